Source: an optimization exercise on an open RTL-to-GDS flow (aim: small area, a short achievable clock period and few clock cycles per item). Production flows keep margins and buffers that such runs may drop. Where RTL was checked, it was by simulation tests only, not by an equivalence proof against the original. Order is by start time. A run may have started before the one above it ended, and the first run may already hold edits. The series may have gaps, and a smaller design here may also do less where the tests do not look. For run 3, only the layout was checked, not whether the RTL still works.

$ cat design/flow/config.mk
export PLATFORM = sky130hd
export DESIGN_NAME = vec_unit
export DESIGN_NICKNAME = vec_unit
export VERILOG_FILES = /design/flow/design.v
export SDC_FILE = /design/flow/constraint.sdc
export NUM_CORES = 4
export LEC_CHECK = 0
export CAP_MARGIN = 20
export CORE_MARGIN = 2
export CORE_UTILIZATION = 40
export SLEW_MARGIN = 20
$ cat design/flow/constraint.sdc
create_clock -name core_clock -period 11.0 [get_ports {clk_i}]
set_input_delay 2.2000 -clock core_clock [delete_from_list [all_inputs] [get_ports {clk_i}]]
set_output_delay 2.2000 -clock core_clock [all_outputs]
set_load 0.01 [all_outputs]
$ cat design/flow/design.v
package vec_cfg_pkg;
  localparam int unsigned ELEN = 32;
  localparam int unsigned VLMAX = 8;
  localparam int unsigned NR_VREGS = 8;
  localparam int unsigned VREG_IDX_W = 3;
  localparam int unsigned VL_W = 4;
  localparam int unsigned RESP_FIFO_DEPTH = 2;
  localparam int unsigned RESP_PTR_W = (RESP_FIFO_DEPTH > 1) ? $clog2(RESP_FIFO_DEPTH) : 1;
  localparam int unsigned RESP_CNT_W = $clog2(RESP_FIFO_DEPTH + 1);
  typedef logic [ELEN-1:0] elem_t;
  typedef logic [VL_W-1:0] vl_t;
  typedef logic [VREG_IDX_W-1:0] vreg_idx_t;
  typedef logic [RESP_PTR_W-1:0] resp_ptr_t;
  typedef logic [RESP_CNT_W-1:0] resp_cnt_t;
endpackage
package vec_isa_pkg;
  typedef enum logic [1:0] {
    KIND_SETVL  = 2'd0,
    KIND_ARITH  = 2'd1,
    KIND_REDSUM = 2'd2,
    KIND_MOVX   = 2'd3
  } insn_kind_e;
  typedef enum logic [2:0] {
    OP_ADD = 3'd0,
    OP_SUB = 3'd1,
    OP_AND = 3'd2,
    OP_OR  = 3'd3,
    OP_XOR = 3'd4,
    OP_MV  = 3'd5
  } alu_op_e;
  typedef struct packed {
    insn_kind_e             kind;
    alu_op_e                op;
    logic [2:0]             vd;
    logic [2:0]             vs1;
    logic [2:0]             vs2;
    logic                   scalar_op;
    logic [16:0]            pad;
  } insn_arith_t;
  typedef struct packed {
    insn_kind_e  kind;
    logic [4:0]  avl;
    logic [24:0] pad;
  } insn_cfg_t;
  typedef union packed {
    insn_arith_t arith;
    insn_cfg_t   cfg;
  } vec_insn_u;
  typedef struct packed {
    vec_insn_u          insn;
    logic [31:0]        rs1;
  } acc_req_t;
  typedef struct packed {
    insn_kind_e             kind;
    alu_op_e                op;
    logic [2:0]             vd;
    logic [2:0]             vs1;
    logic [2:0]             vs2;
    logic                   scalar_op;
    logic [31:0]            scalar;
    logic [3:0]             vl;
  } vec_issue_t;
  typedef struct packed {
    insn_kind_e         kind;
    logic [31:0]        data;
    logic               last;
  } elem_res_t;
  typedef struct packed {
    insn_kind_e         kind;
    logic [31:0]        data;
  } acc_resp_t;
endpackage
module vec_alu (
  input  vec_isa_pkg::alu_op_e op_i,
  input  vec_cfg_pkg::elem_t   a_i,
  input  vec_cfg_pkg::elem_t   b_i,
  output vec_cfg_pkg::elem_t   res_o
);
  always_comb begin
    case (op_i)
      vec_isa_pkg::OP_ADD: begin
        res_o = a_i + b_i;
      end
      vec_isa_pkg::OP_SUB: begin
        res_o = a_i - b_i;
      end
      vec_isa_pkg::OP_AND: begin
        res_o = a_i & b_i;
      end
      vec_isa_pkg::OP_OR: begin
        res_o = a_i | b_i;
      end
      vec_isa_pkg::OP_XOR: begin
        res_o = a_i ^ b_i;
      end
      vec_isa_pkg::OP_MV: begin
        res_o = b_i;
      end
      default: begin
        res_o = '0;
      end
    endcase
  end
endmodule
module vec_dispatcher (
  input  logic                    clk_i,
  input  logic                    rst_n_i,
  input  vec_isa_pkg::acc_req_t   acc_req_i,
  input  logic                    acc_req_valid_i,
  output logic                    acc_req_ready_o,
  output vec_isa_pkg::vec_issue_t issue_o,
  output logic                    issue_valid_o,
  input  logic                    issue_ready_i
);
  vec_cfg_pkg::vl_t        vl_q;
  vec_cfg_pkg::vl_t        new_vl;
  vec_isa_pkg::vec_issue_t issue_d;
  vec_isa_pkg::vec_issue_t issue_q;
  logic                    issue_valid_q;
  logic                    req_hs;
  assign acc_req_ready_o = !issue_valid_q || issue_ready_i;
  assign req_hs          = acc_req_valid_i && acc_req_ready_o;
  vec_isa_pkg::insn_arith_t arith;
  vec_isa_pkg::insn_cfg_t   cfg;
  always_comb begin
    arith = acc_req_i[63:32];
    cfg   = acc_req_i[63:32];
    if (cfg.avl > vec_cfg_pkg::VLMAX) begin
      new_vl = vec_cfg_pkg::vl_t'(vec_cfg_pkg::VLMAX);
    end else begin
      new_vl = vec_cfg_pkg::vl_t'(cfg.avl);
    end
    issue_d        = '0;
    issue_d.kind   = arith.kind;
    issue_d.scalar = acc_req_i.rs1;
    issue_d.vl     = vl_q;
    if (arith.kind == vec_isa_pkg::KIND_SETVL) begin
      issue_d.vl = new_vl;
    end else begin
      issue_d.op        = arith.op;
      issue_d.vd        = arith.vd;
      issue_d.vs1       = arith.vs1;
      issue_d.vs2       = arith.vs2;
      issue_d.scalar_op = arith.scalar_op;
    end
  end
  always_ff @(posedge clk_i or negedge rst_n_i) begin
    if (!rst_n_i) begin
      vl_q          <= vec_cfg_pkg::vl_t'(vec_cfg_pkg::VLMAX);
      issue_valid_q <= 1'b0;
    end else begin
      if (req_hs) begin
        issue_valid_q <= 1'b1;
      end else if (issue_ready_i) begin
        issue_valid_q <= 1'b0;
      end
      if (req_hs && issue_d.kind == vec_isa_pkg::KIND_SETVL) begin
        vl_q <= new_vl;
      end
    end
  end
  always_ff @(posedge clk_i) begin
    if (req_hs) begin
      issue_q <= issue_d;
    end
  end
  assign issue_o       = issue_q;
  assign issue_valid_o = issue_valid_q;
endmodule
module vec_lane (
  input  logic                    clk_i,
  input  logic                    rst_n_i,
  input  vec_isa_pkg::vec_issue_t issue_i,
  input  logic                    issue_valid_i,
  output logic                    issue_ready_o,
  output vec_isa_pkg::elem_res_t  elem_o,
  output logic                    elem_valid_o,
  input  logic                    elem_ready_i
);
  typedef struct packed {
    vec_cfg_pkg::vreg_idx_t vd;
    vec_cfg_pkg::vl_t       idx;
    vec_cfg_pkg::elem_t     data;
  } wb_t;
  vec_cfg_pkg::elem_t [vec_cfg_pkg::NR_VREGS-1:0][vec_cfg_pkg::VLMAX-1:0] vrf_q;
  vec_isa_pkg::vec_issue_t cur_q;
  logic                    busy_q;
  vec_cfg_pkg::vl_t        idx_q;
  wb_t                     wb_q;
  logic                    wb_valid_q;
  vec_cfg_pkg::elem_t   vs1_elem;
  vec_cfg_pkg::elem_t   vs2_elem;
  vec_cfg_pkg::elem_t   alu_a;
  vec_cfg_pkg::elem_t   alu_b;
  vec_cfg_pkg::elem_t   alu_res;
  vec_isa_pkg::alu_op_e alu_op;
  logic                 in_range;
  logic                 last;
  logic                 reads_vs1;
  logic                 reads_vs2;
  logic                 hazard;
  logic                 advance;
  logic                 wr_en;
  assign vs1_elem = vrf_q[cur_q.vs1][idx_q];
  assign vs2_elem = vrf_q[cur_q.vs2][idx_q];
  assign in_range = idx_q < cur_q.vl;
  assign last = (cur_q.kind == vec_isa_pkg::KIND_SETVL) || (cur_q.vl == '0) ||
                (idx_q == cur_q.vl - 1'b1);
  assign reads_vs2 = cur_q.kind != vec_isa_pkg::KIND_SETVL;
  assign reads_vs1 = (cur_q.kind == vec_isa_pkg::KIND_ARITH) && !cur_q.scalar_op;
  assign hazard = wb_valid_q && (idx_q == '0) &&
                  ((reads_vs2 && cur_q.vs2 == wb_q.vd) || (reads_vs1 && cur_q.vs1 == wb_q.vd));
  assign elem_valid_o  = busy_q && !hazard;
  assign advance       = elem_valid_o && elem_ready_i;
  assign issue_ready_o = !busy_q || (advance && last);
  assign wr_en = advance && (cur_q.kind == vec_isa_pkg::KIND_ARITH) && in_range;
  always_comb begin
    alu_op = vec_isa_pkg::OP_ADD;
    alu_a  = in_range ? vs2_elem : '0;
    alu_b  = '0;
    if (cur_q.kind == vec_isa_pkg::KIND_ARITH) begin
      alu_op = cur_q.op;
      alu_b  = cur_q.scalar_op ? cur_q.scalar : vs1_elem;
    end else if (idx_q == '0) begin
      alu_b = cur_q.scalar;
    end
  end
  vec_alu i_alu (
    .op_i  (alu_op ),
    .a_i   (alu_a  ),
    .b_i   (alu_b  ),
    .res_o (alu_res)
  );
  always_comb begin
    elem_o.kind = cur_q.kind;
    elem_o.last = last;
    case (cur_q.kind)
      vec_isa_pkg::KIND_SETVL: elem_o.data = vec_cfg_pkg::elem_t'(cur_q.vl);
      vec_isa_pkg::KIND_MOVX:  elem_o.data = vrf_q[cur_q.vs2][0];
      default:                 elem_o.data = alu_res;
    endcase
  end
  always_ff @(posedge clk_i or negedge rst_n_i) begin
    if (!rst_n_i) begin
      busy_q <= 1'b0;
      idx_q  <= '0;
    end else if (issue_valid_i && issue_ready_o) begin
      busy_q <= 1'b1;
      idx_q  <= '0;
    end else if (advance) begin
      if (last) begin
        busy_q <= 1'b0;
      end else begin
        idx_q <= idx_q + 1'b1;
      end
    end
  end
  always_ff @(posedge clk_i) begin
    if (issue_valid_i && issue_ready_o) begin
      cur_q <= issue_i;
    end
  end
  always_ff @(posedge clk_i or negedge rst_n_i) begin
    if (!rst_n_i) begin
      wb_valid_q <= 1'b0;
    end else begin
      wb_valid_q <= wr_en;
    end
  end
  always_ff @(posedge clk_i) begin
    if (wr_en) begin
      wb_q.vd   <= cur_q.vd;
      wb_q.idx  <= idx_q;
      wb_q.data <= alu_res;
    end
  end
  always_ff @(posedge clk_i or negedge rst_n_i) begin
    if (!rst_n_i) begin
      vrf_q <= '0;
    end else if (wb_valid_q) begin
      vrf_q[wb_q.vd][wb_q.idx] <= wb_q.data;
    end
  end
endmodule
module vec_result_unit (
  input  logic                   clk_i,
  input  logic                   rst_n_i,
  input  vec_isa_pkg::elem_res_t elem_i,
  input  logic                   elem_valid_i,
  output logic                   elem_ready_o,
  output vec_isa_pkg::acc_resp_t acc_resp_o,
  output logic                   acc_resp_valid_o,
  input  logic                   acc_resp_ready_i
);
  vec_cfg_pkg::elem_t     acc_q;
  vec_cfg_pkg::elem_t     elem0_q;
  vec_cfg_pkg::elem_t     red_sum;
  vec_cfg_pkg::elem_t     elem0;
  logic                   first_q;
  logic                   elem_hs;
  vec_isa_pkg::acc_resp_t resp_d;
  vec_isa_pkg::acc_resp_t pend_q;
  logic                   pend_valid_q;
  logic [vec_cfg_pkg::RESP_FIFO_DEPTH-1:0][33:0] fifo_q;
  vec_cfg_pkg::resp_ptr_t wr_ptr_q;
  vec_cfg_pkg::resp_ptr_t rd_ptr_q;
  vec_cfg_pkg::resp_cnt_t cnt_q;
  logic                   push;
  logic                   pop;
  function automatic vec_cfg_pkg::resp_ptr_t ptr_next(input vec_cfg_pkg::resp_ptr_t ptr);
    ptr_next = (ptr == vec_cfg_pkg::resp_ptr_t'(vec_cfg_pkg::RESP_FIFO_DEPTH - 1)) ?
               vec_cfg_pkg::resp_ptr_t'(0) : vec_cfg_pkg::resp_ptr_t'(ptr + 1'b1);
  endfunction
  assign elem_ready_o = (cnt_q + pend_valid_q) < vec_cfg_pkg::RESP_FIFO_DEPTH;
  assign elem_hs      = elem_valid_i && elem_ready_o;
  always_comb begin
    red_sum     = (first_q ? '0 : acc_q) + elem_i.data;
    elem0       = first_q ? elem_i.data : elem0_q;
    resp_d.kind = elem_i.kind;
    case (elem_i.kind)
      vec_isa_pkg::KIND_SETVL:  resp_d.data = elem_i.data;
      vec_isa_pkg::KIND_REDSUM: resp_d.data = red_sum;
      vec_isa_pkg::KIND_MOVX:   resp_d.data = elem0;
      default:                  resp_d.data = '0;
    endcase
  end
  always_ff @(posedge clk_i or negedge rst_n_i) begin
    if (!rst_n_i) begin
      first_q      <= 1'b1;
      acc_q        <= '0;
      elem0_q      <= '0;
      pend_valid_q <= 1'b0;
    end else begin
      pend_valid_q <= elem_hs && elem_i.last;
      if (elem_hs) begin
        first_q <= elem_i.last;
        acc_q   <= red_sum;
        elem0_q <= elem0;
      end
    end
  end
  always_ff @(posedge clk_i) begin
    if (elem_hs && elem_i.last) begin
      pend_q <= resp_d;
    end
  end
  assign push             = pend_valid_q;
  assign pop              = acc_resp_valid_o && acc_resp_ready_i;
  assign acc_resp_valid_o = cnt_q != '0;
  assign acc_resp_o       = fifo_q[rd_ptr_q];
  always_ff @(posedge clk_i or negedge rst_n_i) begin
    if (!rst_n_i) begin
      wr_ptr_q <= '0;
      rd_ptr_q <= '0;
      cnt_q    <= '0;
    end else begin
      if (push) begin
        wr_ptr_q <= ptr_next(wr_ptr_q);
      end
      if (pop) begin
        rd_ptr_q <= ptr_next(rd_ptr_q);
      end
      cnt_q <= cnt_q + vec_cfg_pkg::resp_cnt_t'(push) - vec_cfg_pkg::resp_cnt_t'(pop);
    end
  end
  always_ff @(posedge clk_i) begin
    if (push) begin
      fifo_q[wr_ptr_q] <= pend_q;
    end
  end
endmodule
module vec_unit (
  input  logic                   clk_i,
  input  logic                   rst_n_i,
  input  logic [63:0]            acc_req_i,
  input  logic                   acc_req_valid_i,
  output logic                   acc_req_ready_o,
  output logic [33:0]            acc_resp_o,
  output logic                   acc_resp_valid_o,
  input  logic                   acc_resp_ready_i
);
  vec_isa_pkg::acc_req_t  acc_req;
  vec_isa_pkg::acc_resp_t acc_resp;
  assign acc_req    = acc_req_i;
  assign acc_resp_o = acc_resp;
  vec_isa_pkg::vec_issue_t issue;
  logic                    issue_valid;
  logic                    issue_ready;
  vec_dispatcher i_dispatcher (
    .clk_i           (clk_i          ),
    .rst_n_i         (rst_n_i        ),
    .acc_req_i       (acc_req        ),
    .acc_req_valid_i (acc_req_valid_i),
    .acc_req_ready_o (acc_req_ready_o),
    .issue_o         (issue          ),
    .issue_valid_o   (issue_valid    ),
    .issue_ready_i   (issue_ready    )
  );
  vec_isa_pkg::elem_res_t elem;
  logic                   elem_valid;
  logic                   elem_ready;
  vec_lane i_lane (
    .clk_i         (clk_i      ),
    .rst_n_i       (rst_n_i    ),
    .issue_i       (issue      ),
    .issue_valid_i (issue_valid),
    .issue_ready_o (issue_ready),
    .elem_o        (elem       ),
    .elem_valid_o  (elem_valid ),
    .elem_ready_i  (elem_ready )
  );
  vec_result_unit i_result_unit (
    .clk_i            (clk_i           ),
    .rst_n_i          (rst_n_i         ),
    .elem_i           (elem            ),
    .elem_valid_i     (elem_valid      ),
    .elem_ready_o     (elem_ready      ),
    .acc_resp_o       (acc_resp        ),
    .acc_resp_valid_o (acc_resp_valid_o),
    .acc_resp_ready_i (acc_resp_ready_i)
  );
endmodule
$ cat design/flow/run.sh
#!/bin/bash
# synth_recipe.tcl (not shown) runs the flow's synth.tcl, then flattens the netlist and writes it again
# the make line also repeats each setting of config.mk as NAME=value (left out here)
make -C /OpenROAD-flow-scripts/flow DESIGN_CONFIG=/design/flow/config.mk WORK_HOME=/design/flow/orfs CLKGATE_MAP_FILE= SYNTH_SCRIPT=/design/flow/synth_recipe.tcl finish
==> flow_summary.yaml, run 1 <==
setup_path:
  crit_path_top_delay_cell: "dfrtp_4"
  crit_arrival_ns: 10.73
  cp_top_family: "compound AO/OA/AOI/OAI gates"
  worst-path-buf-inv: 4
  path_class: "flop to flop"
  cpPeakStageDelay_ns: 1.14
  worst_setup_path_start_kind: "flop"
  end_kind: "flop"
  required_ns: 11.66
  crit_fanout: 39
  cp_common_cell: "nand3_1"
place:
  dp_hpwl_mm: 264
  placed_area_um2: 124000
  numPortBuffers: 86
  globalplace.congestion: 0.983
logic_synthesis:
  netlist_instances: 8409
  synth_top_area_cell: "dfrtp_1"
  synthTopCellsByArea: "dfrtp_1 45%, mux2_2 21%, mux4_2 11%, edfxtp_1 6.2%, mux2i_1 2.8%"
  ys.flop_type: "dfrtp_1"
  synth_top_area_share_pct: 45.2
  ys_warn_count: 4
  async_flop_share_pct: 89.8
  synth_area_um2: 118000
  yosysSeqAreaShare_pct: 51.4
  syn_nets: 8628
  synth-seq-cells: 2372
  synth_edf_count: 243
  synthDistinctLibCells: 92
  postSynthAreaPerCell_um2: 14.0
floorplan:
  row_count: 199
  core_um2: 294000
  die-area_um2: 299000
  io_pins: 104
  fp.dieW_um: 547
  die_y_um: 547
  start_util_pct: 40.1
grt:
  gr-total-overflow: 0
  met3_usage_pct: 7.01
  grt_pass1_wl_mm: 603
  grt_busiest_layer: "met2"
  grt_pass1_vias: 77500
  groute.usage.overall_pct: 28.4
  antenna_found_initial: 30
  grt_max_degree: 174
  met2_usage_pct: 42.4
  met1_usage_pct: 38.5
clocking:
  max-clock-path-buffers: 4
  clk_latency_ns: 0.94
  clkSinkCount: 2372
  root_buffer: "clkbuf_16"
  cts_hold_buffers: 0
  postCtsSetupRepairBufs: 0
  cts_tree: "done"
  cts_htree_levels: 5
  cts_resized: 0
  numCtsBuffers: 273
  clk_pin_slew_ns: 0.06
drt:
  first_pass_iters: 9
  viasPerCell: 6.16
  wl_mm: 429
  first_iter_violations: 8799
  drc: 0
  ant_nets: 0
  vias: 77000
  detail_route.wl_per_cell_um: 34.3
timing:
  hold_viol_final: 0
  timing_max_transition_violations_final: 0
  tightest_slew_ns: 1.24
  fmax_mhz: 99.3
  clock_skew_ns: 0.0612
  setup_viol: 0
  fin_tns_setup_ns: 0
  period_minus_slack_ns: 10.07
  rsz0062_at_grt: "no"
  relSlewSlack_pct: 17.0
  fin_crit_sh_pct: 91.5
final_layout:
  layout.nets: 8594
  multi_input_area_um2: 54100
  final_cell_area_um2: 133000
  seq_area_um2: 60600
  drive_gt1_share_pct: 42.3
  nFillCells: 25800
  area_growth_pct: 12.9
run_status:
  run_status: "finished clean"
min_path:
  hold_path.class: "flop to flop"
run:
  max_cap_violations: 0
[layer usage]
layer	part of all wire, %	routed length, um	vias to the layer above
li1	-	-	31100
met1	41	176000	41300
met2	44	189000	3608
met3	9.2	39600	971
met4	5.7	24500	8
met5	0.014	58	-
[registers in the layout (all words and copies together) (netlist names), 32 cells and up, named ones only]
signal and cells:
i_dispatcher.issue_q 51, i_lane.vrf_q 2048, i_result_unit.elem0_q 32, i_lane.wb_q 39, i_result_unit.acc_q 32, i_lane.cur_q 51, i_result_unit.pend_q 34
[metrics by stage]
| step | hold WS [ns] | util (%) | setup WS [ns] | instances |
|---|---|---|---|---|
| global route | 0.408 | 45.3 | 0.479 | 12500 |
| finish | 0.404 | 45.3 | 0.933 | 12500 |
| CTS | 0.407 | 45.3 | 1.12 | 12500 |
| detailed placement | 0.405 | 42.2 | 1.15 | 12000 |
| global placement | 0.402 | 42.2 | 1.12 | 12000 |
| floorplan | 0.400 | - | 0.943 | 8409 |
[kinds of logic (layout without fill, tap and decap cells)]
logic type	after synthesis	in the layout	synth area share, %
AO/OA/AOI/OAI	728	728	4.27
multiplexers	3062	3062	34.3
buffers and inverters	858	1023	3.13
AND/OR/NAND/NOR	1127	1127	4.40
other	0	15	0
adder cells (fa/ha/maj)	151	151	1.62
flip-flops	2372	2372	51.4
XOR/XNOR	111	111	0.832
[worst register-to-register path, delay by kind of cell, from the launching register on]
| kind | cells | cell delay [ns] |
|---|---|---|
| flops | 1 | 1.14 |
| fa+ha+maj | 3 | 1.16 |
| buf+inv | 4 | 1.00 |
| xor+xnor | 1 | 0.17 |
| simple gates | 10 | 1.92 |
| compound gates | 14 | 3.64 |
| mux | 2 | 0.73 |
[final timing paths]
| kind | from | end | cells after the start | slack [ns] |
|---|---|---|---|---|
| worst max-delay path | i_lane.idx_q[2]$_DFFE_PN0P_ | i_result_unit.pend_q[31]$_DFFE_PP_ | 34 | 0.93 |
| worst min-delay path | i_dispatcher.issue_q[11]$_DFFE_PP_ | i_lane.cur_q[11]$_DFFE_PP_ | 0 | 0.40 |
| worst max register to register | i_lane.idx_q[2]$_DFFE_PN0P_ | i_result_unit.pend_q[31]$_DFFE_PP_ | 34 | 0.93 |
| worst min register to register | i_dispatcher.issue_q[11]$_DFFE_PP_ | i_lane.cur_q[11]$_DFFE_PP_ | 0 | 0.40 |
| max in group asynchronous | rst_n_i | i_result_unit.elem0_q[24]$_DFFE_PN0P_ | 3 | 7.41 |
| min in group asynchronous | rst_n_i | i_lane.vrf_q[2010]$_DFFE_PN0P_ | 1 | 1.29 |
[cells in the mapped netlist (16+ instances only)]
library cell / count
a21oi_1: 124
mux2_2: 2168
nand2_1: 465
clkbuf_1: 430
a222oi_1: 22
o211ai_1: 53
and2_1: 58
a221oi_1: 34
buf_1: 176
a31oi_1: 21
xor2_1: 32
nand3_1: 71
dfrtp_1: 2127
buf_2: 90
nand2b_1: 36
o21a_1: 32
ha_1: 149
nand4_1: 20
nor2b_1: 80
buf_4: 23
nor2_1: 262
o221ai_1: 16
nor3_1: 46
inv_1: 102
o22ai_1: 34
a211oi_1: 28
a21o_1: 25
xnor2_1: 78
buf_6: 27
a22oi_1: 80
o21ai_0: 139
and3_1: 21
mux2i_1: 328
mux4_2: 562
edfxtp_1: 243
[placed cells by master, fill, tap and decap left out, types with 57 or more instances in the layout]
cell                n
edfxtp_1          243
nor2_1            226
xnor2_1            77
a21oi_1           124
a22oi_1            80
dfrtp_1          2124
mux4_2            562
mux2_2           2168
nor2b_1            77
clkbuf_16         277
inv_1             100
clkdlybuf4s50_1    85
ha_1              144
and2_1             57
nand3_1            70
o21ai_0           137
buf_4             322
nand2_1           434
mux2i_1           327
[final cells by class]
| cell class | instances | area share [%] |
|---|---|---|
| clock buffers | 372 | 5.80 |
| repair buffers | 441 | 2.99 |
| inverters | 108 | 0.311 |
| clock inverters | 102 | 0.942 |
| flip-flops and latches | 2372 | 45.6 |
| diodes | 15 | 0.0282 |
| well taps | 3919 | 3.69 |
| multi-input cells | 5179 | 40.7 |
Testbench counts, summed over its fixed seeds: cycles 21,906, insns 3,200.
Power of run 1 is not shown: the default activity estimate is doubtful for this run.
==> inputs of run 2 (changes only) <==
==> design/flow/design.v (replaced) <==
package vec_cfg_pkg;
  localparam int unsigned ELEN = 32;
  localparam int unsigned VLMAX = 8;
  localparam int unsigned NR_VREGS = 8;
  localparam int unsigned VREG_IDX_W = 3;
  localparam int unsigned VL_W = 4;
  localparam int unsigned RESP_FIFO_DEPTH = 2;
  localparam int unsigned RESP_PTR_W = (RESP_FIFO_DEPTH > 1) ? $clog2(RESP_FIFO_DEPTH) : 1;
  localparam int unsigned RESP_CNT_W = $clog2(RESP_FIFO_DEPTH + 1);
  typedef logic [ELEN-1:0] elem_t;
  typedef logic [VL_W-1:0] vl_t;
  typedef logic [VREG_IDX_W-1:0] vreg_idx_t;
  typedef logic [RESP_PTR_W-1:0] resp_ptr_t;
  typedef logic [RESP_CNT_W-1:0] resp_cnt_t;
endpackage
package vec_isa_pkg;
  typedef enum logic [1:0] {
    KIND_SETVL  = 2'd0,
    KIND_ARITH  = 2'd1,
    KIND_REDSUM = 2'd2,
    KIND_MOVX   = 2'd3
  } insn_kind_e;
  typedef enum logic [2:0] {
    OP_ADD = 3'd0,
    OP_SUB = 3'd1,
    OP_AND = 3'd2,
    OP_OR  = 3'd3,
    OP_XOR = 3'd4,
    OP_MV  = 3'd5
  } alu_op_e;
  typedef struct packed {
    insn_kind_e             kind;
    alu_op_e                op;
    logic [2:0]             vd;
    logic [2:0]             vs1;
    logic [2:0]             vs2;
    logic                   scalar_op;
    logic [16:0]            pad;
  } insn_arith_t;
  typedef struct packed {
    insn_kind_e  kind;
    logic [4:0]  avl;
    logic [24:0] pad;
  } insn_cfg_t;
  typedef union packed {
    insn_arith_t arith;
    insn_cfg_t   cfg;
  } vec_insn_u;
  typedef struct packed {
    vec_insn_u          insn;
    logic [31:0]        rs1;
  } acc_req_t;
  typedef struct packed {
    insn_kind_e             kind;
    alu_op_e                op;
    logic [2:0]             vd;
    logic [2:0]             vs1;
    logic [2:0]             vs2;
    logic                   scalar_op;
    logic [31:0]            scalar;
    logic [3:0]             vl;
  } vec_issue_t;
  typedef struct packed {
    insn_kind_e         kind;
    logic [31:0]        data;
    logic               last;
  } elem_res_t;
  typedef struct packed {
    insn_kind_e         kind;
    logic [31:0]        data;
  } acc_resp_t;
endpackage
module vec_alu (
  input  vec_isa_pkg::alu_op_e op_i,
  input  vec_cfg_pkg::elem_t   a_i,
  input  vec_cfg_pkg::elem_t   b_i,
  output vec_cfg_pkg::elem_t   res_o
);
  logic               sub;
  vec_cfg_pkg::elem_t b_x;
  vec_cfg_pkg::elem_t sum;
  logic [32:0]        sum_x;
  assign sub = (op_i == vec_isa_pkg::OP_SUB);
  assign b_x = b_i ^ {32{sub}};
  assign sum_x = {a_i, 1'b1} + {b_x, sub};
  assign sum   = sum_x[32:1];
  always_comb begin
    case (op_i)
      vec_isa_pkg::OP_ADD: res_o = sum;
      vec_isa_pkg::OP_SUB: res_o = sum;
      vec_isa_pkg::OP_AND: res_o = a_i & b_i;
      vec_isa_pkg::OP_OR:  res_o = a_i | b_i;
      vec_isa_pkg::OP_XOR: res_o = a_i ^ b_i;
      vec_isa_pkg::OP_MV:  res_o = b_i;
      default:             res_o = '0;
    endcase
  end
endmodule
module vec_unit (
  input  logic                   clk_i,
  input  logic                   rst_n_i,
  input  logic [63:0]            acc_req_i,
  input  logic                   acc_req_valid_i,
  output logic                   acc_req_ready_o,
  output logic [33:0]            acc_resp_o,
  output logic                   acc_resp_valid_o,
  input  logic                   acc_resp_ready_i
);
  localparam int unsigned NE   = vec_cfg_pkg::VLMAX;      
  localparam int unsigned NR   = vec_cfg_pkg::NR_VREGS;   
  localparam int unsigned QD   = 4;                       
  logic [1:0]  in_kind;
  logic [2:0]  in_op;
  logic [2:0]  in_vd;
  logic [2:0]  in_vs1;
  logic [2:0]  in_vs2;
  logic        in_sop;
  logic [4:0]  in_avl;
  logic [31:0] in_rs1;
  logic [3:0]  in_new_vl;
  logic        in_setvl;
  logic        in_arith;
  logic        in_movx;
  assign in_kind   = acc_req_i[63:62];
  assign in_op     = acc_req_i[61:59];
  assign in_vd     = acc_req_i[58:56];
  assign in_vs1    = acc_req_i[55:53];
  assign in_vs2    = acc_req_i[52:50];
  assign in_sop    = acc_req_i[49];
  assign in_avl    = acc_req_i[61:57];
  assign in_rs1    = acc_req_i[31:0];
  assign in_new_vl = (in_avl > 5'd8) ? 4'd8 : in_avl[3:0];
  assign in_setvl  = (in_kind == vec_isa_pkg::KIND_SETVL);
  assign in_arith  = (in_kind == vec_isa_pkg::KIND_ARITH);
  assign in_movx   = (in_kind == vec_isa_pkg::KIND_MOVX);
  logic       ready_q;
  logic [2:0] outst_q;    
  logic [2:0] outst_d;
  logic       accept;
  logic       pop;
  assign acc_req_ready_o = ready_q;
  assign accept          = acc_req_valid_i && ready_q;
  assign pop             = acc_resp_valid_o && acc_resp_ready_i;
  assign outst_d         = outst_q + {2'd0, accept} - {2'd0, pop};
  logic [NE-1:0] vl_therm_q;
  logic [NE-1:0] new_therm;
  always_comb begin
    for (int e = 0; e < NE; e++) begin
      new_therm[e] = (4'(e) < in_new_vl);
    end
  end
  always_ff @(posedge clk_i or negedge rst_n_i) begin
    if (!rst_n_i) begin
      ready_q    <= 1'b1;
      outst_q    <= '0;
      vl_therm_q <= '1;
    end else begin
      outst_q <= outst_d;
      ready_q <= (outst_d < 3'(QD));
      if (accept && in_setvl) begin
        vl_therm_q <= new_therm;
      end
    end
  end
  logic          r_valid;
  logic [1:0]    r_kind;
  logic [2:0]    r_op;
  logic          r_sop;        
  logic [NR-1:0] r_sel1;       
  logic [NR-1:0] r_sel2;       
  logic [NR-1:0] r_wsel;       
  logic [NE-1:0] r_mask;       
  logic [31:0]   r_rs1;        
  always_ff @(posedge clk_i or negedge rst_n_i) begin
    if (!rst_n_i) begin
      r_valid <= 1'b0;
      r_wsel  <= '0;
    end else begin
      r_valid <= accept;
      for (int r = 0; r < NR; r++) begin
        r_wsel[r] <= accept && in_arith && (in_vd == 3'(r));
      end
    end
  end
  always_ff @(posedge clk_i) begin
    r_kind <= in_kind;
    r_op   <= in_op;
    r_sop  <= in_sop;
    for (int r = 0; r < NR; r++) begin
      r_sel1[r] <= in_arith && !in_sop && (in_vs1 == 3'(r));
      r_sel2[r] <= !in_setvl && (in_vs2 == 3'(r));
    end
    if (in_movx) begin
      r_mask <= {{(NE-1){1'b0}}, 1'b1};
    end else begin
      r_mask <= vl_therm_q;
    end
    if (in_setvl) begin
      r_rs1 <= {28'd0, in_new_vl};
    end else if (in_movx) begin
      r_rs1 <= '0;
    end else begin
      r_rs1 <= in_rs1;
    end
  end
  vec_cfg_pkg::elem_t [NR-1:0][NE-1:0] rf_q;
  logic [NR-1:0][NE-1:0]               rf_vld_q;
  vec_cfg_pkg::elem_t [NE-1:0] rd1;    
  vec_cfg_pkg::elem_t [NE-1:0] rd2;    
  vec_cfg_pkg::elem_t [NE-1:0] opb;
  vec_cfg_pkg::elem_t [NE-1:0] res;
  logic [NR-1:0][NE-1:0]       g1;
  logic [NR-1:0][NE-1:0]       g2;
  logic [NR-1:0][NE-1:0]       we;
  always_comb begin
    for (int e = 0; e < NE; e++) begin
      rd1[e] = '0;
      rd2[e] = '0;
      for (int r = 0; r < NR; r++) begin
        g1[r][e] = r_sel1[r] && rf_vld_q[r][e];
        g2[r][e] = r_sel2[r] && rf_vld_q[r][e] && r_mask[e];
        we[r][e] = r_wsel[r] && r_mask[e];
        rd1[e]   = rd1[e] | (rf_q[r][e] & {32{g1[r][e]}});
        rd2[e]   = rd2[e] | (rf_q[r][e] & {32{g2[r][e]}});
      end
      opb[e] = rd1[e] | (r_rs1 & {32{r_sop}});
    end
  end
  for (genvar e = 0; e < NE; e++) begin : gen_lane
    vec_alu i_alu (
      .op_i  (vec_isa_pkg::alu_op_e'(r_op)),
      .a_i   (rd2[e]),
      .b_i   (opb[e]),
      .res_o (res[e])
    );
  end
  always_ff @(posedge clk_i or negedge rst_n_i) begin
    if (!rst_n_i) begin
      rf_vld_q <= '0;
    end else begin
      for (int r = 0; r < NR; r++) begin
        for (int e = 0; e < NE; e++) begin
          if (we[r][e]) begin
            rf_vld_q[r][e] <= 1'b1;
          end
        end
      end
    end
  end
  always_ff @(posedge clk_i) begin
    for (int r = 0; r < NR; r++) begin
      for (int e = 0; e < NE; e++) begin
        if (we[r][e]) begin
          rf_q[r][e] <= res[e];
        end
      end
    end
  end
  function automatic logic [63:0] csa(input logic [31:0] x, input logic [31:0] y,
                                      input logic [31:0] z);
    logic [31:0] s;
    logic [31:0] c;
    s = x ^ y ^ z;
    c = (x & y) | (x & z) | (y & z);
    csa = {c[30:0], 1'b0, s};
  endfunction
  logic [63:0] l1a, l1b, l1c, l2a, l2b, l3a, l4a;
  assign l1a = csa(rd2[0], rd2[1], rd2[2]);
  assign l1b = csa(rd2[3], rd2[4], rd2[5]);
  assign l1c = csa(rd2[6], rd2[7], r_rs1);
  assign l2a = csa(l1a[31:0], l1a[63:32], l1b[31:0]);
  assign l2b = csa(l1b[63:32], l1c[31:0], l1c[63:32]);
  assign l3a = csa(l2a[31:0], l2a[63:32], l2b[31:0]);
  assign l4a = csa(l3a[31:0], l3a[63:32], l2b[63:32]);
  logic        e2_valid;
  logic [1:0]  e2_kind;
  logic [31:0] e2_s;
  logic [31:0] e2_c;
  logic [33:0] e2_resp;
  always_ff @(posedge clk_i or negedge rst_n_i) begin
    if (!rst_n_i) begin
      e2_valid <= 1'b0;
    end else begin
      e2_valid <= r_valid;
    end
  end
  always_ff @(posedge clk_i) begin
    e2_kind <= r_kind;
    e2_s    <= l4a[31:0];
    e2_c    <= l4a[63:32];
  end
  assign e2_resp[33:32] = e2_kind;
  assign e2_resp[31:0]  = (e2_kind == vec_isa_pkg::KIND_ARITH) ? 32'd0 :
                          (e2_s + e2_c);
  logic [QD-1:0][33:0] q_q;
  logic [QD:0]         q_vld;    
  logic [QD-1:0]       q_vld_q;
  logic [QD:0]         q_prev;   
  assign q_vld            = {1'b0, q_vld_q};
  assign q_prev           = {q_vld_q, 1'b1};
  assign acc_resp_o       = q_q[0];
  assign acc_resp_valid_o = q_vld_q[0];
  always_ff @(posedge clk_i or negedge rst_n_i) begin
    if (!rst_n_i) begin
      q_vld_q <= '0;
    end else begin
      for (int i = 0; i < QD; i++) begin
        if (pop) begin
          q_vld_q[i] <= q_vld[i+1] || (e2_valid && q_vld[i]);
        end else begin
          q_vld_q[i] <= q_vld[i] || (e2_valid && q_prev[i]);
        end
      end
    end
  end
  always_ff @(posedge clk_i) begin
    for (int i = 0; i < QD; i++) begin
      if (pop) begin
        if (i + 1 < QD && q_vld[i+1]) begin
          q_q[i] <= q_q[(i+1) % QD];
        end else begin
          q_q[i] <= e2_resp;
        end
      end else if (!q_vld[i]) begin
        q_q[i] <= e2_resp;
      end
    end
  end
endmodule
==> run 2 against run 1 <==
  * Largest cell class unchanged
  * Routed wire length up 26%
  * Final area up 14%
  * Flip-flop and latch count up 28
==> flow_summary.yaml, run 2 <==
logic_synthesis:
  synthXorXnorAreaFrac_pct: 3.35
  synth_top_area_share_pct: 45.9
  synth_comb_area_leader: "compound AO/OA/AOI/OAI gates"
  synthDistinctLibCells: 95
  synth_area_um2: 136000
  synth_mux_area_share_pct: 1.43
  synth.most_common_cell: "edfxtp_1"
  synthTopCellsByCount: "2,082 x edfxtp_1, 1,131 x a22o_1, 987 x inv_1, 792 x ha_1, 704 x clkbuf_1"
  postSynthAreaPerCell_um2: 11.5
  ys_warn_count: 2
  netlist_instances: 11900
  synthAdderAreaFrac_pct: 10.4
  synth_top_area_cell: "edfxtp_1"
  synthTopCellsByArea: "edfxtp_1 46%, ha_1 7.3%, a22o_1 7.3%, a22oi_1 3.5%, dfxtp_1 3.4%"
  ys.flop_type: "edfxtp_1"
  synth_edf_count: 2082
  synth_compound_area_share_pct: 20.5
  async_flop_share_pct: 3.75
  yosysSeqAreaShare_pct: 50.9
  synth-seq-cells: 2400
  synth-simple-area-share_pct: 8.16
  syn_nets: 12900
timing:
  rsz0062_at_grt: "no"
  timing_max_transition_violations_final: 0
  tightest_slew_ns: 1.34
  period_minus_slack_ns: 7.43
  fin_tns_setup_ns: 0
  fin_crit_sh_pct: 67.5
  setup_viol: 0
  clock_skew_ns: 0.0901
  fmax_mhz: 135
  hold_viol_final: 0
  relSlewSlack_pct: 10.6
clocking:
  clk_pin_slew_ns: 0.06
  cts_hold_buffers: 0
  max-clock-path-buffers: 4
  cts_htree_levels: 5
  clk_latency_ns: 0.96
  cts_tree: "done"
  clkSinkCount: 2400
  postCtsSetupRepairBufs: 0
  root_buffer: "clkbuf_16"
  numCtsBuffers: 282
  cts_resized: 0
drt:
  first_iter_violations: 16100
  vias: 109000
  ant_nets: 0
  viasPerCell: 6.59
  detail_route.wl_per_cell_um: 32.7
  first_pass_iters: 7
  drc: 0
  wl_mm: 541
setup_path:
  end_kind: "flop"
  startpoint: "r_mask[5]$_SDFF_PP0_"
  r2r_slack_ns: 3.57
  worst_setup_path_start_kind: "flop"
  required_ns: 11.66
  worst_r2r_endpoint: "rf_q[1471]$_DFFE_PP_"
  path_class: "flop to flop"
  worst-path-buf-inv: 2
  crit_fanout: 27
  cpPeakStageDelay_ns: 1.01
  path_cells: "and3_1 -> buf_4 -> a22o_1 -> a221oi_1 -> and3_1 -> inv_1 -> ha_1 -> nand4_1 -> nor2_1 -> a211o_1 -> nand2b_1 -> a21oi_1 -> a311o_1 -> a21oi_1 -> o211ai_1 -> a221oi_1 -> o211ai_1 -> o21ai_1 -> xnor2_1 -> o221ai_1"
  crit_path_top_delay_cell: "and3_1"
  reg2regPathDepth: 20
  worstReg2RegStart: "r_mask[5]$_SDFF_PP0_"
  cp_top_family: "compound AO/OA/AOI/OAI gates"
  crit_arrival_ns: 8.09
final_layout:
  largestRegisters: "rf_q (2048), q_q (136), rf_vld_q (64)"
  largest_reg_flops: 2048
  top_register: "rf_q"
  post-route-util_pct: 44.6
  area_growth_pct: 11.0
  mostFrequentLayoutCells: "2,082 x edfxtp_1, 1,131 x a22o_1, 987 x inv_1"
  drive_gt1_share_pct: 7.93
  layout.nets: 12700
  final_common_cell: "edfxtp_1"
place:
  globalplace.congestion: 0.974
  dp_hpwl_mm: 323
  numPortBuffers: 86
grt:
  groute.usage.overall_pct: 30.0
  grt_max_degree: 121
  grt_pass1_vias: 103000
  grt_pass1_wl_mm: 748
  antenna_found_initial: 54
  gr-total-overflow: 0
floorplan:
  die_y_um: 587
  row_count: 214
  fp.dieW_um: 587
  io_pins: 104
  start_util_pct: 40.1
  die-area_um2: 345000
  core_um2: 339000
min_path:
  holdCritStartpoint: "r_kind[1]$_DFF_P_"
  min_to: "e2_kind[1]$_DFF_P_"
  hold_path.class: "flop to flop"
  whs_path_depth: 0
run:
  max_cap_violations: 0
run_status:
  run_status: "finished clean"
==> run 2: cell count changes in the layout (fill, tap and decap cells not counted), moves of 561 or more <==
cell,change
mux2_2,-2159
ha_1,+647
mux4_2,-562
inv_1,+887
edfxtp_1,+1839
a22oi_1,+561
dfrtp_1,-2046
a22o_1,+1116
==> run 2: worst max path at each step <==
stage	endpoint	cells after the start
2_1_floorplan	rf_q[1112]$_DFFE_PP_	21
3_3_place_gp	rf_q[1983]$_DFFE_PP_	20
3_5_place_dp	rf_q[1471]$_DFFE_PP_	20
4_1_cts	rf_q[1471]$_DFFE_PP_	20
5_1_grt	rf_q[191]$_DFFE_PP_	20
6_report	rf_q[1471]$_DFFE_PP_	20
==> run 2: worst register-to-register path, cell delays in order (launching register included) <==
cell	delay, ns
dfxtp_1	0.93
and3_1	1.01
buf_4	0.52
a22o_1	0.19
a221oi_1	0.05
and3_1	0.25
inv_1	0.35
ha_1	0.37
nand4_1	0.20
nor2_1	0.07
a211o_1	0.31
nand2b_1	0.08
a21oi_1	0.06
a311o_1	0.35
a21oi_1	0.39
o211ai_1	0.26
a221oi_1	0.56
o211ai_1	0.24
o21ai_1	0.35
xnor2_1	0.12
o221ai_1	0.49
==> run 2: routing by layer <==
metal  global-route usage (%)  wire length (um)  share of wire [%]  up-vias
met5                        0               156              0.029        -
met4                     20.7             40500                7.5       26
met3                     9.78             73100                 14     1874
met2                     44.5            232000                 43     8417
met1                     37.0            195000                 36    53800
li1                         -                 -                  -    44800
==> run 2: through the flow <==
stage	hold WS (ns)	cell area, um2	worst slack [ns]	cells
6_report	0.326	151000	3.57	16500
5_1_grt	0.347	151000	3.45	16400
4_1_cts	0.323	151000	3.89	16400
3_5_place_dp	0.312	142000	3.88	15900
3_3_place_gp	0.311	142000	3.90	15900
2_1_floorplan	0.310	136000	5.51	11900
==> run 2: final cells by class <==
cell class                      count  area, um2
Multi-Input combinational cell   7617      59900
Fill cell                       30600     188000
Antenna cell                      100        250
Clock buffer                      366       7680
Timing Repair Buffer              385       3180
Clock inverter                    140       1420
Sequential cell                  2400      69400
Tap cell                         4536       5680
Inverter                          988       3710
==> run 2: kinds of logic after synthesis <==
logic type,Yosys count
flops,2400
mux,193
simple gates,2121
fa+ha+maj,1004
xor+xnor,519
compound gates,3780
buf+inv,1852
Testbench counts for the RTL of run 2, summed over its fixed seeds: cycles 3,224, insns 3,200.
Power of run 2 is not shown: the default activity estimate is doubtful for this run.
==> inputs of run 3 (changes only) <==
--- a/design/flow/design.v
+++ b/design/flow/design.v
@@ -71,30 +71,47 @@
   } acc_resp_t;
 endpackage
 module vec_alu (
-  input  vec_isa_pkg::alu_op_e op_i,
+  input  logic                 sub_i,
+  input  logic                 sum_i,
+  input  logic                 and_i,
+  input  logic                 or_i,
+  input  logic                 xor_i,
+  input  logic                 mv_i,
   input  vec_cfg_pkg::elem_t   a_i,
   input  vec_cfg_pkg::elem_t   b_i,
   output vec_cfg_pkg::elem_t   res_o
 );
-  logic               sub;
-  vec_cfg_pkg::elem_t b_x;
-  vec_cfg_pkg::elem_t sum;
-  logic [32:0]        sum_x;
-  assign sub = (op_i == vec_isa_pkg::OP_SUB);
-  assign b_x = b_i ^ {32{sub}};
-  assign sum_x = {a_i, 1'b1} + {b_x, sub};
-  assign sum   = sum_x[32:1];
+  vec_cfg_pkg::elem_t       b_x;
+  vec_cfg_pkg::elem_t       p0;
+  vec_cfg_pkg::elem_t [5:0] gg;
+  vec_cfg_pkg::elem_t [5:0] pp;
+  vec_cfg_pkg::elem_t       cin;
+  vec_cfg_pkg::elem_t       sum;
+  assign b_x = b_i ^ {32{sub_i}};
+  assign p0  = a_i ^ b_x;
   always_comb begin
-    case (op_i)
-      vec_isa_pkg::OP_ADD: res_o = sum;
-      vec_isa_pkg::OP_SUB: res_o = sum;
-      vec_isa_pkg::OP_AND: res_o = a_i & b_i;
-      vec_isa_pkg::OP_OR:  res_o = a_i | b_i;
-      vec_isa_pkg::OP_XOR: res_o = a_i ^ b_i;
-      vec_isa_pkg::OP_MV:  res_o = b_i;
-      default:             res_o = '0;
-    endcase
+    gg[0]    = a_i & b_x;
+    gg[0][0] = gg[0][0] | (p0[0] & sub_i);
+    pp[0]    = p0;
+    for (int k = 1; k < 6; k++) begin
+      for (int i = 0; i < 32; i++) begin
+        if (i >= (1 << (k - 1))) begin
+          gg[k][i] = gg[k-1][i] | (pp[k-1][i] & gg[k-1][i - (1 << (k - 1))]);
+          pp[k][i] = pp[k-1][i] & pp[k-1][i - (1 << (k - 1))];
+        end else begin
+          gg[k][i] = gg[k-1][i];
+          pp[k][i] = pp[k-1][i];
+        end
+      end
+    end
   end
+  assign cin = {gg[5][30:0], sub_i};
+  assign sum = p0 ^ cin;
+  assign res_o = (sum & {32{sum_i}}) |
+                 (gg[0] & {32{and_i}}) |
+                 ((p0 | gg[0]) & {32{or_i}}) |
+                 (p0 & {32{xor_i}}) |
+                 (b_i & {32{mv_i}});
 endmodule
 module vec_unit (
   input  logic                   clk_i,
@@ -108,7 +125,7 @@
 );
   localparam int unsigned NE   = vec_cfg_pkg::VLMAX;      
   localparam int unsigned NR   = vec_cfg_pkg::NR_VREGS;   
-  localparam int unsigned QD   = 4;                       
+  localparam int unsigned QD   = 5;                       
   logic [1:0]  in_kind;
   logic [2:0]  in_op;
   logic [2:0]  in_vd;
@@ -164,13 +181,20 @@
   end
   logic          r_valid;
   logic [1:0]    r_kind;
-  logic [2:0]    r_op;
-  logic          r_sop;        
+  logic [NE-1:0] in_lane_on;   
+  logic [NE-1:0] r_sub;
+  logic [NE-1:0] r_sum;
+  logic [NE-1:0] r_and;
+  logic [NE-1:0] r_or;
+  logic [NE-1:0] r_xor;
+  logic [NE-1:0] r_mv;
+  logic [NE-1:0] r_binc;       
   logic [NR-1:0] r_sel1;       
   logic [NR-1:0] r_sel2;       
   logic [NR-1:0] r_wsel;       
   logic [NE-1:0] r_mask;       
   logic [31:0]   r_rs1;        
+  assign in_lane_on = in_arith ? vl_therm_q : '0;
   always_ff @(posedge clk_i or negedge rst_n_i) begin
     if (!rst_n_i) begin
       r_valid <= 1'b0;
@@ -184,8 +208,16 @@
   end
   always_ff @(posedge clk_i) begin
     r_kind <= in_kind;
-    r_op   <= in_op;
-    r_sop  <= in_sop;
+    for (int e = 0; e < NE; e++) begin
+      r_sub[e]  <= in_lane_on[e] && (in_op == vec_isa_pkg::OP_SUB);
+      r_sum[e]  <= in_lane_on[e] && ((in_op == vec_isa_pkg::OP_ADD) ||
+                                     (in_op == vec_isa_pkg::OP_SUB));
+      r_and[e]  <= in_lane_on[e] && (in_op == vec_isa_pkg::OP_AND);
+      r_or[e]   <= in_lane_on[e] && (in_op == vec_isa_pkg::OP_OR);
+      r_xor[e]  <= in_lane_on[e] && (in_op == vec_isa_pkg::OP_XOR);
+      r_mv[e]   <= in_lane_on[e] && (in_op == vec_isa_pkg::OP_MV);
+      r_binc[e] <= (in_lane_on[e] && in_sop) || (e == 0 && !in_arith);
+    end
     for (int r = 0; r < NR; r++) begin
       r_sel1[r] <= in_arith && !in_sop && (in_vs1 == 3'(r));
       r_sel2[r] <= !in_setvl && (in_vs2 == 3'(r));
@@ -205,32 +237,76 @@
   end
   vec_cfg_pkg::elem_t [NR-1:0][NE-1:0] rf_q;
   logic [NR-1:0][NE-1:0]               rf_vld_q;
-  vec_cfg_pkg::elem_t [NE-1:0] rd1;    
-  vec_cfg_pkg::elem_t [NE-1:0] rd2;    
-  vec_cfg_pkg::elem_t [NE-1:0] opb;
-  vec_cfg_pkg::elem_t [NE-1:0] res;
+  logic                        x_valid;
+  logic [1:0]                  x_kind;
+  vec_cfg_pkg::elem_t [NE-1:0] x_a;      
+  vec_cfg_pkg::elem_t [NE-1:0] x_b;      
+  logic [NE-1:0]               x_sub;
+  logic [NE-1:0]               x_sum;
+  logic [NE-1:0]               x_and;
+  logic [NE-1:0]               x_or;
+  logic [NE-1:0]               x_xor;
+  logic [NE-1:0]               x_mv;
+  logic [NR-1:0][NE-1:0]       x_we;     
+  vec_cfg_pkg::elem_t [NE-1:0] res;      
+  vec_cfg_pkg::elem_t [NE-1:0] rd1;
+  vec_cfg_pkg::elem_t [NE-1:0] rd2;
   logic [NR-1:0][NE-1:0]       g1;
   logic [NR-1:0][NE-1:0]       g2;
-  logic [NR-1:0][NE-1:0]       we;
+  logic [NE-1:0]               f1;       
+  logic [NE-1:0]               f2;       
   always_comb begin
     for (int e = 0; e < NE; e++) begin
-      rd1[e] = '0;
-      rd2[e] = '0;
+      f1[e] = 1'b0;
+      f2[e] = 1'b0;
+      for (int r = 0; r < NR; r++) begin
+        g1[r][e] = r_sel1[r] && rf_vld_q[r][e] && !x_we[r][e];
+        g2[r][e] = r_sel2[r] && rf_vld_q[r][e] && !x_we[r][e] && r_mask[e];
+        f1[e]    = f1[e] || (r_sel1[r] && x_we[r][e]);
+        f2[e]    = f2[e] || (r_sel2[r] && x_we[r][e] && r_mask[e]);
+      end
+      rd1[e] = (res[e] & {32{f1[e]}}) | (r_rs1 & {32{r_binc[e]}});
+      rd2[e] = (res[e] & {32{f2[e]}});
+      for (int r = 0; r < NR; r++) begin
+        rd1[e] = rd1[e] | (rf_q[r][e] & {32{g1[r][e]}});
+        rd2[e] = rd2[e] | (rf_q[r][e] & {32{g2[r][e]}});
+      end
+    end
+  end
+  always_ff @(posedge clk_i or negedge rst_n_i) begin
+    if (!rst_n_i) begin
+      x_valid <= 1'b0;
+      x_we    <= '0;
+    end else begin
+      x_valid <= r_valid;
       for (int r = 0; r < NR; r++) begin
-        g1[r][e] = r_sel1[r] && rf_vld_q[r][e];
-        g2[r][e] = r_sel2[r] && rf_vld_q[r][e] && r_mask[e];
-        we[r][e] = r_wsel[r] && r_mask[e];
-        rd1[e]   = rd1[e] | (rf_q[r][e] & {32{g1[r][e]}});
-        rd2[e]   = rd2[e] | (rf_q[r][e] & {32{g2[r][e]}});
+        for (int e = 0; e < NE; e++) begin
+          x_we[r][e] <= r_wsel[r] && r_mask[e];
+        end
       end
-      opb[e] = rd1[e] | (r_rs1 & {32{r_sop}});
     end
   end
+  always_ff @(posedge clk_i) begin
+    x_kind <= r_kind;
+    x_a    <= rd2;
+    x_b    <= rd1;
+    x_sub  <= r_sub;
+    x_sum  <= r_sum;
+    x_and  <= r_and;
+    x_or   <= r_or;
+    x_xor  <= r_xor;
+    x_mv   <= r_mv;
+  end
   for (genvar e = 0; e < NE; e++) begin : gen_lane
     vec_alu i_alu (
-      .op_i  (vec_isa_pkg::alu_op_e'(r_op)),
-      .a_i   (rd2[e]),
-      .b_i   (opb[e]),
+      .sub_i (x_sub[e]),
+      .sum_i (x_sum[e]),
+      .and_i (x_and[e]),
+      .or_i  (x_or[e]),
+      .xor_i (x_xor[e]),
+      .mv_i  (x_mv[e]),
+      .a_i   (x_a[e]),
+      .b_i   (x_b[e]),
       .res_o (res[e])
     );
   end
@@ -240,7 +316,7 @@
     end else begin
       for (int r = 0; r < NR; r++) begin
         for (int e = 0; e < NE; e++) begin
-          if (we[r][e]) begin
+          if (x_we[r][e]) begin
             rf_vld_q[r][e] <= 1'b1;
           end
         end
@@ -250,7 +326,7 @@
   always_ff @(posedge clk_i) begin
     for (int r = 0; r < NR; r++) begin
       for (int e = 0; e < NE; e++) begin
-        if (we[r][e]) begin
+        if (x_we[r][e]) begin
           rf_q[r][e] <= res[e];
         end
       end
@@ -265,9 +341,9 @@
     csa = {c[30:0], 1'b0, s};
   endfunction
   logic [63:0] l1a, l1b, l1c, l2a, l2b, l3a, l4a;
-  assign l1a = csa(rd2[0], rd2[1], rd2[2]);
-  assign l1b = csa(rd2[3], rd2[4], rd2[5]);
-  assign l1c = csa(rd2[6], rd2[7], r_rs1);
+  assign l1a = csa(x_a[0], x_a[1], x_a[2]);
+  assign l1b = csa(x_a[3], x_a[4], x_a[5]);
+  assign l1c = csa(x_a[6], x_a[7], x_b[0]);
   assign l2a = csa(l1a[31:0], l1a[63:32], l1b[31:0]);
   assign l2b = csa(l1b[63:32], l1c[31:0], l1c[63:32]);
   assign l3a = csa(l2a[31:0], l2a[63:32], l2b[31:0]);
@@ -281,11 +357,11 @@
     if (!rst_n_i) begin
       e2_valid <= 1'b0;
     end else begin
-      e2_valid <= r_valid;
+      e2_valid <= x_valid;
     end
   end
   always_ff @(posedge clk_i) begin
-    e2_kind <= r_kind;
+    e2_kind <= x_kind;
     e2_s    <= l4a[31:0];
     e2_c    <= l4a[63:32];
   end
==> design/flow/flow/run.sh (new file) <==
#!/bin/bash
# Standard layout with a larger setup-repair margin, so that timing repair
# works toward a shorter period than the 11 ns constraint asks for.
bash standard.sh SETUP_SLACK_MARGIN=7.3 finish > standard.log 2>&1
==> design/flow/standard.sh (new file) <==
#!/bin/bash
# synth_recipe.tcl (not shown) runs the flow's synth.tcl, then flattens the netlist and writes it again
# the make line also repeats each setting of config.mk as NAME=value (left out here)
make -C /OpenROAD-flow-scripts/flow DESIGN_CONFIG=/design/flow/config.mk WORK_HOME=/design/flow/orfs CLKGATE_MAP_FILE= SYNTH_SCRIPT=/design/flow/synth_recipe.tcl "${@:-finish}"
removed: design/flow/run.sh
==> run 3 against run 2 <==
  * Still clean on timing, DRC and antenna
  * Via count increased by 8.3%
  * Core utilization increased by 1.2 points
  * Non-clock buffer count increased by 145
  * Setup slack improved by 3.7 ns
  * Critical path depth decreased by 19
  * Clock-buffer cell count increased by 82
  * Die area increased by 10%
  * Critical path type is now flop to primary output
  * Largest cell class unchanged
  * Highest routed layer unchanged
==> flow_summary.yaml, run 3 <==
drt:
  ant_nets: 0
  viasPerCell: 6.54
  detail_route.wl_per_cell_um: 32.1
  wl_mm: 580
  vias: 118000
  first_iter_violations: 18900
  first_pass_iters: 11
  drc: 0
logic_synthesis:
  async_flop_share_pct: 5.01
  ys.flop_type: "edfxtp_1"
  yosysSeqAreaShare_pct: 55.9
  synth_top_area_cell: "edfxtp_1"
  synth-seq-cells: 3114
  netlist_instances: 12800
  ys_warn_count: 2
  synth.most_common_cell: "edfxtp_1"
  synthTopCellsByArea: "edfxtp_1 42%, dfxtp_1 12%, a22oi_1 5.3%, ha_1 4.4%, a221oi_1 3.5%"
  synth_area_um2: 150000
  syn_nets: 13600
  postSynthAreaPerCell_um2: 11.7
  synthTopCellsByCount: "2,082 x edfxtp_1, 1,058 x a22oi_1, 999 x inv_1, 876 x dfxtp_1, 832 x clkbuf_1"
  synth_edf_count: 2082
  synth_top_area_share_pct: 41.6
  synthDistinctLibCells: 99
final_layout:
  area_growth_pct: 14.2
  mostFrequentLayoutCells: "2,082 x edfxtp_1, 1,057 x a22oi_1, 969 x inv_1"
  top_register: "rf_q"
  drive_gt1_share_pct: 13.0
  largestRegisters: "rf_q (2048), x_a (256), x_b (256)"
  fin_cells: 18000
  largest_reg_flops: 2048
  final_common_cell: "edfxtp_1"
  layout.nets: 13500
clocking:
  numCtsBuffers: 330
  cts_hold_buffers: 0
  clk_pin_slew_ns: 0.06
  clkSinkCount: 3114
  root_buffer: "clkbuf_16"
  clk_latency_ns: 0.96
  cts_htree_levels: 5
  max-clock-path-buffers: 4
  cts_tree: "done"
setup_path:
  worst_setup_path_start_kind: "flop"
  cpPeakStageDelay_ns: 0.54
  required_ns: 8.80
  worstReg2RegStart: "x_sub[1]$_DFF_P_"
  worst_r2r_endpoint: "rf_q[1594]$_DFFE_PP_"
  cp_top_family: "flip-flops"
  crit_arrival_ns: 1.56
  reg2regPathDepth: 15
  startpoint: "ready_q$_DFF_PN1_"
  crit_fanout: 2
  path_depth: 1
  path_cells: "buf_6"
  crit_path_top_delay_cell: "dfstp_2"
  r2r_slack_ns: 7.26
  path_class: "flop to primary output"
  end_kind: "primary output"
  cp-endpoint: "acc_req_ready_o"
  worst-path-buf-inv: 1
timing:
  setup_slack_ns: 7.24
  setup_viol: 0
  clock_skew_ns: 0.0398
  hold_viol_final: 0
  relSlewSlack_pct: 14.4
  hold_ws_ns: 0.325
  timing_max_transition_violations_final: 0
  fin_tns_setup_ns: 0
  period_minus_slack_ns: 3.76
  tightest_slew_ns: 1.28
  rsz0062_at_grt: "yes"
  fin_crit_sh_pct: 34.2
  fmax_mhz: 266
place:
  dp.cells: 17200
  dp_hpwl_mm: 336
  numPortBuffers: 86
  globalplace.congestion: 0.971
  place_ws_ns: 5.63
grt:
  grt_pass1_wl_mm: 804
  grt_max_degree: 67
  gr-total-overflow: 0
  antenna_found_initial: 47
  grt_pass1_vias: 111000
  groute.usage.overall_pct: 29.1
floorplan:
  io_pins: 104
  core_um2: 375000
  row_count: 225
  die-area_um2: 380000
  start_util_pct: 40.1
  die_y_um: 617
  fp.dieW_um: 617
run_status:
  run_status: "finished clean"
min_path:
  hold_path.class: "flop to flop"
run:
  max_cap_violations: 0
-- run 3: changes by cell type in the layout (fill, tap and decap cells not counted), moves of 165 or more --
cell / delta
a22oi_1: +416
or4_1: -206
a21oi_1: -169
o21ai_0: +178
a211oi_1: -258
ha_1: -327
a22o_1: -727
xnor2_1: -273
a222oi_1: +204
dfxtp_1: +579
xor2_1: +165
a221oi_1: +567
nand2_1: +215
-- run 3: metal layers --
metal	vias to the layer above	share of wire (%)	track usage, %
met1	58100	37	36.8
met3	1766	14	10.1
met5	-	0.065	0.227
li1	49200	-	-
met4	22	6.7	18.9
met2	8847	42	42.1
-- run 3: worst min-delay path by stage --
stage | endpoint | startpoint | depth (start not counted) | slack, ns
final | x_and[2]$_DFF_P_ | r_and[2]$_DFF_P_ | 0 | 0.33
after global routing | x_sum[5]$_DFF_P_ | r_sum[5]$_DFF_P_ | 0 | 0.33
after CTS | x_sub[3]$_DFF_P_ | r_sub[3]$_DFF_P_ | 0 | 0.32
after detailed placement | x_sub[3]$_DFF_P_ | r_sub[3]$_DFF_P_ | 0 | 0.31
after global placement | x_mv[1]$_DFF_P_ | r_mv[1]$_DFF_P_ | 0 | 0.31
after floorplan | e2_kind[0]$_DFF_P_ | x_kind[0]$_DFF_P_ | 0 | 0.31
-- run 3: layout make-up --
type / instances / area, um2
multi-input combinational: 7708 / 61300
inverter: 999 / 3760
clock inverter: 165 / 1900
tap: 4994 / 6250
fill: 33600 / 203000
antenna: 76 / 190
sequential: 3114 / 84200
timing repair buffer: 530 / 4560
clock buffer: 448 / 9360
-- run 3: through the flow --
stage	utilization, %	instance area (um2)
global route	45.7	171000
CTS	45.1	169000
finish	45.8	171000
global placement	41.7	156000
detailed placement	41.7	156000
floorplan	-	150000
-- run 3: timing repair --
action / in CTS / in global routing
setup endpoints to repair: 1550 / 1051
resized for setup: 392 / 332
setup buffers: 57 / 65
pin swaps: 55 / 110
cloned: 12 / 2
-- run 3: logic make-up (layout without fill, tap and decap cells) --
kind of cell / count (synthesis) / after routing / share of synthesized area [%]
AOI/OAI and AO/OA: 4380 / 4381 / 21.7
DFF: 3114 / 3114 / 55.9
and+or+nand+nor: 2054 / 2057 / 6.87
buffers and inverters: 1975 / 2142 / 5.04
adders and majority gates: 755 / 755 / 7.40
xor gates and xnor gates: 476 / 476 / 2.78
muxes: 39 / 39 / 0.274
other: 0 / 76 / 0
Power of run 3 is not shown: the default activity estimate is doubtful for this run.
==> inputs of run 4 (changes only) <==
--- a/design/flow/design.v
+++ b/design/flow/design.v
@@ -236,7 +236,7 @@
     end
   end
   vec_cfg_pkg::elem_t [NR-1:0][NE-1:0] rf_q;
-  logic [NR-1:0][NE-1:0]               rf_vld_q;
+  logic [NR-1:0]                       rf_vld_q;
   logic                        x_valid;
   logic [1:0]                  x_kind;
   vec_cfg_pkg::elem_t [NE-1:0] x_a;      
@@ -247,6 +247,8 @@
   logic [NE-1:0]               x_or;
   logic [NE-1:0]               x_xor;
   logic [NE-1:0]               x_mv;
+  logic [NR-1:0]               x_wsel;   
+  logic [NE-1:0]               x_mask;
   logic [NR-1:0][NE-1:0]       x_we;     
   vec_cfg_pkg::elem_t [NE-1:0] res;      
   vec_cfg_pkg::elem_t [NE-1:0] rd1;
@@ -260,8 +262,8 @@
       f1[e] = 1'b0;
       f2[e] = 1'b0;
       for (int r = 0; r < NR; r++) begin
-        g1[r][e] = r_sel1[r] && rf_vld_q[r][e] && !x_we[r][e];
-        g2[r][e] = r_sel2[r] && rf_vld_q[r][e] && !x_we[r][e] && r_mask[e];
+        g1[r][e] = r_sel1[r] && rf_vld_q[r] && !x_we[r][e];
+        g2[r][e] = r_sel2[r] && rf_vld_q[r] && !x_we[r][e] && r_mask[e];
         f1[e]    = f1[e] || (r_sel1[r] && x_we[r][e]);
         f2[e]    = f2[e] || (r_sel2[r] && x_we[r][e] && r_mask[e]);
       end
@@ -276,18 +278,22 @@
   always_ff @(posedge clk_i or negedge rst_n_i) begin
     if (!rst_n_i) begin
       x_valid <= 1'b0;
-      x_we    <= '0;
+      x_wsel  <= '0;
     end else begin
       x_valid <= r_valid;
-      for (int r = 0; r < NR; r++) begin
-        for (int e = 0; e < NE; e++) begin
-          x_we[r][e] <= r_wsel[r] && r_mask[e];
-        end
+      x_wsel  <= r_wsel;
+    end
+  end
+  always_comb begin
+    for (int r = 0; r < NR; r++) begin
+      for (int e = 0; e < NE; e++) begin
+        x_we[r][e] = x_wsel[r] && (x_mask[e] || !rf_vld_q[r]);
       end
     end
   end
   always_ff @(posedge clk_i) begin
     x_kind <= r_kind;
+    x_mask <= r_mask;
     x_a    <= rd2;
     x_b    <= rd1;
     x_sub  <= r_sub;
@@ -315,10 +321,8 @@
       rf_vld_q <= '0;
     end else begin
       for (int r = 0; r < NR; r++) begin
-        for (int e = 0; e < NE; e++) begin
-          if (x_we[r][e]) begin
-            rf_vld_q[r][e] <= 1'b1;
-          end
+        if (x_wsel[r]) begin
+          rf_vld_q[r] <= 1'b1;
         end
       end
     end
==> run 4 against run 3 <==
  * Still clean on timing, DRC and antenna
  * Clock skew up 0.024 ns
  * Flip-flop and latch count down 104
  * Synthesized cell count down 1.5%
  * Critical path depth unchanged
  * First-iteration DRC count down 0.24%
  * Core utilization up 1.1 points
  * Die area down 2.7%
  * Register-to-register slack worse by 0.09 ns
==> flow_summary.yaml, run 4 <==
timing:
  relSlewSlack_pct: 15.5
  fmax_mhz: 256
  fin_crit_sh_pct: 35.6
  hold_viol_final: 0
  setup_viol: 0
  fin_tns_setup_ns: 0
  period_minus_slack_ns: 3.91
  timing_max_transition_violations_final: 0
  tightest_slew_ns: 1.27
  clock_skew_ns: 0.0641
  rsz0062_at_grt: "yes"
final_layout:
  largest_reg_flops: 2048
  largestRegisters: "rf_q (2048), x_a (256), x_b (256)"
  top_register: "rf_q"
  mostFrequentLayoutCells: "2,082 x edfxtp_1, 1,101 x a22oi_1, 1,012 x inv_1"
  drive_gt1_share_pct: 14.9
  layout.nets: 13500
  area_growth_pct: 16.4
  final_common_cell: "edfxtp_1"
logic_synthesis:
  synth_area_um2: 146000
  synthTopCellsByCount: "2,082 x edfxtp_1, 1,102 x a22oi_1, 1,096 x inv_1, 884 x dfxtp_1, 701 x clkbuf_1"
  yosysSeqAreaShare_pct: 55.7
  ys_warn_count: 2
  synth_top_area_cell: "edfxtp_1"
  netlist_instances: 12600
  synth_top_area_share_pct: 42.8
  syn_nets: 13400
  postSynthAreaPerCell_um2: 11.6
  synthTopCellsByArea: "edfxtp_1 43%, dfxtp_1 12%, a22oi_1 5.7%, ha_1 4.6%, fa_1 3.0%"
  synth.most_common_cell: "edfxtp_1"
  ys.flop_type: "edfxtp_1"
  synth_edf_count: 2082
  synth-seq-cells: 3010
  synthDistinctLibCells: 89
  async_flop_share_pct: 1.46
clocking:
  max-clock-path-buffers: 4
  numCtsBuffers: 330
  root_buffer: "clkbuf_16"
  clkSinkCount: 3010
  cts_hold_buffers: 0
  clk_latency_ns: 1.00
  cts_tree: "done"
  clk_pin_slew_ns: 0.06
  cts_htree_levels: 5
drt:
  viasPerCell: 6.51
  vias: 116000
  drc: 0
  detail_route.wl_per_cell_um: 31.6
  wl_mm: 562
  first_iter_violations: 18900
  ant_nets: 0
  first_pass_iters: 10
setup_path:
  required_ns: 8.80
  path_cells: "buf_6"
  path_depth: 1
  crit_path_top_delay_cell: "dfstp_4"
  cpPeakStageDelay_ns: 0.64
  crit_fanout: 2
  worst-path-buf-inv: 1
  reg2regPathDepth: 16
  path_class: "flop to primary output"
  worst_setup_path_start_kind: "flop"
  end_kind: "primary output"
  crit_arrival_ns: 1.71
  cp_top_family: "flip-flops"
grt:
  grt_max_degree: 68
  antenna_found_initial: 41
  groute.usage.overall_pct: 29.0
  grt_pass1_wl_mm: 786
  grt_pass1_vias: 110000
  gr-total-overflow: 0
place:
  numPortBuffers: 86
  globalplace.congestion: 1.01
  dp_hpwl_mm: 323
min_path:
  hold_path.class: "flop to flop"
  whs_path_depth: 0
floorplan:
  die_y_um: 608
  row_count: 221
  die-area_um2: 370000
  core_um2: 363000
  start_util_pct: 40.2
  fp.dieW_um: 608
  io_pins: 104
run_status:
  run_status: "finished clean"
run:
  max_cap_violations: 0
-- run 4: changes by cell type after synthesis, moves of 65 or more --
cell / previous run / this run
a221oi_1: 602 / 464
and2_1: 116 / 51
nand4_1: 161 / 33
nor2_1: 296 / 602
o21ai_0: 581 / 647
clkbuf_1: 832 / 701
inv_1: 999 / 1096
a21boi_1: 1 / 66
dfrtp_1: 147 / 35
a22o_1: 404 / 486
nand2_1: 759 / 623
-- run 4: cells by family after synthesis --
kind of cell | count (synthesis) | share of synthesized area, %
AOI/OAI and AO/OA | 4512 | 22.8
xor gates and xnor gates | 484 | 2.90
adders and majority gates | 755 | 7.61
buffers and inverters | 1937 | 5.07
DFF | 3010 | 55.7
muxes | 33 | 0.236
and+or+nand+nor | 1873 | 5.68
-- run 4: path summary, 6_finish.rpt --
path	start	end	slack, ns
hold reg to reg	r_xor[3]$_DFF_P_	x_xor[3]$_DFF_P_	0.32
min in group asynchronous	rst_n_i	q_vld_q[0]$_DFF_PN0_	1.32
hold / removal	r_xor[3]$_DFF_P_	x_xor[3]$_DFF_P_	0.32
setup / recovery	ready_q$_DFF_PN1_	acc_req_ready_o	7.09
setup reg to reg	x_sub[1]$_DFF_P_	rf_q[574]$_DFFE_PP_	7.17
max in group asynchronous	rst_n_i	rf_vld_q[4]$_DFFE_PN0P_	9.06
-- run 4: metrics by stage --
stage                     util (%)  worst slack, ns  instances  hold WS, ns  instance area [um2]
after floorplan                  -             7.20      12600        0.310               146000
after global placement        42.3             5.83      16900        0.311               153000
after detailed placement      42.3             5.81      16900        0.312               153000
after CTS                     46.0             7.07      17700        0.324               167000
after global routing          46.8             7.07      17800        0.316               170000
final                         46.8             7.09      17800        0.322               170000
-- run 4: area by class of cell --
| cell class | count | area (um2) |
|---|---|---|
| Antenna cell | 41 | 103 |
| Clock buffer | 468 | 9400 |
| Clock inverter | 148 | 1440 |
| Fill cell | 32300 | 193000 |
| Inverter | 1098 | 4140 |
| Multi-Input combinational cell | 7659 | 62500 |
| Sequential cell | 3010 | 81500 |
| Tap cell | 4794 | 6000 |
| Timing Repair Buffer | 564 | 4980 |
-- run 4: timing repair --
action                      CTS  global route
setup endpoints to repair  1844          1155
resized for setup           548           418
setup buffers                88            82
gates cloned                 15             2
pin swaps                   103           167
-- run 4: metal layers --
layer,track usage (%),up-vias,routed length [um]
met5,0,-,252
met4,18.9,32,39400
met3,8.61,1656,74300
met2,42.7,8495,239000
met1,37.1,57100,209000
li1,-,48500,-
Testbench counts for the RTL of run 4, summed over its fixed seeds: cycles 3,232, insns 3,200.
Power of run 4 is not shown: the default activity estimate is doubtful for this run.
==> inputs of run 5 (changes only) <==
--- a/design/flow/design.v
+++ b/design/flow/design.v
@@ -73,10 +73,8 @@
 module vec_alu (
   input  logic                 sub_i,
   input  logic                 sum_i,
-  input  logic                 and_i,
-  input  logic                 or_i,
-  input  logic                 xor_i,
-  input  logic                 mv_i,
+  input  logic                 p_i,
+  input  logic                 g_i,
   input  vec_cfg_pkg::elem_t   a_i,
   input  vec_cfg_pkg::elem_t   b_i,
   output vec_cfg_pkg::elem_t   res_o
@@ -108,10 +106,8 @@
   assign cin = {gg[5][30:0], sub_i};
   assign sum = p0 ^ cin;
   assign res_o = (sum & {32{sum_i}}) |
-                 (gg[0] & {32{and_i}}) |
-                 ((p0 | gg[0]) & {32{or_i}}) |
-                 (p0 & {32{xor_i}}) |
-                 (b_i & {32{mv_i}});
+                 (p0 & {32{p_i}}) |
+                 (gg[0] & {32{g_i}});
 endmodule
 module vec_unit (
   input  logic                   clk_i,
@@ -184,10 +180,8 @@
   logic [NE-1:0] in_lane_on;   
   logic [NE-1:0] r_sub;
   logic [NE-1:0] r_sum;
-  logic [NE-1:0] r_and;
-  logic [NE-1:0] r_or;
-  logic [NE-1:0] r_xor;
-  logic [NE-1:0] r_mv;
+  logic [NE-1:0] r_p;
+  logic [NE-1:0] r_g;
   logic [NE-1:0] r_binc;       
   logic [NR-1:0] r_sel1;       
   logic [NR-1:0] r_sel2;       
@@ -211,16 +205,18 @@
     for (int e = 0; e < NE; e++) begin
       r_sub[e]  <= in_lane_on[e] && (in_op == vec_isa_pkg::OP_SUB);
       r_sum[e]  <= in_lane_on[e] && ((in_op == vec_isa_pkg::OP_ADD) ||
-                                     (in_op == vec_isa_pkg::OP_SUB));
-      r_and[e]  <= in_lane_on[e] && (in_op == vec_isa_pkg::OP_AND);
-      r_or[e]   <= in_lane_on[e] && (in_op == vec_isa_pkg::OP_OR);
-      r_xor[e]  <= in_lane_on[e] && (in_op == vec_isa_pkg::OP_XOR);
-      r_mv[e]   <= in_lane_on[e] && (in_op == vec_isa_pkg::OP_MV);
+                                     (in_op == vec_isa_pkg::OP_SUB) ||
+                                     (in_op == vec_isa_pkg::OP_MV));
+      r_p[e]    <= in_lane_on[e] && ((in_op == vec_isa_pkg::OP_OR) ||
+                                     (in_op == vec_isa_pkg::OP_XOR));
+      r_g[e]    <= in_lane_on[e] && ((in_op == vec_isa_pkg::OP_AND) ||
+                                     (in_op == vec_isa_pkg::OP_OR));
       r_binc[e] <= (in_lane_on[e] && in_sop) || (e == 0 && !in_arith);
     end
     for (int r = 0; r < NR; r++) begin
       r_sel1[r] <= in_arith && !in_sop && (in_vs1 == 3'(r));
-      r_sel2[r] <= !in_setvl && (in_vs2 == 3'(r));
+      r_sel2[r] <= !in_setvl && !(in_arith && in_op == vec_isa_pkg::OP_MV) &&
+                   (in_vs2 == 3'(r));
     end
     if (in_movx) begin
       r_mask <= {{(NE-1){1'b0}}, 1'b1};
@@ -243,10 +239,8 @@
   vec_cfg_pkg::elem_t [NE-1:0] x_b;      
   logic [NE-1:0]               x_sub;
   logic [NE-1:0]               x_sum;
-  logic [NE-1:0]               x_and;
-  logic [NE-1:0]               x_or;
-  logic [NE-1:0]               x_xor;
-  logic [NE-1:0]               x_mv;
+  logic [NE-1:0]               x_p;
+  logic [NE-1:0]               x_g;
   logic [NR-1:0]               x_wsel;   
   logic [NE-1:0]               x_mask;
   logic [NR-1:0][NE-1:0]       x_we;     
@@ -298,19 +292,15 @@
     x_b    <= rd1;
     x_sub  <= r_sub;
     x_sum  <= r_sum;
-    x_and  <= r_and;
-    x_or   <= r_or;
-    x_xor  <= r_xor;
-    x_mv   <= r_mv;
+    x_p    <= r_p;
+    x_g    <= r_g;
   end
   for (genvar e = 0; e < NE; e++) begin : gen_lane
     vec_alu i_alu (
       .sub_i (x_sub[e]),
       .sum_i (x_sum[e]),
-      .and_i (x_and[e]),
-      .or_i  (x_or[e]),
-      .xor_i (x_xor[e]),
-      .mv_i  (x_mv[e]),
+      .p_i   (x_p[e]),
+      .g_i   (x_g[e]),
       .a_i   (x_a[e]),
       .b_i   (x_b[e]),
       .res_o (res[e])
--- a/design/flow/config.mk
+++ b/design/flow/config.mk
@@ -8,4 +8,6 @@
 export CAP_MARGIN = 20
 export CORE_MARGIN = 2
 export CORE_UTILIZATION = 40
+export CTS_CLUSTER_DIAMETER = 120
+export CTS_CLUSTER_SIZE = 24
 export SLEW_MARGIN = 20
==> run 5 against run 4 <==
  * Clock-buffer cell count shrank 217
  * First-iteration DRC count grew 8.4%
  * Via count shrank 5.0%
  * Synthesized cell count shrank 11%
  * Register-to-register slack lost 0.09 ns
  * Die area shrank 5.4%
  * Final area shrank 8.1%
  * Routed wire length shrank 2.6%
  * Core utilization shrank 1.4 points
  * Hold slack gained 0.0096 ns
  * Clock skew grew 0.011 ns
==> flow_summary.yaml, run 5 <==
timing:
  hold_viol_final: 0
  fmax_mhz: 255
  setup_viol: 0
  period_minus_slack_ns: 3.92
  relSlewSlack_pct: 12.6
  timing_max_transition_violations_final: 0
  clock_skew_ns: 0.0750
  fin_crit_sh_pct: 35.7
  tightest_slew_ns: 1.31
  fin_tns_setup_ns: 0
  rsz0062_at_grt: "yes"
run:
  max_cap_violations: 0
setup_path:
  worst_setup_path_start_kind: "flop"
  reg2regPathDepth: 16
  crit_fanout: 8
  end_kind: "flop"
  crit_arrival_ns: 4.58
  r2r_slack_ns: 7.08
  worstReg2RegStart: "x_sub[0]$_DFF_P_"
  startpoint: "x_sub[0]$_DFF_P_"
  required_ns: 11.66
  cp-endpoint: "rf_q[30]$_DFFE_PP_"
  worst_r2r_endpoint: "rf_q[30]$_DFFE_PP_"
  path_class: "flop to flop"
clocking:
  root_buffer: "clkbuf_16"
  clk_latency_ns: 0.93
  cts_tree: "done"
  max-clock-path-buffers: 4
  cts_hold_buffers: 0
  numCtsBuffers: 147
  clkSinkCount: 2978
  cts_htree_levels: 4
  clk_pin_slew_ns: 0.11
drt:
  detail_route.wl_per_cell_um: 34.1
  wl_mm: 547
  first_iter_violations: 20500
  vias: 110000
  drc: 0
  ant_nets: 0
  first_pass_iters: 15
  viasPerCell: 6.86
grt:
  grt_pass1_wl_mm: 754
  groute.usage.overall_pct: 29.8
  antenna_found_initial: 44
  gr-total-overflow: 0
  grt_max_degree: 84
  grt_pass1_vias: 105000
logic_synthesis:
  synthTopCellsByCount: "2,082 x edfxtp_1, 1,013 x a22oi_1, 852 x dfxtp_1, 663 x clkbuf_1, 634 x inv_1"
  synthDistinctLibCells: 109
  async_flop_share_pct: 1.48
  synth_area_um2: 138000
  synth_top_area_share_pct: 45.2
  syn_nets: 11800
  postSynthAreaPerCell_um2: 12.3
  synth.most_common_cell: "edfxtp_1"
  synth_top_area_cell: "edfxtp_1"
  yosysSeqAreaShare_pct: 58.4
  ys_warn_count: 2
  synth-seq-cells: 2978
  netlist_instances: 11200
  synth_edf_count: 2082
  synthTopCellsByArea: "edfxtp_1 45%, dfxtp_1 12%, a22oi_1 5.5%, fa_1 3.2%, a222oi_1 3.2%"
  ys.flop_type: "edfxtp_1"
floorplan:
  die-area_um2: 350000
  row_count: 215
  fp.dieW_um: 592
  core_um2: 344000
  die_y_um: 592
  io_pins: 104
  start_util_pct: 40.2
place:
  globalplace.congestion: 0.973
  dp_hpwl_mm: 307
  numPortBuffers: 86
final_layout:
  top_register: "rf_q"
  largest_reg_flops: 2048
  final_common_cell: "edfxtp_1"
  drive_gt1_share_pct: 14.7
  mostFrequentLayoutCells: "2,082 x edfxtp_1, 1,012 x a22oi_1, 796 x dfxtp_1"
  area_growth_pct: 13.0
  largestRegisters: "rf_q (2048), x_a (256), x_b (256)"
  layout.nets: 11900
run_status:
  run_status: "finished clean"
min_path:
  hold_path.class: "flop to flop"
-- run 5: changes by cell type after synthesis, moves of 62 or more --
| cell | before | now |
|---|---|---|
| inv_1 | 1096 | 634 |
| ha_1 | 533 | 341 |
| a22o_1 | 486 | 424 |
| a22oi_1 | 1102 | 1013 |
| o211ai_1 | 152 | 62 |
| o21ai_0 | 647 | 484 |
| a222oi_1 | 258 | 442 |
| nor2_1 | 602 | 538 |
| nand2_1 | 623 | 408 |
| a21oi_1 | 520 | 393 |
-- run 5: area by class of cell --
type,count,area [um2]
Inverter,636,2440
Tap cell,4557,5700
Antenna cell,72,180
Clock buffer,251,4130
Timing Repair Buffer,744,6510
Sequential cell,2978,80800
Fill cell,30300,187000
Clock inverter,11,159
Multi-Input combinational cell,6778,56200
-- run 5: worst min path at each step --
stage                 startpoint  slack, ns                  to  cells after the start
2_1_floorplan  x_kind[0]$_DFF_P_       0.31  e2_kind[0]$_DFF_P_                      0
5_1_grt           r_g[3]$_DFF_P_       0.34      x_g[3]$_DFF_P_                      0
3_3_place_gp    r_sum[6]$_DFF_P_       0.31    x_sum[6]$_DFF_P_                      0
4_1_cts         r_sub[7]$_DFF_P_       0.33    x_sub[7]$_DFF_P_                      0
3_5_place_dp      r_g[6]$_DFF_P_       0.31      x_g[6]$_DFF_P_                      0
6_report        r_sub[3]$_DFF_P_       0.33    x_sub[3]$_DFF_P_                      0
-- run 5: worst max-delay path, stage by stage, from the launching register on --
cell	delay, ns
dfxtp_4	0.40
buf_12	0.11
clkbuf_16	0.16
xor2_4	0.20
inv_2	0.05
fa_2	0.38
nor2b_4	0.18
o31ai_4	0.09
a21oi_4	0.22
a41oi_4	0.19
o311ai_4	0.40
a31oi_4	0.17
nor4_4	0.19
o31ai_2	0.11
a31o_2	0.28
a221oi_4	0.39
inv_2	0.14
-- run 5: what timing repair did --
item	CTS	global route
gates cloned	12	6
setup buffers	187	183
pin swaps	152	262
endpoints found under the setup margin	1735	1215
resized for setup	438	476
hold endpoints to repair	0	0
-- run 5: layer usage --
layer | wire (um) | global-route usage (%) | vias to the layer above | part of all wire (%)
met5 | 112 | 0.108 | - | 0.020
met1 | 196000 | 36.9 | 54400 | 36
met2 | 229000 | 43.3 | 9199 | 42
met4 | 39500 | 19.4 | 10 | 7.2
li1 | - | - | 44400 | -
met3 | 81900 | 11.3 | 1948 | 15
-- run 5: metrics by stage --
stage | hold WS, ns | instances | instance area, um2 | setup slack [ns] | util, %
floorplan | 0.310 | 11200 | 138000 | 7.18 | -
global placement | 0.310 | 15300 | 145000 | 5.67 | 42.2
detailed placement | 0.312 | 15300 | 145000 | 5.58 | 42.2
CTS | 0.330 | 15800 | 152000 | 7.07 | 44.3
global route | 0.335 | 16000 | 156000 | 7.01 | 45.4
finish | 0.332 | 16000 | 156000 | 7.08 | 45.5
-- run 5: logic make-up (layout without fill, tap and decap cells) --
group | after synthesis | count (layout) | share of synthesized area (%)
flops | 2978 | 2978 | 58.4
xor+xnor | 470 | 470 | 2.98
compound gates | 4091 | 4091 | 22.7
mux | 37 | 37 | 0.279
simple gates | 1614 | 1617 | 5.33
other cells | 0 | 72 | 0
fa+ha+maj | 563 | 563 | 6.30
buf+inv | 1440 | 1642 | 4.01
Testbench counts for the RTL of run 5, summed over its fixed seeds: cycles 3,232, insns 3,200.
Power of run 5 is not shown: the default activity estimate is doubtful for this run.
==> inputs of run 6 (changes only) <==
--- a/design/flow/design.v
+++ b/design/flow/design.v
@@ -76,19 +76,17 @@
   input  logic                 p_i,
   input  logic                 g_i,
   input  vec_cfg_pkg::elem_t   a_i,
-  input  vec_cfg_pkg::elem_t   b_i,
+  input  vec_cfg_pkg::elem_t   b_x_i,
   output vec_cfg_pkg::elem_t   res_o
 );
-  vec_cfg_pkg::elem_t       b_x;
   vec_cfg_pkg::elem_t       p0;
   vec_cfg_pkg::elem_t [5:0] gg;
   vec_cfg_pkg::elem_t [5:0] pp;
   vec_cfg_pkg::elem_t       cin;
   vec_cfg_pkg::elem_t       sum;
-  assign b_x = b_i ^ {32{sub_i}};
-  assign p0  = a_i ^ b_x;
+  assign p0  = a_i ^ b_x_i;
   always_comb begin
-    gg[0]    = a_i & b_x;
+    gg[0]    = a_i & b_x_i;
     gg[0][0] = gg[0][0] | (p0[0] & sub_i);
     pp[0]    = p0;
     for (int k = 1; k < 6; k++) begin
@@ -289,7 +287,9 @@
     x_kind <= r_kind;
     x_mask <= r_mask;
     x_a    <= rd2;
-    x_b    <= rd1;
+    for (int e = 0; e < NE; e++) begin
+      x_b[e] <= rd1[e] ^ {32{r_sub[e]}};
+    end
     x_sub  <= r_sub;
     x_sum  <= r_sum;
     x_p    <= r_p;
@@ -302,7 +302,7 @@
       .p_i   (x_p[e]),
       .g_i   (x_g[e]),
       .a_i   (x_a[e]),
-      .b_i   (x_b[e]),
+      .b_x_i (x_b[e]),
       .res_o (res[e])
     );
   end
==> run 6 against run 5 <==
  * Setup slack improved by 0.11 ns
  * Cell count decreased by 3.1%
  * Clock skew decreased by 0.0053 ns
  * Register-to-register slack improved by 0.11 ns
  * Core utilization decreased by 1.5 points
  * Routed wire length decreased by 1.8%
  * Clock-buffer cell count increased by 4
  * First-iteration DRC count decreased by 0.29%
  * Critical endpoint is now x_b[63]$_DFF_P_
  * Still clean
  * Critical path type unchanged
  * Die area decreased by 0.45%
  * Critical path depth decreased by 6
==> flow_summary.yaml, run 6 <==
run_status:
  run_status: "finished clean"
final_layout:
  largest_reg_flops: 2048
  final_common_cell: "edfxtp_1"
  multi_input_area_um2: 53900
  layout.nets: 11400
  area_growth_pct: 9.53
  drive_gt1_share_pct: 10.1
  largestRegisters: "rf_q (2048), x_a (256), x_b (256)"
  nFillCells: 30800
  top_register: "rf_q"
  seq_area_um2: 80800
  mostFrequentLayoutCells: "2,082 x edfxtp_1, 1,039 x a22oi_1, 780 x dfxtp_1"
logic_synthesis:
  netlist_instances: 11000
  synth_area_um2: 138000
  synth-seq-cells: 2978
  synthTopCellsByCount: "2,082 x edfxtp_1, 1,039 x a22oi_1, 852 x dfxtp_1, 680 x clkbuf_1, 544 x inv_1"
  postSynthAreaPerCell_um2: 12.6
  async_flop_share_pct: 1.48
  synth_top_area_cell: "edfxtp_1"
  synth.most_common_cell: "edfxtp_1"
  ys.flop_type: "edfxtp_1"
  syn_nets: 11500
  synthTopCellsByArea: "edfxtp_1 45%, dfxtp_1 12%, a22oi_1 5.7%, fa_1 3.3%, a222oi_1 3.2%"
  synthDistinctLibCells: 99
  yosysSeqAreaShare_pct: 58.7
  synth_edf_count: 2082
  ys_warn_count: 2
  synth_top_area_share_pct: 45.5
drt:
  first_iter_violations: 20400
  first_pass_iters: 13
  wl_mm: 537
  detail_route.wl_per_cell_um: 34.6
  drc: 0
  ant_nets: 0
  viasPerCell: 7.01
  vias: 109000
setup_path:
  required_ns: 11.74
  path_class: "flop to flop"
  crit_arrival_ns: 4.55
  worst_setup_path_start_kind: "flop"
  crit_fanout: 32
  end_kind: "flop"
place:
  numPortBuffers: 86
  dp_hpwl_mm: 312
  globalplace.congestion: 0.952
grt:
  grt_max_degree: 63
  grt_pass1_vias: 103000
  gr-total-overflow: 0
  antenna_found_initial: 43
  grt_pass1_wl_mm: 744
  groute.usage.overall_pct: 29.4
timing:
  relSlewSlack_pct: 12.1
  fin_tns_setup_ns: 0
  timing_max_transition_violations_final: 0
  rsz0062_at_grt: "yes"
  hold_ws_ns: 0.322
  clock_skew_ns: 0.0697
  fmax_mhz: 263
  fin_crit_sh_pct: 34.6
  setup_viol: 0
  period_minus_slack_ns: 3.81
  hold_viol_final: 0
  tightest_slew_ns: 1.32
clocking:
  max-clock-path-buffers: 4
  cts_hold_buffers: 0
  clk_pin_slew_ns: 0.11
  root_buffer: "clkbuf_16"
  clk_latency_ns: 0.93
  cts_tree: "done"
  cts_htree_levels: 4
  clkSinkCount: 2978
  numCtsBuffers: 146
floorplan:
  die_y_um: 590
  row_count: 215
  core_um2: 343000
  io_pins: 104
  start_util_pct: 40.1
  fp.dieW_um: 590
  die-area_um2: 349000
run:
  max_cap_violations: 0
min_path:
  hold_path.class: "flop to flop"
## run 6: changes by cell type in the layout (fill, tap and decap cells not counted), sizes merged, moves of 48 or more
cell | before | now
nand3 | 319 | 140
ha | 341 | 293
buf | 684 | 422
nand4 | 52 | 101
nor2 | 538 | 413
xor2 | 328 | 272
inv | 626 | 546
o21ai | 509 | 338
a21o | 137 | 210
o2111ai | 201 | 309
## run 6: repair_timing
| item | 4_1_cts | 5_1_grt |
|---|---|---|
| endpoints found under the setup margin | 1016 | 896 |
| gates cloned | 4 | 2 |
| pin swaps | 61 | 79 |
| setup buffers | 41 | 55 |
| endpoints found under the hold margin | 0 | 0 |
| gates resized for setup | 292 | 104 |
## run 6: critical path, cell delays in order (launching register included)
cell and delay, ns:
dfxtp_1 0.87, nand2_1 0.65, buf_4 0.42, nor2_2 0.13, buf_4 0.55, a222oi_1 0.22, and3_1 0.27, o211ai_1 0.11
or3_1 0.13, nand3_1 0.09, xnor2_1 0.14
## run 6: layout make-up
class                           instances  share of cell area, %
Antenna cell                           88                  0.146
Clock buffer                          255                   2.77
Clock inverter                          7                 0.0507
Inverter                              549                   1.39
Multi-Input combinational cell       6629                   35.8
Sequential cell                      2978                   53.6
Tap cell                             4557                   3.78
Timing Repair Buffer                  471                   2.41
Timing Repair inverter                  1                0.00581
## run 6: through the flow
| stage | instances | setup slack [ns] | utilization, % | cell area (um2) |
|---|---|---|---|---|
| finish | 15500 | 7.19 | 44.0 | 151000 |
| floorplan | 11000 | 7.20 | - | 138000 |
| CTS | 15400 | 7.19 | 43.6 | 150000 |
| global placement | 15100 | 5.94 | 42.2 | 145000 |
| global route | 15500 | 7.15 | 43.9 | 150000 |
| detailed placement | 15100 | 5.86 | 42.2 | 145000 |
## run 6: metal layers
layer | vias up | track usage (%) | part of all wire [%]
li1 | 43700 | - | -
met1 | 53600 | 37.3 | 36
met2 | 9595 | 42.4 | 42
met3 | 1989 | 10.9 | 15
met4 | 26 | 18.2 | 6.5
met5 | - | 0.506 | 0.083
## run 6: final timing paths
| path | startpoint | endpoint | slack [ns] | depth (start not counted) |
|---|---|---|---|---|
| worst max-delay path | r_sel1[4]$_DFF_P_ | x_b[63]$_DFF_P_ | 7.19 | 10 |
| worst min-delay path | r_p[4]$_DFF_P_ | x_p[4]$_DFF_P_ | 0.32 | 0 |
| worst max register to register | r_sel1[4]$_DFF_P_ | x_b[63]$_DFF_P_ | 7.19 | 10 |
| worst min register to register | r_p[4]$_DFF_P_ | x_p[4]$_DFF_P_ | 0.32 | 0 |
| max in group asynchronous | rst_n_i | rf_vld_q[1]$_DFFE_PN0P_ | 9.01 | 2 |
| min in group asynchronous | rst_n_i | q_vld_q[0]$_DFF_PN0_ | 1.38 | 2 |
## run 6: cell families after synthesis
| logic type | share of synthesized area, % |
|---|---|
| flops | 58.7 |
| fa+ha+maj | 6.01 |
| buf+inv | 3.78 |
| mux | 0.287 |
| compound gates | 23.3 |
| xor+xnor | 2.69 |
| simple gates | 5.23 |
Testbench counts for the RTL of run 6, summed over its fixed seeds: cycles 3,232, insns 3,200.
Power of run 6 is not shown: the default activity estimate is doubtful for this run.
==> inputs of run 7 (changes only) <==
--- a/design/flow/config.mk
+++ b/design/flow/config.mk
@@ -7,7 +7,8 @@
 export LEC_CHECK = 0
 export CAP_MARGIN = 20
 export CORE_MARGIN = 2
-export CORE_UTILIZATION = 40
-export CTS_CLUSTER_DIAMETER = 120
-export CTS_CLUSTER_SIZE = 24
+export CORE_UTILIZATION = 45
+export CTS_CLUSTER_DIAMETER = 100
+export CTS_CLUSTER_SIZE = 20
+export PLACE_DENSITY = 0.62
 export SLEW_MARGIN = 20
==> run 7 against run 6 <==
  * Clock-buffer cell count up 44
  * Register-to-register slack better by 0.04 ns
  * Still clean
  * Routed wire length down 0.91%
  * Via count down 0.77%
  * Sequential share of layout area down 0.15 points
  * Largest cell class unchanged
  * Non-clock buffer count down 4
  * Highest routed layer unchanged
  * Die area down 11%
  * Synthesized cell count unchanged
  * Global-route usage up 3.7 points
  * Hold slack worse by 0.0089 ns
  * Final area up 0.26%
  * Fmax up 0.23%
==> flow_summary.yaml, run 7 <==
setup_path:
  crit_path_top_delay_cell: "dfstp_2"
  required_ns: 8.80
  path_cells: "buf_6"
  cp_top_family: "flip-flops"
  worst-path-buf-inv: 1
  cpPeakStageDelay_ns: 0.54
  crit_fanout: 2
  end_kind: "primary output"
  path_class: "flop to primary output"
  crit_arrival_ns: 1.60
  worst_setup_path_start_kind: "flop"
timing:
  setup_viol: 0
  setup_slack_ns: 7.20
  period_minus_slack_ns: 3.80
  fin_tns_setup_ns: 0
  rsz0062_at_grt: "yes"
  relSlewSlack_pct: 9.81
  clock_skew_ns: 0.0868
  fmax_mhz: 263
  fin_crit_sh_pct: 34.6
  hold_viol_final: 0
  timing_max_transition_violations_final: 0
  tightest_slew_ns: 1.35
place:
  place_ws_ns: 5.91
  globalplace.congestion: 0.987
  numPortBuffers: 86
  dp_hpwl_mm: 308
floorplan:
  io_pins: 104
  start_util_pct: 45.1
  die_y_um: 557
  core_um2: 305000
  die-area_um2: 310000
  row_count: 203
  fp.dieW_um: 557
final_layout:
  largestRegisters: "rf_q (2048), x_a (256), x_b (256)"
  layout.nets: 11400
  largest_reg_flops: 2048
  mostFrequentLayoutCells: "2,082 x edfxtp_1, 1,039 x a22oi_1, 781 x dfxtp_1"
  area_growth_pct: 9.82
  drive_gt1_share_pct: 10.4
  final_common_cell: "edfxtp_1"
  top_register: "rf_q"
clocking:
  numCtsBuffers: 173
  root_buffer: "clkbuf_16"
  cts_tree: "done"
  clk_pin_slew_ns: 0.08
  cts_hold_buffers: 0
  cts_htree_levels: 4
  clk_latency_ns: 0.94
  max-clock-path-buffers: 4
  clkSinkCount: 2978
logic_synthesis:
  synth_edf_count: 2082
  synth.most_common_cell: "edfxtp_1"
  ys_warn_count: 2
  synth_area_um2: 138000
  syn_nets: 11500
  postSynthAreaPerCell_um2: 12.6
  synth_top_area_share_pct: 45.5
  synthTopCellsByArea: "edfxtp_1 45%, dfxtp_1 12%, a22oi_1 5.7%, fa_1 3.3%, a222oi_1 3.2%"
  netlist_instances: 11000
  synth-seq-cells: 2978
  async_flop_share_pct: 1.48
  synthDistinctLibCells: 99
  ys.flop_type: "edfxtp_1"
  synthTopCellsByCount: "2,082 x edfxtp_1, 1,039 x a22oi_1, 852 x dfxtp_1, 680 x clkbuf_1, 544 x inv_1"
  yosysSeqAreaShare_pct: 58.7
  synth_top_area_cell: "edfxtp_1"
drt:
  first_pass_iters: 13
  drc: 0
  vias: 108000
  first_iter_violations: 20100
  detail_route.wl_per_cell_um: 35.2
  wl_mm: 532
  viasPerCell: 7.14
  ant_nets: 0
grt:
  grt_max_degree: 63
  antenna_found_initial: 38
  gr-total-overflow: 0
  grt_pass1_vias: 104000
  groute.usage.overall_pct: 33.0
  grt_pass1_wl_mm: 744
run_status:
  run_status: "finished clean"
run:
  max_cap_violations: 0
min_path:
  hold_path.class: "flop to flop"
run 7: cell counts after synthesis:
No cell type changed its count.
run 7: worst paths after layout:
kind                       slack (ns)  cells past startpoint                 endpoint           startpoint
max in group asynchronous        8.86                      2  rf_vld_q[0]$_DFFE_PN0P_              rst_n_i
min in group asynchronous        1.13                      1       e2_valid$_DFF_PN0_              rst_n_i
max                              7.20                      1          acc_req_ready_o    ready_q$_DFF_PN1_
min                              0.31                      0       e2_kind[1]$_DFF_P_    x_kind[1]$_DFF_P_
max reg2reg                      7.23                      6         x_a[186]$_DFF_P_  x_wsel[0]$_DFF_PN0_
min reg2reg                      0.31                      0       e2_kind[1]$_DFF_P_    x_kind[1]$_DFF_P_
run 7: cell type report:
class                      count  area, um2
antenna                       83        208
clock buffer                 299       4900
clock inverter                17        262
fill                       26200     154000
inverter                     549       2090
multi-input combinational   6630      54000
sequential                  2978      80800
tap                         4100       5130
timing repair buffer         467       3620
timing repair inverter         1       8.76
run 7: logic make-up after synthesis:
logic type      count (synthesis)  share of synthesized area [%]
compound gates               4138                           23.3
flops                        2978                           58.7
simple gates                 1502                           5.23
buf+inv                      1348                           3.78
fa+ha+maj                     523                           6.01
xor+xnor                      423                           2.69
mux                            38                          0.287
run 7: through the flow:
step                      hold WS (ns)  util (%)  cell area [um2]  instances
final                            0.313      49.5           151000      15100
after global routing             0.316      49.5           151000      15100
after CTS                        0.316      49.1           150000      15000
after detailed placement         0.312      47.2           144000      14600
after global placement           0.311      47.2           144000      14600
after floorplan                  0.310         -           138000      11000
run 7: repair_timing:
action                     in CTS  in global routing
gates resized for setup       268                141
gates cloned                    6                  1
setup endpoints to repair     943                985
setup buffers                  41                 44
pin swaps                      59                 86
run 7: layer usage:
metal	global-route usage, %	routed length, um
met3	12.1	77500
met4	23.4	39700
met1	41.6	192000
met2	46.9	223000
met5	0.509	379
Power of run 7 is not shown: the default activity estimate is doubtful for this run.
==> inputs of run 8 (changes only) <==
--- a/design/flow/design.v
+++ b/design/flow/design.v
@@ -162,7 +162,7 @@
   end
   always_ff @(posedge clk_i or negedge rst_n_i) begin
     if (!rst_n_i) begin
-      ready_q    <= 1'b1;
+      ready_q    <= 1'b0;
       outst_q    <= '0;
       vl_therm_q <= '1;
     end else begin
--- a/design/flow/config.mk
+++ b/design/flow/config.mk
@@ -7,8 +7,7 @@
 export LEC_CHECK = 0
 export CAP_MARGIN = 20
 export CORE_MARGIN = 2
-export CORE_UTILIZATION = 45
+export CORE_UTILIZATION = 40
 export CTS_CLUSTER_DIAMETER = 100
 export CTS_CLUSTER_SIZE = 20
-export PLACE_DENSITY = 0.62
 export SLEW_MARGIN = 20
==> run 8 against run 7 <==
  * Fmax grew 1.2%
  * Critical endpoint is now x_b[248]$_DFF_P_
  * First-iteration DRC count shrank 5.9%
  * Largest cell class unchanged
  * Global-route usage shrank 3.4 points
  * Routed wire length grew 1.2%
==> flow_summary.yaml, run 8 <==
run_status:
  run_status: "finished clean"
clocking:
  clk_latency_ns: 0.94
  root_buffer: "clkbuf_16"
  max-clock-path-buffers: 4
  numCtsBuffers: 173
  clk_pin_slew_ns: 0.09
  cts_htree_levels: 4
  cts_tree: "done"
  cts_hold_buffers: 0
  clkSinkCount: 2978
drt:
  drc: 0
  vias: 108000
  viasPerCell: 6.94
  first_pass_iters: 12
  ant_nets: 0
  wl_mm: 538
  first_iter_violations: 18900
  detail_route.wl_per_cell_um: 34.6
setup_path:
  path_cells: "fa_2 -> fa_2 -> a211o_1 -> a2111oi_4 -> o211ai_1 -> a31oi_4 -> o41ai_4 -> a31oi_2 -> xnor2_1 -> a222oi_1 -> buf_4 -> o21ai_2 -> xor2_1"
  cp_top_family: "compound AO/OA/AOI/OAI gates"
  worst-path-buf-inv: 1
  crit_path_top_delay_cell: "fa_2"
  worstReg2RegStart: "x_a[224]$_DFF_P_"
  required_ns: 11.77
  worst_setup_path_start_kind: "flop"
  reg2regPathDepth: 13
  r2r_slack_ns: 7.24
  worst_r2r_endpoint: "x_b[248]$_DFF_P_"
  path_class: "flop to flop"
  startpoint: "x_a[224]$_DFF_P_"
  crit_fanout: 3
  crit_arrival_ns: 4.53
  cp_common_cell: "fa_2"
  end_kind: "flop"
  cpPeakStageDelay_ns: 0.42
final_layout:
  area_growth_pct: 10.3
  top_register: "rf_q"
  layout.nets: 11400
  final_common_cell: "edfxtp_1"
  fin_cells: 15600
  mostFrequentLayoutCells: "2,082 x edfxtp_1, 1,039 x a22oi_1, 774 x dfxtp_1"
  largest_reg_flops: 2048
  drive_gt1_share_pct: 10.7
  nFillCells: 30900
  largestRegisters: "rf_q (2048), x_a (256), x_b (256)"
timing:
  setup_viol: 0
  fin_crit_sh_pct: 34.2
  fin_tns_setup_ns: 0
  fmax_mhz: 266
  clock_skew_ns: 0.0842
  timing_max_transition_violations_final: 0
  rsz0062_at_grt: "yes"
  relSlewSlack_pct: 13.3
  period_minus_slack_ns: 3.76
  tightest_slew_ns: 1.30
  hold_viol_final: 0
grt:
  grt_pass1_wl_mm: 752
  gr-total-overflow: 0
  antenna_found_initial: 38
  grt_pass1_vias: 105000
  grt_max_degree: 63
  groute.usage.overall_pct: 29.6
logic_synthesis:
  ys_warn_count: 2
  synth-seq-cells: 2978
  syn_nets: 11500
  synth_top_area_cell: "edfxtp_1"
  postSynthAreaPerCell_um2: 12.6
  synth_area_um2: 138000
  ys.flop_type: "edfxtp_1"
  synthTopCellsByArea: "edfxtp_1 45%, dfxtp_1 12%, a22oi_1 5.7%, fa_1 3.3%, a222oi_1 3.2%"
  netlist_instances: 11000
  synthTopCellsByCount: "2,082 x edfxtp_1, 1,039 x a22oi_1, 852 x dfxtp_1, 680 x clkbuf_1, 544 x inv_1"
  async_flop_share_pct: 1.48
  synth_top_area_share_pct: 45.5
  synthDistinctLibCells: 99
  synth.most_common_cell: "edfxtp_1"
  synth_edf_count: 2082
  yosysSeqAreaShare_pct: 58.7
place:
  dp_hpwl_mm: 310
  dp.cells: 15100
  numPortBuffers: 86
  globalplace.congestion: 0.983
floorplan:
  core_um2: 343000
  fp.dieW_um: 590
  io_pins: 104
  die_y_um: 590
  row_count: 215
  start_util_pct: 40.1
  die-area_um2: 349000
min_path:
  min_to: "x_sum[0]$_DFF_P_"
  whs_path_depth: 0
  hold_path.class: "flop to flop"
  holdCritStartpoint: "r_sum[0]$_DFF_P_"
run:
  max_cap_violations: 0
-- run 8: cell count changes after synthesis, sizes merged --
cell	before	now
dfrtp	35	36
dfstp	9	8
-- run 8: final cells by class --
type	instances	area [um2]	area share (%)
sequential	2978	80800	53.3
clock buffer	298	4870	3.21
timing repair inverter	1	8.76	0.00578
multi-input combinational	6629	54000	35.6
inverter	549	2090	1.38
antenna	70	175	0.116
timing repair buffer	482	3750	2.48
clock inverter	16	236	0.156
tap	4557	5700	3.76
-- run 8: kinds of logic after synthesis --
group	count (synthesis)	synth area share, %
mux	38	0.287
flops	2978	58.7
compound gates	4138	23.3
buf+inv	1348	3.78
fa+ha+maj	523	6.01
xor+xnor	423	2.69
simple gates	1502	5.23
-- run 8: what timing repair did --
item	4_1_cts	5_1_grt
gates resized for setup	278	152
endpoints found under the hold margin	0	0
setup buffers	48	42
cloned	5	1
pin swaps	68	89
setup endpoints to repair	1009	1013
-- run 8: how the worst max path moves through the flow --
stage	to	slack, ns	cells after the start
2_1_floorplan	ready_q$_DFF_PN0_	7.16	10
3_3_place_gp	ready_q$_DFF_PN0_	5.93	9
3_5_place_dp	ready_q$_DFF_PN0_	5.89	9
4_1_cts	x_b[30]$_DFF_P_	7.16	13
5_1_grt	rf_q[1018]$_DFFE_PP_	7.12	12
6_report	x_b[248]$_DFF_P_	7.24	13
-- run 8: worst register-to-register path, stage by stage (launching register included) --
cell and delay [ns]:
dfxtp_4 0.37, fa_2 0.42, fa_2 0.36, a211o_1 0.32
a2111oi_4 0.34, o211ai_1 0.25, a31oi_4 0.34, o41ai_4 0.16
a31oi_2 0.26, xnor2_1 0.09, a222oi_1 0.30, buf_4 0.21
o21ai_2 0.06, xor2_1 0.15
-- run 8: routing by layer --
metal,GRT usage [%],wire length [um]
met1,37.4,195000
met2,42.4,227000
met3,10.6,78200
met4,20.4,38000
met5,0,253
-- run 8: metrics by stage --
| step | utilization [%] | cell area (um2) | hold WS (ns) | setup slack [ns] |
|---|---|---|---|---|
| after floorplan | - | 138000 | 0.310 | 7.16 |
| after global placement | 42.2 | 145000 | 0.310 | 5.93 |
| after detailed placement | 42.2 | 145000 | 0.313 | 5.89 |
| after CTS | 43.9 | 150000 | 0.331 | 7.16 |
| after global routing | 44.2 | 152000 | 0.339 | 7.12 |
| final | 44.3 | 152000 | 0.331 | 7.24 |
Testbench counts for the RTL of run 8, summed over its fixed seeds: cycles 3,232, insns 3,200.
Power of run 8 is not shown: the default activity estimate is doubtful for this run.
==> inputs of run 9 (changes only) <==
==> design/flow/run.sh (new file) <==
#!/bin/bash
# synth_recipe.tcl (not shown) runs the flow's synth.tcl, then flattens the netlist and writes it again
# the make line also repeats each setting of config.mk as NAME=value (left out here)
make -C /OpenROAD-flow-scripts/flow DESIGN_CONFIG=/design/flow/config.mk WORK_HOME=/design/flow/orfs CLKGATE_MAP_FILE= SYNTH_SCRIPT=/design/flow/synth_recipe.tcl finish
--- a/design/flow/config.mk
+++ b/design/flow/config.mk
@@ -10,4 +10,5 @@
 export CORE_UTILIZATION = 40
 export CTS_CLUSTER_DIAMETER = 100
 export CTS_CLUSTER_SIZE = 20
+export SETUP_SLACK_MARGIN = 5
 export SLEW_MARGIN = 20
removed: design/flow/flow/run.sh
removed: design/flow/standard.sh
==> run 9 against run 8 <==
  * Still clean on timing, DRC and antenna
  * Critical path depth decreased by 2
  * Flip-flop and latch count unchanged
  * Setup slack got worse by 1.1 ns
  * First-iteration DRC count increased by 3.3%
==> flow_summary.yaml, run 9 <==
drt:
  vias: 108000
  viasPerCell: 6.96
  first_iter_violations: 19600
  first_pass_iters: 13
  ant_nets: 0
  drc: 0
  detail_route.wl_per_cell_um: 34.9
  wl_mm: 540
final_layout:
  top_register: "rf_q"
  mostFrequentLayoutCells: "2,082 x edfxtp_1, 1,039 x a22oi_1, 809 x dfxtp_1"
  nFillCells: 30900
  area_growth_pct: 9.02
  final_common_cell: "edfxtp_1"
  layout.nets: 11300
  largest_reg_flops: 2048
  drive_gt1_share_pct: 7.88
  largestRegisters: "rf_q (2048), x_a (256), x_b (256)"
grt:
  gr-total-overflow: 0
  grt_pass1_vias: 104000
  met3_usage_pct: 11.0
  antenna_found_initial: 27
  met1_usage_pct: 38.0
  met2_usage_pct: 42.1
  grt_busiest_layer: "met2"
  grt_pass1_wl_mm: 753
  groute.usage.overall_pct: 29.8
  grt_max_degree: 63
floorplan:
  row_count: 215
  start_util_pct: 40.1
  core_um2: 343000
  die-area_um2: 349000
  die_y_um: 590
  fp.dieW_um: 590
  io_pins: 104
timing:
  fin_tns_setup_ns: 0
  rsz0062_at_grt: "no"
  timing_max_transition_violations_final: 0
  hold_viol_final: 0
  period_minus_slack_ns: 4.85
  clock_skew_ns: 0.0912
  fmax_mhz: 206
  relSlewSlack_pct: 15.2
  tightest_slew_ns: 1.27
  setup_viol: 0
  fin_crit_sh_pct: 44.1
clocking:
  cts_resized: 0
  clk_latency_ns: 0.96
  max-clock-path-buffers: 4
  postCtsSetupRepairBufs: 0
  clkSinkCount: 2978
  cts_htree_levels: 4
  cts_hold_buffers: 0
  root_buffer: "clkbuf_16"
  clk_pin_slew_ns: 0.09
  cts_tree: "done"
  numCtsBuffers: 172
logic_synthesis:
  ys_warn_count: 2
  async_flop_share_pct: 1.48
  yosysSeqAreaShare_pct: 58.7
  synth.most_common_cell: "edfxtp_1"
  synth-seq-cells: 2978
  synth_top_area_cell: "edfxtp_1"
  syn_nets: 11500
  synth_top_area_share_pct: 45.5
  synth_edf_count: 2082
  netlist_instances: 11000
  synthTopCellsByCount: "2,082 x edfxtp_1, 1,039 x a22oi_1, 852 x dfxtp_1, 680 x clkbuf_1, 544 x inv_1"
  synthTopCellsByArea: "edfxtp_1 45%, dfxtp_1 12%, a22oi_1 5.7%, fa_1 3.3%, a222oi_1 3.2%"
  synthDistinctLibCells: 99
  ys.flop_type: "edfxtp_1"
  synth_area_um2: 138000
  postSynthAreaPerCell_um2: 12.6
min_path:
  hold_path.class: "flop to flop"
setup_path:
  path_class: "flop to flop"
  crit_fanout: 9
  required_ns: 11.58
  end_kind: "flop"
  crit_arrival_ns: 5.43
  r2r_slack_ns: 6.15
  worst_setup_path_start_kind: "flop"
run_status:
  run_status: "finished clean"
place:
  dp_hpwl_mm: 316
  numPortBuffers: 86
  globalplace.congestion: 0.972
run:
  max_cap_violations: 0
-- run 9: cell count changes in the layout (fill, tap and decap cells not counted), sizes merged, moves of 2 or more --
cell and delta:
buf -117, clkdlybuf4s50 +37, diode -20, clkbuf +9, inv -3, clkinv -2, clkinvlp -2, o21ai -2
-- run 9: cells by family after synthesis --
family          Yosys count  synth area share [%]
compound gates         4138                  23.3
xor+xnor                423                  2.69
fa+ha+maj               523                  6.01
buf+inv                1348                  3.78
flops                  2978                  58.7
mux                      38                 0.287
simple gates           1502                  5.23
-- run 9: critical path, stage by stage, from the launching register on --
cell and delay [ns]:
dfxtp_1 0.45, fa_1 0.53, fa_1 0.46, a211oi_2 0.28
o21ai_1 0.19, a211o_1 0.38, a31oi_2 0.33, o21ai_0 0.24
a211oi_1 0.43, o21ai_0 0.19, xnor2_1 0.16, o21ai_0 0.81
-- run 9: area by class of cell --
class / count / area (um2) / area share (%)
clock buffer: 308 / 4950 / 3.30
tap: 4557 / 5700 / 3.80
clock inverter: 10 / 125 / 0.0834
timing repair buffer: 400 / 3250 / 2.17
antenna: 50 / 125 / 0.0834
multi-input combinational: 6624 / 53000 / 35.3
inverter: 549 / 2060 / 1.38
sequential: 2978 / 80800 / 53.8
-- run 9: through the flow --
| step | worst slack, ns | hold slack [ns] | util, % | instance area (um2) | instances |
|---|---|---|---|---|---|
| after floorplan | 6.36 | 0.310 | - | 138000 | 11000 |
| after CTS | 6.29 | 0.332 | 43.7 | 150000 | 15400 |
| after detailed placement | 5.73 | 0.312 | 42.2 | 145000 | 15100 |
| after global placement | 5.77 | 0.313 | 42.2 | 145000 | 15100 |
| after global routing | 5.85 | 0.335 | 43.7 | 150000 | 15400 |
| final | 6.15 | 0.333 | 43.8 | 150000 | 15500 |
-- run 9: path summary, 6_finish.rpt --
path	startpoint	end	depth (start not counted)
max in group asynchronous	rst_n_i	r_wsel[3]$_DFF_PN0_	2
min in group asynchronous	rst_n_i	q_vld_q[0]$_DFF_PN0_	2
setup / recovery	x_a[96]$_DFF_P_	rf_q[1660]$_DFFE_PP_	11
hold reg to reg	r_p[7]$_DFF_P_	x_p[7]$_DFF_P_	0
setup reg to reg	x_a[96]$_DFF_P_	rf_q[1660]$_DFFE_PP_	11
hold / removal	r_p[7]$_DFF_P_	x_p[7]$_DFF_P_	0
-- run 9: layer usage --
layer  vias to the layer above  routed length [um]
met2                      9227              222000
li1                      43600                   -
met3                      1853               82100
met1                     53100              197000
met5                         -                 378
met4                        12               37700
Power of run 9 is not shown: the default activity estimate is doubtful for this run.
==> inputs of run 10 (changes only) <==
==> design/flow/flow/run.sh (new file) <==
#!/bin/bash
# Standard layout with a larger setup-repair margin, so that timing repair
# works toward a shorter period than the 11 ns constraint asks for.
bash standard.sh SETUP_SLACK_MARGIN=7.6 finish > standard.log 2>&1
==> design/flow/standard.sh (new file) <==
#!/bin/bash
# synth_recipe.tcl (not shown) runs the flow's synth.tcl, then flattens the netlist and writes it again
# the make line also repeats each setting of config.mk as NAME=value (left out here)
make -C /OpenROAD-flow-scripts/flow DESIGN_CONFIG=/design/flow/config.mk WORK_HOME=/design/flow/orfs CLKGATE_MAP_FILE= SYNTH_SCRIPT=/design/flow/synth_recipe.tcl "${@:-finish}"
--- a/design/flow/config.mk
+++ b/design/flow/config.mk
@@ -10,5 +10,4 @@
 export CORE_UTILIZATION = 40
 export CTS_CLUSTER_DIAMETER = 100
 export CTS_CLUSTER_SIZE = 20
-export SETUP_SLACK_MARGIN = 5
 export SLEW_MARGIN = 20
removed: design/flow/run.sh
==> run 10 against run 9 <==
  * Die area stayed put
  * Via count increased by 1.7%
  * Final area is 3.2% higher
  * Synthesized cell count is the same
  * Non-clock buffer count up 212
  * Critical path type is now flop to primary output
  * Clock skew grew 0.0029 ns
  * Clock-buffer cell count decreased by 5
  * Core utilization grew 1.4 points
  * Routed wire length is 1.1% higher
  * Setup slack improved by 1.1 ns
  * First-iteration DRC count increased by 3.4%
  * Register-to-register slack better by 1.2 ns
==> flow_summary.yaml, run 10 <==
run_status:
  run_status: "finished clean"
logic_synthesis:
  synthTopCellsByCount: "2,082 x edfxtp_1, 1,039 x a22oi_1, 852 x dfxtp_1, 680 x clkbuf_1, 544 x inv_1"
  synth_top_area_share_pct: 45.5
  ys.flop_type: "edfxtp_1"
  synthTopCellsByArea: "edfxtp_1 45%, dfxtp_1 12%, a22oi_1 5.7%, fa_1 3.3%, a222oi_1 3.2%"
  synth_top_area_cell: "edfxtp_1"
  synth_area_um2: 138000
  async_flop_share_pct: 1.48
  netlist_instances: 11000
  syn_nets: 11500
  synth-seq-cells: 2978
  synth.most_common_cell: "edfxtp_1"
  postSynthAreaPerCell_um2: 12.6
  synthDistinctLibCells: 99
  synth_edf_count: 2082
  yosysSeqAreaShare_pct: 58.7
  ys_warn_count: 2
floorplan:
  die_y_um: 590
  io_pins: 104
  core_um2: 343000
  die-area_um2: 349000
  row_count: 215
  start_util_pct: 40.1
  fp.dieW_um: 590
setup_path:
  reg2regPathDepth: 13
  r2r_slack_ns: 7.35
  end_kind: "primary output"
  crit_arrival_ns: 1.51
  worst_setup_path_start_kind: "flop"
  path_class: "flop to primary output"
  path_cells: "buf_2"
  cp_top_family: "flip-flops"
  crit_path_top_delay_cell: "edfxtp_1"
  worstReg2RegStart: "x_b[224]$_DFF_P_"
  worst_r2r_endpoint: "rf_q[244]$_DFFE_PP_"
  required_ns: 8.80
  crit_fanout: 1
  worst-path-buf-inv: 1
  cpPeakStageDelay_ns: 0.42
min_path:
  min_to: "x_wsel[2]$_DFF_PN0_"
  hold_path.class: "flop to flop"
  whs_path_depth: 0
  holdCritStartpoint: "r_wsel[2]$_DFF_PN0_"
drt:
  vias: 110000
  first_pass_iters: 13
  viasPerCell: 6.96
  drc: 0
  wl_mm: 545
  ant_nets: 0
  detail_route.wl_per_cell_um: 34.6
  first_iter_violations: 20200
timing:
  relSlewSlack_pct: 19.3
  fmax_mhz: 269
  fin_tns_setup_ns: 0
  clock_skew_ns: 0.0941
  rsz0062_at_grt: "yes"
  fin_crit_sh_pct: 33.7
  setup_viol: 0
  hold_viol_final: 0
  period_minus_slack_ns: 3.71
  timing_max_transition_violations_final: 0
  tightest_slew_ns: 1.21
clocking:
  cts_tree: "done"
  max-clock-path-buffers: 4
  clk_pin_slew_ns: 0.10
  cts_htree_levels: 4
  clkSinkCount: 2978
  numCtsBuffers: 174
  clk_latency_ns: 0.97
  root_buffer: "clkbuf_16"
grt:
  gr-total-overflow: 0
  grt_pass1_vias: 105000
  grt_max_degree: 58
  grt_pass1_wl_mm: 755
  antenna_found_initial: 37
  groute.usage.overall_pct: 29.8
final_layout:
  drive_gt1_share_pct: 13.7
  largestRegisters: "rf_q (2048), x_a (256), x_b (256)"
  layout.nets: 11600
  post-route-util_pct: 45.1
  final_common_cell: "edfxtp_1"
  mostFrequentLayoutCells: "2,082 x edfxtp_1, 1,039 x a22oi_1, 759 x dfxtp_1"
  area_growth_pct: 12.5
  top_register: "rf_q"
  nFillCells: 30500
  largest_reg_flops: 2048
  seq_area_um2: 80900
  multi_input_area_um2: 55600
run:
  max_cap_violations: 0
place:
  globalplace.congestion: 0.972
  numPortBuffers: 86
  dp_hpwl_mm: 310
[run 10: cell counts after synthesis]
Identical to the previous run, type by type.
[run 10: area by class of cell]
cell class,count,share of cell area [%]
Inverter,549,1.37
Timing Repair inverter,1,0.00566
Clock inverter,16,0.137
Antenna cell,82,0.133
Sequential cell,2978,52.3
Timing Repair Buffer,612,3.28
Tap cell,4557,3.69
Clock buffer,303,3.18
Multi-Input combinational cell,6644,35.9
[run 10: repair_timing]
action                      CTS  global route
setup endpoints to repair  1741          1389
gates resized for setup     485           329
setup buffers               119            90
pin swaps                   163           209
hold buffers                  0             0
cloned                       13             9
[run 10: logic make-up after synthesis]
logic type	Yosys count	synth area share, %
adder cells (fa/ha/maj)	523	6.01
flip-flops	2978	58.7
XOR/XNOR	423	2.69
AO/OA/AOI/OAI	4138	23.3
buffers and inverters	1348	3.78
multiplexers	38	0.287
AND/OR/NAND/NOR	1502	5.23
[run 10: worst max path at each step]
| stage | start | to | slack, ns | cells after the start |
|---|---|---|---|---|
| after floorplan | acc_resp_ready_i | ready_q$_DFF_PN0_ | 7.16 | 10 |
| after global placement | acc_resp_ready_i | ready_q$_DFF_PN0_ | 5.92 | 9 |
| after detailed placement | acc_resp_ready_i | ready_q$_DFF_PN0_ | 5.92 | 9 |
| after CTS | q_q[23]$_DFFE_PP_ | acc_resp_o[23] | 7.23 | 1 |
| after global routing | x_a[96]$_DFF_P_ | x_b[120]$_DFF_P_ | 7.20 | 14 |
| final | q_q[23]$_DFFE_PP_ | acc_resp_o[23] | 7.29 | 1 |
[run 10: routing by layer]
layer,global-route usage [%],routed length [um]
met5,0.657,389
met4,18.9,36000
met3,10.6,79500
met2,43.0,231000
met1,37.8,199000
[run 10: through the flow]
step,worst slack [ns],hold WS [ns],area [um2],std cells
floorplan,7.16,0.310,138000,11000
global placement,5.92,0.313,145000,15100
detailed placement,5.92,0.314,145000,15100
CTS,7.23,0.333,152000,15600
global route,7.20,0.340,155000,15700
finish,7.29,0.322,155000,15700
[run 10: worst reg2reg max path, stage by stage (launching register included)]
cell	delay (ns)
dfxtp_2	0.34
fa_2	0.40
fa_2	0.35
a211o_1	0.34
a2111oi_4	0.32
o211ai_1	0.23
a31oi_4	0.30
o41ai_4	0.16
buf_4	0.20
xor2_1	0.13
a222oi_1	0.30
buf_4	0.20
buf_12	0.11
inv_6	0.04
Power of run 10 is not shown: the default activity estimate is doubtful for this run.
==> inputs of run 11 (changes only) <==
==> design/flow/flow/run.sh (replaced) <==
#!/bin/bash
# Standard layout with a larger setup-repair margin, so that timing repair
# works toward a shorter period than the 11 ns constraint asks for.
bash standard.sh SETUP_SLACK_MARGIN=7.3 finish > standard.log 2>&1
--- a/design/flow/config.mk
+++ b/design/flow/config.mk
@@ -11,3 +11,4 @@
 export CTS_CLUSTER_DIAMETER = 100
 export CTS_CLUSTER_SIZE = 20
 export SLEW_MARGIN = 20
+export SYNTH_HIERARCHICAL = 1
==> run 11 against run 10 <==
  * Core utilization shrank 1.1 points
  * Critical path depth grew 7
  * Highest routed layer unchanged
  * Register-to-register slack got worse by 0.04 ns
  * Fmax decreased by 0.27%
  * Clock skew decreased by 0.013 ns
  * Hold slack improved by 0.0091 ns
  * Non-clock buffer count down 130
==> flow_summary.yaml, run 11 <==
timing:
  timing_max_transition_violations_final: 0
  hold_viol_final: 0
  relSlewSlack_pct: 13.0
  setup_viol: 0
  setup_slack_ns: 7.28
  clock_skew_ns: 0.0808
  fin_crit_sh_pct: 33.8
  fin_tns_setup_ns: 0
  tightest_slew_ns: 1.30
  rsz0062_at_grt: "yes"
  fmax_mhz: 269
  period_minus_slack_ns: 3.72
clocking:
  numCtsBuffers: 178
  clk_pin_slew_ns: 0.09
  cts_htree_levels: 4
  cts_tree: "done"
  root_buffer: "clkbuf_16"
  clkSinkCount: 2978
  clk_latency_ns: 0.94
  max-clock-path-buffers: 4
logic_synthesis:
  ys_warn_count: 8
  synth_compound_area_share_pct: 22.0
  synth_area_um2: 140000
  synth_comb_area_leader: "compound AO/OA/AOI/OAI gates"
  synth.most_common_cell: "edfxtp_1"
  postSynthAreaPerCell_um2: 11.9
  synth-seq-cells: 2978
  synth_mux_area_share_pct: 0.593
  yosysSeqAreaShare_pct: 57.6
  synthXorXnorAreaFrac_pct: 1.97
  synthTopCellsByCount: "2,082 x edfxtp_1, 1,013 x a22oi_1, 1,004 x nand2_1, 852 x dfxtp_1, 732 x clkbuf_1"
  synthDistinctLibCells: 80
  synth-simple-area-share_pct: 8.46
  synth_top_area_cell: "edfxtp_1"
  netlist_instances: 11800
  async_flop_share_pct: 1.48
  ys.flop_type: "edfxtp_1"
  syn_nets: 12400
  synthAdderAreaFrac_pct: 5.91
  synth_edf_count: 2082
  synth_top_area_share_pct: 44.7
  synthTopCellsByArea: "edfxtp_1 45%, dfxtp_1 12%, a22oi_1 5.4%, fa_1 3.3%, a22o_1 3.0%"
setup_path:
  worst_setup_path_start_kind: "input port"
  reg2regPathDepth: 10
  crit_fanout: 2
  required_ns: 11.78
  path_class: "input port to flop"
  crit_arrival_ns: 4.50
  end_kind: "flop"
final_layout:
  final_cell_area_um2: 154000
  area_growth_pct: 9.89
  largest_reg_flops: 2048
  largestRegisters: "rf_q (2048), x_a (256), x_b (256)"
  drive_gt1_share_pct: 9.58
  top_register: "rf_q"
  layout.nets: 12200
  mostFrequentLayoutCells: "2,082 x edfxtp_1, 1,013 x a22oi_1, 1,002 x nand2_1"
  final_common_cell: "edfxtp_1"
run:
  max_cap_violations: 0
floorplan:
  io_pins: 104
  die_y_um: 596
  row_count: 217
  fp.dieW_um: 596
  core_um2: 349000
  start_util_pct: 40.1
  die-area_um2: 355000
grt:
  gr-total-overflow: 0
  grt_max_degree: 70
  antenna_found_initial: 42
  grt_pass1_vias: 107000
  groute.usage.overall_pct: 30.2
  grt_pass1_wl_mm: 780
run_status:
  run_status: "finished clean"
min_path:
  whs_path_depth: 0
  hold_path.class: "flop to flop"
drt:
  vias: 113000
  first_iter_violations: 20300
  drc: 0
  wl_mm: 559
  ant_nets: 0
  viasPerCell: 6.88
  first_pass_iters: 12
  detail_route.wl_per_cell_um: 34.1
place:
  globalplace.congestion: 0.984
  place_ws_ns: 5.84
  numPortBuffers: 86
  placed_area_um2: 147000
  dp_hpwl_mm: 332
==> run 11: changes by cell type after synthesis, sizes merged, moves of 174 or more <==
cell	change
a21oi	+301
nand2	+577
nand3	+174
nand4	+199
o2111ai	-308
xor2	-236
==> run 11: per-layer routing <==
layer	wire, um	vias to the layer above	global-route usage [%]
met5	294	-	0.406
met4	39200	12	19.4
met3	78600	1841	10.6
met2	237000	9049	43.9
met1	204000	55900	38.0
li1	-	46200	-
==> run 11: what timing repair did <==
item	4_1_cts	5_1_grt
resized for setup	243	86
endpoints found under the setup margin	561	339
pin swaps	25	9
gates cloned	2	0
hold buffers	0	0
setup buffers	49	11
==> run 11: logic make-up (layout without fill, tap and decap cells) <==
family	count (synthesis)	count (layout)
AO/OA/AOI/OAI	4112	4112
XOR/XNOR	315	315
adder cells (fa/ha/maj)	523	523
buffers and inverters	1249	1201
flip-flops	2978	2978
multiplexers	80	80
other	0	54
AND/OR/NAND/NOR	2546	2548
==> run 11: path summary, 6_finish.rpt <==
check	to	startpoint	slack, ns
worst max-delay path	ready_q$_DFF_PN0_	acc_req_valid_i	7.28
worst min-delay path	x_g[7]$_DFF_P_	r_g[7]$_DFF_P_	0.33
worst max register to register	x_b[185]$_DFF_P_	x_a[166]$_DFF_P_	7.31
min in group asynchronous	q_vld_q[3]$_DFF_PN0_	rst_n_i	1.41
max in group asynchronous	rf_vld_q[2]$_DFFE_PN0P_	rst_n_i	8.99
worst min register to register	x_g[7]$_DFF_P_	r_g[7]$_DFF_P_	0.33
==> run 11: cell type report <==
| cell class | count | area [um2] |
|---|---|---|
| fillers | 31500 | 195000 |
| clock inverters | 14 | 173 |
| multi-input cells | 7578 | 56800 |
| well taps | 4599 | 5750 |
| inverters | 399 | 1500 |
| repair buffers | 482 | 3710 |
| flip-flops and latches | 2978 | 80800 |
| clock buffers | 306 | 5000 |
| diodes | 54 | 135 |
==> run 11: per-stage QoR <==
| step | util, % | instances | hold slack, ns |
|---|---|---|---|
| 6_report | 44.1 | 16400 | 0.331 |
| 5_1_grt | 44.1 | 16400 | 0.340 |
| 4_1_cts | 43.9 | 16300 | 0.330 |
| 3_5_place_dp | 42.2 | 16000 | 0.313 |
| 3_3_place_gp | 42.2 | 16000 | 0.311 |
| 2_1_floorplan | - | 11800 | 0.310 |
==> run 11: critical path, cell delays in order <==
cell and delay [ns]:
clkdlybuf4s50_1 0.66, nand2_1 0.41, ha_4 0.42, inv_2 0.04, ha_4 0.14, fa_2 0.33
xnor2_1 0.20, o21ai_1 0.09
==> run 11: per-module statistics from Yosys, one instance, submodules excluded <==
module / copies in the design / cells / area (um2) / flip-flops and latches
vec_alu: 8 / 373 / 2370 / 0
vec_unit: 1 / 8819 / 121000 / 2978
Power of run 11 is not shown: the default activity estimate is doubtful for this run.
==> inputs of run 12 (changes only) <==
==> design/flow/flow/run.sh (replaced) <==
#!/bin/bash
# Standard layout with a larger setup-repair margin, so that timing repair
# works toward a shorter period than the 11 ns constraint asks for.
bash standard.sh SETUP_SLACK_MARGIN=7.6 finish > standard.log 2>&1
==> run 12 against run 11 <==
  * Still clean
  * Fmax grew 0.53%
  * Final area grew 0.76%
  * First-iteration DRC count fell by 0.26%
  * Non-clock buffer count rose by 55
  * Register-to-register slack better by 0.15 ns
  * Clock skew decreased by 0.029 ns
  * Hold slack is essentially flat
  * Highest routed layer unchanged
==> flow_summary.yaml, run 12 <==
final_layout:
  largestRegisters: "rf_q (2048), x_a (256), x_b (256)"
  area_growth_pct: 10.7
  drive_gt1_share_pct: 11.3
  mostFrequentLayoutCells: "2,082 x edfxtp_1, 1,013 x a22oi_1, 998 x nand2_1"
  post-route-util_pct: 44.4
  top_register: "rf_q"
  layout.nets: 12300
  largest_reg_flops: 2048
  final_common_cell: "edfxtp_1"
  fin_cells: 16500
setup_path:
  crit_path_top_delay_cell: "edfxtp_1"
  crit_fanout: 1
  cpPeakStageDelay_ns: 0.46
  crit_arrival_ns: 1.50
  path_class: "flop to primary output"
  end_kind: "primary output"
  required_ns: 8.80
  path_cells: "buf_6"
  worst_setup_path_start_kind: "flop"
  cp_top_family: "flip-flops"
  worst-path-buf-inv: 1
clocking:
  clk_latency_ns: 0.93
  cts_hold_buffers: 0
  max-clock-path-buffers: 4
  root_buffer: "clkbuf_16"
  cts_tree: "done"
  cts_htree_levels: 4
  clkSinkCount: 2978
  clk_pin_slew_ns: 0.09
  numCtsBuffers: 172
grt:
  antenna_found_initial: 49
  grt_max_degree: 72
  gr-total-overflow: 0
  groute.usage.overall_pct: 30.1
  grt_pass1_wl_mm: 780
  grt_pass1_vias: 107000
logic_synthesis:
  synth_top_area_share_pct: 44.7
  synth.most_common_cell: "edfxtp_1"
  async_flop_share_pct: 1.48
  syn_nets: 12400
  ys_warn_count: 8
  postSynthAreaPerCell_um2: 11.9
  synth_top_area_cell: "edfxtp_1"
  synthTopCellsByCount: "2,082 x edfxtp_1, 1,013 x a22oi_1, 1,004 x nand2_1, 852 x dfxtp_1, 732 x clkbuf_1"
  synthDistinctLibCells: 80
  synth-seq-cells: 2978
  netlist_instances: 11800
  yosysSeqAreaShare_pct: 57.6
  synth_area_um2: 140000
  synth_edf_count: 2082
  ys.flop_type: "edfxtp_1"
  synthTopCellsByArea: "edfxtp_1 45%, dfxtp_1 12%, a22oi_1 5.4%, fa_1 3.3%, a22o_1 3.0%"
floorplan:
  core_um2: 349000
  io_pins: 104
  die_y_um: 596
  die-area_um2: 355000
  fp.dieW_um: 596
  start_util_pct: 40.1
  row_count: 217
drt:
  route.met3.wl_mm: 79.5
  first_iter_violations: 20300
  vias: 114000
  highest_layer: "met5"
  viasPerCell: 6.90
  first_pass_iters: 17
  drc: 0
  met2_length_mm: 239
  wl_met1_mm: 203
  detail_route.wl_per_cell_um: 34.0
  wl_mm: 560
  ant_nets: 0
timing:
  relSlewSlack_pct: 16.9
  setup_viol: 0
  fmax_mhz: 270
  hold_viol_final: 0
  tightest_slew_ns: 1.25
  period_minus_slack_ns: 3.70
  rsz0062_at_grt: "yes"
  setup_slack_ns: 7.30
  clock_skew_ns: 0.0517
  timing_max_transition_violations_final: 0
  fin_crit_sh_pct: 33.7
  fin_tns_setup_ns: 0
min_path:
  hold_path.class: "flop to flop"
place:
  globalplace.congestion: 0.957
  dp_hpwl_mm: 329
  place_ws_ns: 5.81
  numPortBuffers: 86
  dp.cells: 16000
run_status:
  run_status: "finished clean"
run:
  max_cap_violations: 0
## run 12: what timing repair did
action | 4_1_cts | 5_1_grt
setup endpoints to repair | 1332 | 565
gates resized for setup | 379 | 189
endpoints found under the hold margin | 0 | 0
setup buffers | 67 | 49
pin swaps | 57 | 92
cloned | 3 | 3
## run 12: cell families (layout without fill, tap and decap cells)
group                      after synthesis  in the layout  share of synthesized area (%)
adders and majority gates              523            523                           5.91
AOI/OAI and AO/OA                     4112           4112                           22.0
and+or+nand+nor                       2546           2549                           8.46
buffers and inverters                 1249           1252                           3.45
other                                    0             56                              0
DFF                                   2978           2978                           57.6
muxes                                   80             80                          0.593
xor gates and xnor gates               315            315                           1.97
## run 12: layout make-up
| class | count | area (um2) |
|---|---|---|
| inverter | 399 | 1500 |
| antenna | 56 | 140 |
| fill | 31300 | 194000 |
| clock inverter | 12 | 151 |
| multi-input combinational | 7579 | 57500 |
| clock buffer | 304 | 4910 |
| timing repair buffer | 537 | 4200 |
| tap | 4599 | 5750 |
| sequential | 2978 | 80800 |
## run 12: worst paths after layout
check,from,endpoint,slack [ns],cells after the start
setup / recovery,q_q[29]$_DFFE_PP_,acc_resp_o[29],7.30,1
hold / removal,r_g[2]$_DFF_P_,x_g[2]$_DFF_P_,0.33,0
setup reg to reg,r_sel1[5]$_DFF_P_,x_b[0]$_DFF_P_,7.46,9
hold reg to reg,r_g[2]$_DFF_P_,x_g[2]$_DFF_P_,0.33,0
max in group asynchronous,rst_n_i,rf_vld_q[4]$_DFFE_PN0P_,8.96,2
min in group asynchronous,rst_n_i,e2_valid$_DFF_PN0_,1.43,2
## run 12: stage by stage
| stage | cell area (um2) | hold WS [ns] |
|---|---|---|
| global placement | 147000 | 0.312 |
| floorplan | 140000 | 0.310 |
| finish | 155000 | 0.331 |
| detailed placement | 147000 | 0.312 |
| CTS | 154000 | 0.333 |
| global route | 155000 | 0.340 |
## run 12: Yosys stat by module (local to each module, per instance)
module / area, um2 / flops+latches / times used / cells inside
vec_alu: 2370 / 0 / 8 / 373
vec_unit: 121000 / 2978 / 1 / 8819
## run 12: routing by layer
| layer | track usage (%) | up-vias |
|---|---|---|
| li1 | - | 46300 |
| met1 | 38.0 | 56100 |
| met2 | 44.2 | 9333 |
| met3 | 10.2 | 1934 |
| met4 | 19.2 | 18 |
| met5 | 0.527 | - |
Power of run 12 is not shown: the default activity estimate is doubtful for this run.

-- afterwards: timing with drivers on the ports --
No port has a modelled driver above. Below, the same layouts with a new extraction and two added sets of constraints.
Step 1: set_driving_cell puts a clkbuf_16 on clk_i and a buf_2 on each other input, an assumption about the parent block.
Step 2 adds t to the input delays and takes it off the output delays; t is the mean of the earliest and latest rising clock arrival at the registers after step 1. Input paths then give back, and output paths get back, about the clock's delay inside the block.
a / b / c = ideal ports / drivers / drivers and shift; a / b = the first two.
run	shift t [ns]	setup slack, ns	hold WS [ns]	worst setup path at the end	cell pins on the clock port's net
run 1	1.021	0.933 / 0.933 / 0.933	0.404 / 0.404 / 0.404	register to register	1
run 2	1.016	3.570 / 3.570 / 3.570	0.326 / 0.326 / 0.326	register to register	1
run 3	1.046	7.237 / 7.128 / 6.319	0.325 / 0.325 / 0.325	input to register	1
run 4	1.067	7.086 / 6.988 / 6.456	0.322 / 0.322 / 0.322	input to register	1
run 5	0.992	7.078 / 7.023 / 6.387	0.332 / 0.332 / 0.332	input to register	1
run 6	1.016	7.191 / 7.122 / 6.472	0.322 / 0.322 / 0.322	input to register	1
run 7	1.014	7.199 / 7.085 / 6.343	0.313 / 0.313 / 0.313	input to register	1
run 8	1.000	7.243 / 7.195 / 6.314	0.331 / 0.331 / 0.331	input to register	1
run 9	1.009	6.147 / 6.147 / 5.730	0.333 / 0.333 / 0.333	input to register	1
run 10	1.016	7.289 / 7.191 / 6.601	0.322 / 0.322 / 0.322	input to register	1
run 11	1.015	7.278 / 7.189 / 6.352	0.331 / 0.331 / 0.331	input to register	1
run 12	1.008	7.298 / 7.182 / 6.598	0.331 / 0.331 / 0.331	input to register	1
After both steps setup and hold are still met in every run listed. The setup slack of run 8, which loses most, moves by -0.048 ns with the drivers and by -0.929 ns with both steps.
